Background: an optimization exercise with open tools, aiming at small area, a short achievable clock period and few clock cycles. Do not read the settings as production practice. At most, simulation tests tie the RTL to the original design; equivalence was not proved. Runs are listed by start time; runs that overlapped did not see each other's results, and the first one shown may already differ from the original design. Not every run is shown, and edits may drop behaviour that the tests do not exercise. Only the layout flow was run in run 2; the RTL was not checked for function there. No activity file was given, so power comes from the tool's default toggle rates.

$ cat flow/run.sh
#!/bin/bash
# synth_recipe.tcl (not shown) runs the flow's synth.tcl, then flattens the netlist and writes it again
# the make line also repeats each setting of config.mk as NAME=value (left out here)
make -C /OpenROAD-flow-scripts/flow DESIGN_CONFIG=/design/flow/config.mk WORK_HOME=/design/flow/orfs CLKGATE_MAP_FILE= SYNTH_SCRIPT=/design/flow/synth_recipe.tcl finish
$ cat flow/config.mk
export PLATFORM = sky130hd
export DESIGN_NAME = lrtf_tick_scheduler_top
export DESIGN_NICKNAME = lrtf_tick_scheduler_top
export VERILOG_FILES = /design/flow/design.v
export SDC_FILE = /design/flow/constraint.sdc
export NUM_CORES = 4
export LEC_CHECK = 0
export CAP_MARGIN = 20
export CORE_MARGIN = 2
export CORE_UTILIZATION = 40
export SETUP_SLACK_MARGIN = 1.5
export SLEW_MARGIN = 20
$ cat flow/constraint.sdc
create_clock -name core_clock -period 6.0 [get_ports {clk}]
set_input_delay 1.2000 -clock core_clock [delete_from_list [all_inputs] [get_ports {clk}]]
set_output_delay 1.2000 -clock core_clock [all_outputs]
set_load 0.01 [all_outputs]
$ cat flow/design.v
package lrtf_pkg;
    localparam int TIME_W   = 32;
    localparam int VALUE_W  = 16;
    localparam int CMD_W    = 2;
    localparam int STATUS_W = 3;
    localparam int PID_W    = 4;
    localparam int IN_W     = 32;
    localparam int OUT_W    = 136;
    localparam logic [CMD_W-1:0] CMD_ADD   = 2'd0;
    localparam logic [CMD_W-1:0] CMD_TICK  = 2'd1;
    localparam logic [CMD_W-1:0] CMD_CLEAR = 2'd2;
    localparam logic [STATUS_W-1:0] ST_ADDED    = 3'd0;
    localparam logic [STATUS_W-1:0] ST_REJECTED = 3'd1;
    localparam logic [STATUS_W-1:0] ST_IDLE     = 3'd2;
    localparam logic [STATUS_W-1:0] ST_RAN      = 3'd3;
    localparam logic [STATUS_W-1:0] ST_FINISHED = 3'd4;
    localparam logic [STATUS_W-1:0] ST_CLEARED  = 3'd5;
endpackage
module lrtf_tick_scheduler_top #(
    parameter int MAX_PROCESSES = 16
) (
    input  logic                           clk,
    input  logic                           rst_n,
    input  logic                           s_tvalid,
    output logic                           s_tready,
    input  logic [lrtf_pkg::IN_W-1:0]      s_tdata,
    input  logic [lrtf_pkg::CMD_W-1:0]     s_tuser,
    output logic                           m_tvalid,
    input  logic                           m_tready,
    output logic [lrtf_pkg::OUT_W-1:0]     m_tdata,
    output logic [lrtf_pkg::STATUS_W-1:0]  m_tuser
);
    localparam int NS  = 16;
    localparam int FSW = 20;
    logic [31:0]      t_reg;
    logic [4:0]       n_reg;
    logic [NS-1:0]    elig;           
    logic [NS-1:0]    pend;           
    logic [15:0]      arr   [NS];
    logic [16:0]      ab    [NS];     
    logic [15:0]      rem   [NS];
    logic [FSW-1:0]   fs    [NS];
    logic [NS-1:0]    started;
    logic             pm    [NS][NS];  
    logic             p_valid;
    logic [2:0]       p_status;
    logic [3:0]       p_id;
    logic [15:0]      p_arr;
    logic [16:0]      p_ab;
    logic [FSW-1:0]   p_fs;
    logic        acc, is_add, is_tick, is_clr, add_ok, arrived_now;
    logic [15:0] s_arr, s_burst;
    assign s_tready = !p_valid || m_tready;
    assign acc      = s_tvalid && s_tready;
    assign s_arr    = s_tdata[15:0];
    assign s_burst  = s_tdata[31:16];
    assign is_add   = acc && (s_tuser == lrtf_pkg::CMD_ADD);
    assign is_tick  = acc && (s_tuser == lrtf_pkg::CMD_TICK);
    assign is_clr   = acc && (s_tuser == lrtf_pkg::CMD_CLEAR);
    assign add_ok   = is_add && (s_burst != 16'd0) && !n_reg[4];
    assign arrived_now = (t_reg[31:16] != 16'd0) || (s_arr <= t_reg[15:0]);
    logic [NS-1:0] win, one, sel, wr, upd;
    logic [15:0]   rem_dec [NS];
    logic [NS-1:0] beats   [NS];
    for (genvar i = 0; i < NS; i++)
    begin : g_win
        for (genvar j = 0; j < NS; j++)
        begin : g_pair
            if (i < j)
                assign beats[i][j] = pm[i][j] || !elig[j];
            else if (i > j)
                assign beats[i][j] = !pm[j][i] || !elig[j];
            else
                assign beats[i][j] = 1'b1;
        end
        assign win[i]     = elig[i] && (&beats[i]);
        assign rem_dec[i] = rem[i] - 16'd1;
        assign one[i]     = (rem[i] == 16'd1);
    end
    logic        found, win_last, win_started;
    logic [3:0]  win_id;
    logic [15:0] win_rem_dec, win_arr;
    logic [16:0] win_ab;
    logic [FSW-1:0] win_fs;
    always_comb
    begin
        found       = |elig;
        win_last    = 1'b0;
        win_started = 1'b0;
        win_id      = '0;
        win_rem_dec = '0;
        win_arr     = '0;
        win_ab      = '0;
        win_fs      = '0;
        for (int i = 0; i < NS; i++)
        begin
            win_last    |= win[i] & one[i];
            win_started |= win[i] & started[i];
            win_id      |= {4{win[i]}} & 4'(i);
            win_rem_dec |= {16{win[i]}} & rem_dec[i];
            win_arr     |= {16{win[i]}} & arr[i];
            win_ab      |= {17{win[i]}} & ab[i];
            win_fs      |= {FSW{win[i]}} & fs[i];
        end
    end
    logic [31:0]   kb;
    logic [NS-1:0] kgt, keq;
    assign kb = (s_tuser == lrtf_pkg::CMD_TICK) ? {win_rem_dec, ~win_arr} : {s_burst, ~s_arr};
    for (genvar j = 0; j < NS; j++)
    begin : g_cmp
        assign kgt[j] = kb >  {rem[j], ~arr[j]};
        assign keq[j] = kb == {rem[j], ~arr[j]};
    end
    for (genvar i = 0; i < NS; i++)
    begin : g_row
        for (genvar j = i + 1; j < NS; j++)
        begin : g_col
            always_ff @(posedge clk)
            begin
                if (upd[i])
                    pm[i][j] <= kgt[j] || keq[j];
                else if (upd[j])
                    pm[i][j] <= !kgt[i];
            end
        end
    end
    logic [31:0] t_inc;
    logic [16:0] t_lo1;
    logic        t_hi0;
    assign t_inc = (t_reg == 32'hFFFF_FFFF) ? t_reg : t_reg + 32'd1;
    assign t_lo1 = {1'b0, t_reg[15:0]} + 17'd1;
    assign t_hi0 = (t_reg[31:16] == 16'd0) && !t_lo1[16];
    for (genvar i = 0; i < NS; i++)
    begin : g_slot
        logic arrive;
        assign wr[i]  = add_ok && (n_reg[3:0] == 4'(i));
        assign sel[i] = is_tick && win[i];
        assign upd[i] = wr[i] || sel[i];
        assign arrive = pend[i] && t_hi0 && (arr[i] == t_lo1[15:0]);
        always_ff @(posedge clk)
        begin
            if (wr[i])
            begin
                arr[i]     <= s_arr;
                ab[i]      <= {1'b0, s_arr} + {1'b0, s_burst};
                rem[i]     <= s_burst;
                started[i] <= 1'b0;
            end
            else if (sel[i])
            begin
                rem[i]     <= rem_dec[i];
                started[i] <= 1'b1;
                if (!started[i])
                    fs[i] <= t_reg[FSW-1:0];
            end
        end
        always_ff @(posedge clk or negedge rst_n)
        begin
            if (!rst_n)
            begin
                elig[i] <= 1'b0;
                pend[i] <= 1'b0;
            end
            else if (is_clr)
            begin
                elig[i] <= 1'b0;
                pend[i] <= 1'b0;
            end
            else if (wr[i])
            begin
                elig[i] <= arrived_now;
                pend[i] <= !arrived_now;
            end
            else if (is_tick)
            begin
                elig[i] <= (elig[i] && !(win[i] && one[i])) || arrive;
                pend[i] <= pend[i] && !arrive;
            end
        end
    end
    always_ff @(posedge clk or negedge rst_n)
    begin
        if (!rst_n)
        begin
            t_reg    <= '0;
            n_reg    <= '0;
            p_valid  <= 1'b0;
            p_status <= '0;
            p_id     <= '0;
        end
        else
        begin
            if (s_tready)
                p_valid <= s_tvalid;
            if (acc)
            begin
                p_id <= '0;
                case (s_tuser)
                    lrtf_pkg::CMD_ADD:
                    begin
                        if (add_ok)
                        begin
                            p_status <= lrtf_pkg::ST_ADDED;
                            p_id     <= n_reg[3:0];
                            n_reg    <= n_reg + 5'd1;
                        end
                        else
                            p_status <= lrtf_pkg::ST_REJECTED;
                    end
                    lrtf_pkg::CMD_TICK:
                    begin
                        t_reg <= t_inc;
                        if (!found)
                            p_status <= lrtf_pkg::ST_IDLE;
                        else
                        begin
                            p_id     <= win_id;
                            p_status <= win_last ? lrtf_pkg::ST_FINISHED : lrtf_pkg::ST_RAN;
                        end
                    end
                    lrtf_pkg::CMD_CLEAR:
                    begin
                        p_status <= lrtf_pkg::ST_CLEARED;
                        t_reg    <= '0;
                        n_reg    <= '0;
                    end
                    default:
                        p_status <= lrtf_pkg::ST_REJECTED;
                endcase
            end
        end
    end
    always_ff @(posedge clk)
    begin
        if (acc)
        begin
            p_arr <= win_arr;
            p_ab  <= win_ab;
            p_fs  <= win_started ? win_fs : t_reg[FSW-1:0];
        end
    end
    logic [31:0] o_fs, o_tat, o_resp, o_wait;
    logic [32:0] o_w33;
    logic        o_fin;
    assign o_fs   = {t_reg[31:FSW] - {{(31-FSW){1'b0}}, (p_fs > t_reg[FSW-1:0])}, p_fs};
    assign o_tat  = t_reg - {16'd0, p_arr};
    assign o_resp = o_fs - {16'd0, p_arr};
    assign o_w33  = {1'b0, t_reg} - {16'd0, p_ab};
    assign o_wait = o_w33[32] ? 32'd0 : o_w33[31:0];
    assign o_fin  = (p_status == lrtf_pkg::ST_FINISHED);
    assign m_tvalid = p_valid;
    assign m_tuser  = p_status;
    assign m_tdata  = o_fin ? {4'd0, o_wait, o_tat, o_resp, t_reg, p_id}
                            : {132'd0, p_id};
endmodule
==> results of run 1 <==
## metal layers
| layer | wire (um) | vias up | global-route usage (%) |
|---|---|---|---|
| met5 | 260 | - | 0 |
| met4 | 25900 | 34 | 19.7 |
| met3 | 54900 | 1083 | 11.5 |
| met2 | 178000 | 5300 | 56.4 |
| met1 | 173000 | 37200 | 55.3 |
| li1 | - | 30300 | - |
## final timing paths
| kind | start | end | depth (start not counted) |
|---|---|---|---|
| max in group asynchronous | rst_n | elig[8] | 2 |
| max reg2reg | rem[13][7] | pm[71] | 19 |
| min reg2reg | n_reg[4] | n_reg[4] | 1 |
| min | rst_n | t_reg[21] | 1 |
| max | t_reg[3] | m_tdata[62] | 14 |
| min in group core_clock | n_reg[4] | n_reg[4] | 1 |
## where the power goes
| group | switching [W] | leakage [nW] | internal, W |
|---|---|---|---|
| logic | 0.00471 | 25.9 | 0.00314 |
| clock network | 0.00435 | 2.54 | 0.00551 |
| registers | 0.000199 | 12.9 | 0.0108 |
## logic make-up (layout without fill, tap and decap cells)
logic type / Yosys count / count (layout)
xor+xnor: 581 / 581
flops: 1370 / 1370
compound gates: 1795 / 1796
fa+ha+maj: 656 / 656
mux: 137 / 137
other cells: 1 / 24
simple gates: 2057 / 2059
buf+inv: 779 / 1981
## per-stage QoR
stage          std cells  worst slack (ps)  util, %  total power, W  hold slack [ps]
2_1_floorplan       7379              1070        -          0.0145              457
3_3_place_gp       10700              -668     46.1          0.0177              469
3_5_place_dp       10700              -656     46.1          0.0178              477
4_1_cts            11100               222     49.9          0.0280              292
5_1_grt            11300              33.5     51.6          0.0294              335
6_report           11300               169     51.6          0.0287              327
## Yosys cell counts (134+ instances only)
| master | count |
|---|---|
| edfxtp_1 | 1277 |
| ha_1 | 652 |
| nor2_1 | 594 |
| a21oi_1 | 419 |
| nand2_1 | 411 |
| inv_1 | 398 |
| xnor2_1 | 382 |
| o21ai_0 | 287 |
| clkbuf_1 | 254 |
| nand4_1 | 254 |
| a22oi_1 | 213 |
| a221oi_1 | 157 |
| nor3_1 | 144 |
| a22o_1 | 142 |
| nand3_1 | 142 |
| xor2_1 | 134 |
## final cells by class
type	instances	area, um^2
fillers	18100	98800
multi-input cells	5233	42800
flip-flops and latches	1370	40600
repair buffers	1283	11800
clock buffers	194	4150
well taps	2688	3360
inverters	408	1610
clock inverters	96	1060
diodes	20	50.0
## cells in the final DEF (no fill, tap or decap), types with 138 or more instances in the layout
master     netlist  final
a221oi_1       157    138
a22oi_1        213    202
nor2_1         594    537
a22o_1         142    138
clkbuf_16        0    165
nand2_1        411    400
inv_1          398    367
ha_1           652    604
a21oi_1        419    359
xnor2_1        382    343
nand4_1        254    254
o21ai_0        287    215
buf_4            9    902
edfxtp_1      1277   1277
## repair_timing
action	in CTS	in global routing
setup buffers	104	119
pin swaps	97	162
resized for setup	535	470
setup endpoints to repair	257	310
gates cloned	8	9
==> run notes, run 1 <==
* Skew final at 74.2 ps
* Max frequency at 0.171 GHz
* EDFF count, synth at 1,277
* Largest net degree at the start of global routing at 87
* Nets at 9,149
* Vias per inst at 6.55
* Cells after Synth at 7,376
* Num ports at 179
* DR vias at 74,000
* Count of TritonRoute iterations in the first routing pass at 7
* PortBufs at 174
* Number of clock sinks at 1,370
* Initial antenna violation count at 41
* # DRC at 0
* CP peak stage delay at 760 ps
* Pwr Density at 272 mW/mm^2
* DRT iter0 DRCs at 11,600
* Largest cells by area after synthesis: edfxtp_1 (47%), ha_1 (9.9%), xnor2_1 (4.1%)
* Initial Utilization at 40.2%
* Bufs on Longest Clock Path at 3
* TritonCTS Buffers at 159
* Final Cycle Share at 97.2%
* Core area at 0.204 mm^2
* Min-Delay Path Class: input pin to async pin
* Hold Vio Cnt, Final at 0
* Share of the synthesized area in the top cell type at 46.8%
* CP Cell Sequence: inv_1 > ha_1 > a21oi_1 > o221ai_1 > a21oi_2 > nor2_1 > ha_2 > or3b_4 > nor2_4 > xnor2_2 > or4_1 > or2_4 > a21oi_4 > buf_2
* Worst-Skew Late Latency at 860 ps
* Final Routed Wirelength at 431,000 um
* Leakage power at 41.3 nW
* Slew headroom at 14.6%
* Synthesis-to-layout area growth at 28.5%
* Hold Buf Count CTS at 0
* Register bit count reported by yosys at 1,370
* Arr. time, crit path at 4630 ps
* Slowest-stage cell, CP: dfrtp_1
* Most used flip-flop cell after synthesis: edfxtp_1
* Post-route design area at 0.105 mm^2
* Req. time, crit path at 4800 ps
* Routed Antenna Nets at 0
* Post-Syn Area per Cell at 11.1 um^2
* Sequential share of the synthesized area at 49.5%
* Biggest regs: fs x320, ab x272
* CP Launch Type: register
* Post-synth ARST share at 5.62%
* Vias in the first global route at 67,600
* Compound-Gate Fraction of Synth Area at 15.1%
* Synth warn at 8
* Largest family of logic cells by synthesized area: compound AO/OA/AOI/OAI gates
* Die Area at 0.209 mm^2
* XOR/XNOR share of the synthesized area at 7.27%
* Remaining Overflow, GRT at 0
* Synth area leader: edfxtp_1
* FF-to-FF setup slack at 320 ps
* Synth cell types at 99
* Hpwl dp at 320,000 um
* Buf/Inv on CP at 2
* Mux contribution to synthesized area at 1.82%
* CTS tree: built
* Global-route wire length before repair at 574,000 um
* Clock root buffer: clkbuf_16
* CP Capture Type: output pin
* Routed len/inst at 38.2 um
* Simple-gate share of the synthesized area at 12.5%
* All-Layer GR Usage at 39.8%
* Crit-path leading delay family: simple AND/OR/NAND/NOR gates
* Clk slew on worst S/H paths at 60 ps
* Fin crit period at 5830 ps
* Gp weighted congestion at 1.13
* H-Tree Depth at 4
* Row cnt at 166
* Fin Setup TNS at 0 ps
* Max FO, Critical Path at 5
* Peak supply drop at 0.364 mV
* Worst Tran Pin Value at 1250 ps
* Status: complete, no violations
* Fraction of the mapped netlist area in adder cells at 10.0%
* Final setup fails at 0
* RSZ-0062 raised after global routing: yes
* Max reg flops at 320
* Share of cells above drive strength 1 at 25.3%
* Max-slew violations at 0
* Max-cap violations at 0
* Post-Syn Area at 0.0820 mm^2
* Die X at 457 um
* Placed cell areas at 0.0941 mm^2
* Top reg by flops: fs
* Worst Setup Path Type: register to output pin
* Die H at 457 um
==> run 2: changes to the inputs <==
==> flow/design.v (replaced) <==
package lrtf_pkg;
    localparam int TIME_W   = 32;
    localparam int VALUE_W  = 16;
    localparam int CMD_W    = 2;
    localparam int STATUS_W = 3;
    localparam int PID_W    = 4;
    localparam int IN_W     = 32;
    localparam int OUT_W    = 136;
    localparam logic [CMD_W-1:0] CMD_ADD   = 2'd0;
    localparam logic [CMD_W-1:0] CMD_TICK  = 2'd1;
    localparam logic [CMD_W-1:0] CMD_CLEAR = 2'd2;
    localparam logic [STATUS_W-1:0] ST_ADDED    = 3'd0;
    localparam logic [STATUS_W-1:0] ST_REJECTED = 3'd1;
    localparam logic [STATUS_W-1:0] ST_IDLE     = 3'd2;
    localparam logic [STATUS_W-1:0] ST_RAN      = 3'd3;
    localparam logic [STATUS_W-1:0] ST_FINISHED = 3'd4;
    localparam logic [STATUS_W-1:0] ST_CLEARED  = 3'd5;
endpackage
module lrtf_dec16 (
    input  logic [15:0] a,
    output logic [15:0] d
);
    logic [15:0] z;
    assign z[0] = 1'b1;
    for (genvar i = 1; i < 16; i++)
    begin : g_bit
        assign z[i] = ~|a[i-1:0];
    end
    assign d = a ^ z;
endmodule
module lrtf_tick_scheduler_top #(
    parameter int MAX_PROCESSES = 16
) (
    input  logic                           clk,
    input  logic                           rst_n,
    input  logic                           s_tvalid,
    output logic                           s_tready,
    input  logic [lrtf_pkg::IN_W-1:0]      s_tdata,
    input  logic [lrtf_pkg::CMD_W-1:0]     s_tuser,
    output logic                           m_tvalid,
    input  logic                           m_tready,
    output logic [lrtf_pkg::OUT_W-1:0]     m_tdata,
    output logic [lrtf_pkg::STATUS_W-1:0]  m_tuser
);
    localparam int NS  = 16;
    localparam int FSW = 20;
    logic [31:0]      t_reg;
    logic [4:0]       n_reg;
    logic [NS-1:0]    elig;           
    logic [NS-1:0]    pend;           
    logic [NS-1:0]    win_q;          
    logic [15:0]      kd_q;           
    logic [15:0]      ka_q;           
    logic [15:0]      arr   [NS];
    logic [15:0]      burst [NS];
    logic [15:0]      rem   [NS];
    logic [FSW-1:0]   fs    [NS];
    logic [NS-1:0]    started;
    logic             pm    [NS][NS];
    logic             r_valid;
    logic [1:0]       r_cmd;
    logic             r_add, r_tick, r_clr;
    logic [15:0]      r_arr, r_burst;
    logic             r_bnz;
    logic             p_valid;
    logic [2:0]       p_status;
    logic             p_fin;
    logic [3:0]       p_id;
    logic [15:0]      p_tlo;          
    logic             p_tb;           
    logic [FSW-1:0]   p_rlo;          
    logic [1:0]       p_rb;           
    logic [16:0]      p_wlo;          
    logic             p_wb;           
    logic go, proc, acc, c_add, c_tick, c_clr, add_ok, arrived_now;
    assign go       = !p_valid || m_tready;
    assign s_tready = !r_valid || go;
    assign acc      = s_tvalid && s_tready;
    assign proc     = r_valid && go;
    always_ff @(posedge clk or negedge rst_n)
    begin
        if (!rst_n)
            r_valid <= 1'b0;
        else if (s_tready)
            r_valid <= s_tvalid;
    end
    always_ff @(posedge clk)
    begin
        if (acc)
        begin
            r_cmd   <= s_tuser;
            r_add   <= (s_tuser == lrtf_pkg::CMD_ADD);
            r_tick  <= (s_tuser == lrtf_pkg::CMD_TICK);
            r_clr   <= (s_tuser == lrtf_pkg::CMD_CLEAR);
            r_arr   <= s_tdata[15:0];
            r_burst <= s_tdata[31:16];
            r_bnz   <= (s_tdata[31:16] != 16'd0);
        end
    end
    assign c_add       = r_valid && r_add;
    assign c_tick      = r_valid && r_tick;
    assign c_clr       = r_valid && r_clr;
    assign add_ok      = c_add && r_bnz && !n_reg[4];
    assign arrived_now = (t_reg[31:16] == 16'd0) && (r_arr <= t_reg[15:0]);
    logic           found, win_last, win_started;
    logic [3:0]     win_id;
    logic [15:0]    win_arr, win_burst;
    logic [FSW-1:0] win_fs;
    always_comb
    begin
        found       = |win_q;
        win_started = 1'b0;
        win_id      = '0;
        win_arr     = '0;
        win_burst   = '0;
        win_fs      = '0;
        for (int i = 0; i < NS; i++)
        begin
            win_started |= win_q[i] & started[i];
            win_id      |= {4{win_q[i]}} & 4'(i);
            win_arr     |= {16{win_q[i]}} & arr[i];
            win_burst   |= {16{win_q[i]}} & burst[i];
            win_fs      |= {FSW{win_q[i]}} & fs[i];
        end
    end
    assign win_last = (kd_q == 16'd0);
    logic [15:0]   kd, ka;
    logic [NS-1:0] kgt, keq, sel, wr, upd;
    assign kd = kd_q;
    assign ka = ka_q;
    for (genvar j = 0; j < NS; j++)
    begin : g_cmp
        assign kgt[j] = {kd, ~ka} >  {rem[j], ~arr[j]};
        assign keq[j] = {kd, ~ka} == {rem[j], ~arr[j]};
    end
    logic          pm_n   [NS][NS];
    logic [NS-1:0] elig_n;
    logic [NS-1:0] pend_n;
    logic [NS-1:0] win_n;
    for (genvar i = 0; i < NS; i++)
    begin : g_row
        for (genvar j = i + 1; j < NS; j++)
        begin : g_col
            assign pm_n[i][j] = upd[i] ? (kgt[j] || keq[j]) : (upd[j] ? !kgt[i] : pm[i][j]);
            always_ff @(posedge clk)
                if (proc)
                    pm[i][j] <= pm_n[i][j];
        end
    end
    logic [31:0] t_inc;
    logic [15:0] t1_q;
    logic        t1_ok;
    assign t_inc = (t_reg == 32'hFFFF_FFFF) ? t_reg : t_reg + 32'd1;
    for (genvar i = 0; i < NS; i++)
    begin : g_slot
        logic arrive;
        assign wr[i]  = add_ok && (n_reg[3:0] == 4'(i));
        assign sel[i] = c_tick && win_q[i];
        assign upd[i] = wr[i] || sel[i];
        assign arrive = pend[i] && t1_ok && (arr[i] == t1_q);
        always_comb
        begin
            elig_n[i] = elig[i];
            pend_n[i] = pend[i];
            if (c_clr)
            begin
                elig_n[i] = 1'b0;
                pend_n[i] = 1'b0;
            end
            else if (wr[i])
            begin
                elig_n[i] = arrived_now;
                pend_n[i] = !arrived_now;
            end
            else if (c_tick)
            begin
                elig_n[i] = (elig[i] && !(win_q[i] && win_last)) || arrive;
                pend_n[i] = pend[i] && !arrive;
            end
        end
        always_ff @(posedge clk)
        begin
            if (proc)
            begin
                if (upd[i])
                    rem[i] <= kd;
                if (wr[i])
                begin
                    arr[i]     <= r_arr;
                    burst[i]   <= r_burst;
                    started[i] <= 1'b0;
                end
                else if (sel[i])
                begin
                    started[i] <= 1'b1;
                    if (!started[i])
                        fs[i] <= t_reg[FSW-1:0];
                end
            end
        end
    end
    logic [NS-1:0] s_best;            
    logic [NS-1:0] s_tick;            
    logic [NS-1:0] s_set;
    logic [NS-1:0] u_above;           
    logic [NS-1:0] u_beats;           
    logic          u_elig, u_wins;
    logic [15:0]   s_rem, s_arr;
    assign u_elig = r_tick ? (found && !win_last) : (add_ok && arrived_now);
    for (genvar i = 0; i < NS; i++)
    begin : g_set
        assign s_set[i] = (elig[i] && !win_q[i]) || (pend[i] && t1_ok && (arr[i] == t1_q));
    end
    for (genvar i = 0; i < NS; i++)
    begin : g_win
        logic [NS-1:0] beats_old;
        for (genvar j = 0; j < NS; j++)
        begin : g_pair
            if (i < j)
                assign beats_old[j] = !s_set[j] || pm[i][j];
            else if (i > j)
                assign beats_old[j] = !s_set[j] || !pm[j][i];
            else
                assign beats_old[j] = 1'b1;
        end
        if (i < NS - 1)
            assign u_above[i] = |upd[NS-1:i+1];
        else
            assign u_above[i] = 1'b0;
        assign s_tick[i]  = s_set[i] && (&beats_old);
        assign u_beats[i] = kgt[i] || (keq[i] && !u_above[i]);
    end
    assign s_best = r_tick ? s_tick : (r_clr ? '0 : win_q);
    always_comb
    begin
        s_rem = '0;
        s_arr = '0;
        for (int i = 0; i < NS; i++)
        begin
            s_rem |= {16{s_best[i]}} & rem[i];
            s_arr |= {16{s_best[i]}} & arr[i];
        end
    end
    assign u_wins = u_elig && !(|(s_best & ~u_beats));
    assign win_n  = u_wins ? upd : s_best;
    logic [15:0] u_dec, s_dec;
    lrtf_dec16 u_udec (.a(kd), .d(u_dec));
    lrtf_dec16 u_sdec (.a(s_rem), .d(s_dec));
    always_ff @(posedge clk)
    begin
        if (acc && (s_tuser == lrtf_pkg::CMD_ADD))
        begin
            kd_q <= s_tdata[31:16];
            ka_q <= s_tdata[15:0];
        end
        else if (proc)
        begin
            kd_q <= u_wins ? u_dec : s_dec;
            ka_q <= u_wins ? ka : s_arr;
        end
    end
    always_ff @(posedge clk or negedge rst_n)
    begin
        if (!rst_n)
        begin
            elig  <= '0;
            pend  <= '0;
            win_q <= '0;
        end
        else if (proc)
        begin
            elig  <= elig_n;
            pend  <= pend_n;
            win_q <= win_n;
        end
    end
    always_ff @(posedge clk or negedge rst_n)
    begin
        if (!rst_n)
        begin
            t_reg    <= '0;
            t1_q     <= 16'd1;
            t1_ok    <= 1'b1;
            n_reg    <= '0;
            p_valid  <= 1'b0;
            p_status <= '0;
            p_fin    <= 1'b0;
            p_id     <= '0;
        end
        else
        begin
            if (go)
                p_valid <= r_valid;
            if (proc)
            begin
                p_id  <= '0;
                p_fin <= 1'b0;
                case (r_cmd)
                    lrtf_pkg::CMD_ADD:
                    begin
                        if (add_ok)
                        begin
                            p_status <= lrtf_pkg::ST_ADDED;
                            p_id     <= n_reg[3:0];
                            n_reg    <= n_reg + 5'd1;
                        end
                        else
                            p_status <= lrtf_pkg::ST_REJECTED;
                    end
                    lrtf_pkg::CMD_TICK:
                    begin
                        t_reg <= t_inc;
                        t1_q  <= t1_q + 16'd1;
                        t1_ok <= t1_ok && (t1_q != 16'hFFFF);
                        if (!found)
                            p_status <= lrtf_pkg::ST_IDLE;
                        else
                        begin
                            p_id <= win_id;
                            if (win_last)
                            begin
                                p_status <= lrtf_pkg::ST_FINISHED;
                                p_fin    <= 1'b1;
                            end
                            else
                                p_status <= lrtf_pkg::ST_RAN;
                        end
                    end
                    lrtf_pkg::CMD_CLEAR:
                    begin
                        p_status <= lrtf_pkg::ST_CLEARED;
                        t_reg    <= '0;
                        t1_q     <= 16'd1;
                        t1_ok    <= 1'b1;
                        n_reg    <= '0;
                    end
                    default:
                        p_status <= lrtf_pkg::ST_REJECTED;
                endcase
            end
        end
    end
    logic [FSW-1:0] f_fs;
    logic [16:0]    f_t17;
    logic [20:0]    f_r21;
    logic [17:0]    f_w18;
    assign f_fs  = win_started ? win_fs : t_reg[FSW-1:0];
    assign f_t17 = {1'b0, t_inc[15:0]} - {1'b0, win_arr};
    assign f_r21 = {1'b0, f_fs} - {5'd0, win_arr};
    assign f_w18 = {1'b0, t_inc[16:0]} - ({2'b0, win_arr} + {2'b0, win_burst});
    always_ff @(posedge clk)
    begin
        if (proc)
        begin
            p_tlo <= f_t17[15:0];
            p_tb  <= f_t17[16];
            p_rlo <= f_r21[FSW-1:0];
            p_rb  <= 2'(f_r21[20]) + 2'(f_fs > t_inc[FSW-1:0]);
            p_wlo <= f_w18[16:0];
            p_wb  <= f_w18[17];
        end
    end
    logic [31:0] o_tat, o_resp, o_wait;
    logic [15:0] o_thi;
    logic [15:0] o_whi;
    assign o_thi  = t_reg[31:16] - 16'(p_tb);
    assign o_tat  = {o_thi, p_tlo};
    assign o_resp = {t_reg[31:FSW] - 12'(p_rb), p_rlo};
    assign o_whi  = {1'b0, t_reg[31:17]} - 16'(p_wb);
    assign o_wait = o_whi[15] ? 32'd0 : {o_whi[14:0], p_wlo};
    assign m_tvalid = p_valid;
    assign m_tuser  = p_status;
    assign m_tdata  = {4'd0, o_wait & {32{p_fin}}, o_tat & {32{p_fin}}, o_resp & {32{p_fin}},
                       t_reg & {32{p_fin}}, p_id};
endmodule
--- a/flow/config.mk
+++ b/flow/config.mk
@@ -7,6 +7,7 @@
 export LEC_CHECK = 0
 export CAP_MARGIN = 20
 export CORE_MARGIN = 2
-export CORE_UTILIZATION = 40
+export CORE_UTILIZATION = 65
+export PLACE_DENSITY = 0.75
 export SETUP_SLACK_MARGIN = 1.5
 export SLEW_MARGIN = 20
==> run 2 against run 1 <==
Net effect: the flow now stops in global routing; synthesized cell count is 1.2% lower; synthesized area increased by 0.86%.
==> run notes, run 2 <==
* Number of clock sinks at 1,463 (+6.8%)
* Hpwl dp at 305,000 um (-4.6%)
* Inst Count DP at 9,213 (-14%)
* Post-Syn Area per Cell at 11.3 um^2 (+2.0%)
* TritonCTS Buffers at 148 (-6.9%)
* Cells after Synth at 7,290 (-1.2%)
* Post-synth ARST share at 7.66% (+2.0 points)
* Bufs on Longest Clock Path at 3 (unchanged)
* Initial Utilization at 65.7% (+26 points)
* Largest family of logic cells by synthesized area: compound AO/OA/AOI/OAI gates
* Remaining Overflow, GRT at 695
* All-Layer GR Usage at 85.4%
* Halt Stage: global routing
* Compound-Gate Fraction of Synth Area at 17.1% (+2.0 points)
* Most used flip-flop cell after synthesis: edfxtp_1
* Simple-gate share of the synthesized area at 12.3% (-0.24 points)
* Largest cells by area after synthesis: edfxtp_1 (49%), ha_1 (9.4%), a22oi_1 (4.0%)
* Post-Syn Area at 0.0827 mm^2 (+0.86%)
* Status: stopped before the end
* Gp weighted congestion at 1.27 (+13%)
* PortBufs at 174 (unchanged)
* Largest net degree at the start of global routing at 76
* Mux contribution to synthesized area at 0.280% (-1.5 points)
* Sequential share of the synthesized area at 52.4% (+2.9 points)
* Synth cell types at 102 (+3.0%)
* Synth top cells by count: edfxtp_1 (1,351), ha_1 (622), nand2_1 (478)
* Num ports at 179 (unchanged)
* Synth area leader: edfxtp_1
* Share of the synthesized area in the top cell type at 49.1% (+2.3 points)
* Row cnt at 130 (-22%)
* Clock root buffer: clkbuf_16
* Register bit count reported by yosys at 1,463 (+6.8%)
* H-Tree Depth at 4 (unchanged)
* XOR/XNOR share of the synthesized area at 3.90% (-3.4 points)
* Fraction of the mapped netlist area in adder cells at 9.89% (-0.15 points)
* Die H at 361 um (-21%)
* Most frequent cell after synthesis: edfxtp_1
* EDFF count, synth at 1,351 (+5.8%)
* Synth warn at 7 (-1)
* Die X at 361 um (-21%)
* First Err: [ERROR GRT-0232] Routing congestion too high. Check the congestion heatmap in the GUI.
run 2: power by group through the flow:
stage               sequential [W]  clock [W]  combinational (W)
floorplan                   0.0136          0             0.0104
global placement            0.0138          0             0.0159
detailed placement          0.0138          0             0.0169
CTS                         0.0134    0.00968             0.0212
run 2: metrics by stage:
step / instance area, um^2 / util, % / total power, W / setup slack, ps
after CTS: 99800 / 79.2 / 0.0443 / 847
after detailed placement: 89400 / 71.0 / 0.0307 / 137
after global placement: 89300 / 71.0 / 0.0297 / 256
after floorplan: 83100 / - / 0.0240 / 1070
run 2: cell families after synthesis:
logic type | Yosys count
buffers and inverters | 830
AO/OA/AOI/OAI | 2008
XOR/XNOR | 367
AND/OR/NAND/NOR | 1957
multiplexers | 22
other | 1
flip-flops | 1463
adder cells (fa/ha/maj) | 642
run 2: timing repair:
item / CTS
hold buffers: 0
pin swaps: 147
setup buffers: 362
gates cloned: 4
gates resized for setup: 480
endpoints found under the setup margin: 184
run 2: worst max-delay path by stage:
stage | from | endpoint | slack [ps] | cells after the start
2_1_floorplan | m_tready | fs[2][0] | 1070 | 7
3_3_place_gp | t1_q[9] | kd_q[9] | 260 | 22
3_5_place_dp | t1_q[9] | kd_q[9] | 140 | 22
4_1_cts | t_reg[17] | m_tdata[128] | 850 | 7
run 2: per-layer routing:
layer	overflow	global-route usage [%]
met5	7	57.0
met4	236	79.2
met3	76	78.8
met2	318	94.7
met1	58	86.8
==> run 3: changes to the inputs <==
--- a/flow/design.v
+++ b/flow/design.v
@@ -28,6 +28,34 @@
     end
     assign d = a ^ z;
 endmodule
+module lrtf_keycmp (
+    input  logic [15:0] ar,
+    input  logic [15:0] aa,
+    input  logic [15:0] br,
+    input  logic [15:0] ba,
+    output logic        gt,
+    output logic        eq
+);
+    logic [31:0] a, b;
+    logic [31:0] g [6];
+    logic [31:0] e [6];
+    assign a = {ar, ~aa};
+    assign b = {br, ~ba};
+    assign g[0] = a & ~b;
+    assign e[0] = ~(a ^ b);
+    for (genvar l = 0; l < 5; l++)
+    begin : g_lvl
+        for (genvar i = 0; i < (16 >> l); i++)
+        begin : g_node
+            assign g[l+1][i] = g[l][2*i+1] | (e[l][2*i+1] & g[l][2*i]);
+            assign e[l+1][i] = e[l][2*i+1] & e[l][2*i];
+        end
+        assign g[l+1][31:(16 >> l)] = '0;
+        assign e[l+1][31:(16 >> l)] = '0;
+    end
+    assign gt = g[5][0];
+    assign eq = e[5][0];
+endmodule
 module lrtf_tick_scheduler_top #(
     parameter int MAX_PROCESSES = 16
 ) (
@@ -48,6 +76,7 @@
     logic [4:0]       n_reg;
     logic [NS-1:0]    elig;           
     logic [NS-1:0]    pend;           
+    logic [NS-1:0]    an_q;           
     logic [NS-1:0]    win_q;          
     logic [15:0]      kd_q;           
     logic [15:0]      ka_q;           
@@ -60,7 +89,6 @@
     logic             r_valid;
     logic [1:0]       r_cmd;
     logic             r_add, r_tick, r_clr;
-    logic [15:0]      r_arr, r_burst;
     logic             r_bnz;
     logic             p_valid;
     logic [2:0]       p_status;
@@ -92,8 +120,6 @@
             r_add   <= (s_tuser == lrtf_pkg::CMD_ADD);
             r_tick  <= (s_tuser == lrtf_pkg::CMD_TICK);
             r_clr   <= (s_tuser == lrtf_pkg::CMD_CLEAR);
-            r_arr   <= s_tdata[15:0];
-            r_burst <= s_tdata[31:16];
             r_bnz   <= (s_tdata[31:16] != 16'd0);
         end
     end
@@ -101,24 +127,22 @@
     assign c_tick      = r_valid && r_tick;
     assign c_clr       = r_valid && r_clr;
     assign add_ok      = c_add && r_bnz && !n_reg[4];
-    assign arrived_now = (t_reg[31:16] == 16'd0) && (r_arr <= t_reg[15:0]);
+    assign arrived_now = (t_reg[31:16] != 16'd0) || (ka_q <= t_reg[15:0]);
     logic           found, win_last, win_started;
     logic [3:0]     win_id;
-    logic [15:0]    win_arr, win_burst;
+    logic [15:0]    win_burst;
     logic [FSW-1:0] win_fs;
     always_comb
     begin
         found       = |win_q;
         win_started = 1'b0;
         win_id      = '0;
-        win_arr     = '0;
         win_burst   = '0;
         win_fs      = '0;
         for (int i = 0; i < NS; i++)
         begin
             win_started |= win_q[i] & started[i];
             win_id      |= {4{win_q[i]}} & 4'(i);
-            win_arr     |= {16{win_q[i]}} & arr[i];
             win_burst   |= {16{win_q[i]}} & burst[i];
             win_fs      |= {FSW{win_q[i]}} & fs[i];
         end
@@ -130,8 +154,7 @@
     assign ka = ka_q;
     for (genvar j = 0; j < NS; j++)
     begin : g_cmp
-        assign kgt[j] = {kd, ~ka} >  {rem[j], ~arr[j]};
-        assign keq[j] = {kd, ~ka} == {rem[j], ~arr[j]};
+        lrtf_keycmp u_cmp (.ar(kd), .aa(ka), .br(rem[j]), .ba(arr[j]), .gt(kgt[j]), .eq(keq[j]));
     end
     logic          pm_n   [NS][NS];
     logic [NS-1:0] elig_n;
@@ -148,8 +171,13 @@
         end
     end
     logic [31:0] t_inc;
-    logic [15:0] t1_q;
-    logic        t1_ok;
+    logic [16:0] t1, t2;
+    logic        t1_ok, t2_ok;
+    assign t1    = {1'b0, t_reg[15:0]} + 17'd1;
+    assign t2    = {1'b0, t_reg[15:0]} + 17'd2;
+    assign t1_ok = (t_reg[31:16] == 16'd0) && !t1[16];
+    assign t2_ok = (t_reg[31:16] == 16'd0) && !t2[16];
+    logic [NS-1:0] an_n;
     assign t_inc = (t_reg == 32'hFFFF_FFFF) ? t_reg : t_reg + 32'd1;
     for (genvar i = 0; i < NS; i++)
     begin : g_slot
@@ -157,25 +185,29 @@
         assign wr[i]  = add_ok && (n_reg[3:0] == 4'(i));
         assign sel[i] = c_tick && win_q[i];
         assign upd[i] = wr[i] || sel[i];
-        assign arrive = pend[i] && t1_ok && (arr[i] == t1_q);
+        assign arrive = an_q[i];
         always_comb
         begin
             elig_n[i] = elig[i];
             pend_n[i] = pend[i];
+            an_n[i]   = an_q[i];
             if (c_clr)
             begin
                 elig_n[i] = 1'b0;
                 pend_n[i] = 1'b0;
+                an_n[i]   = 1'b0;
             end
             else if (wr[i])
             begin
                 elig_n[i] = arrived_now;
                 pend_n[i] = !arrived_now;
+                an_n[i]   = !arrived_now && t1_ok && (ka_q == t1[15:0]);
             end
             else if (c_tick)
             begin
                 elig_n[i] = (elig[i] && !(win_q[i] && win_last)) || arrive;
                 pend_n[i] = pend[i] && !arrive;
+                an_n[i]   = pend[i] && !arrive && t2_ok && (arr[i] == t2[15:0]);
             end
         end
         always_ff @(posedge clk)
@@ -186,8 +218,8 @@
                     rem[i] <= kd;
                 if (wr[i])
                 begin
-                    arr[i]     <= r_arr;
-                    burst[i]   <= r_burst;
+                    arr[i]     <= ka_q;
+                    burst[i]   <= kd_q;
                     started[i] <= 1'b0;
                 end
                 else if (sel[i])
@@ -209,7 +241,7 @@
     assign u_elig = r_tick ? (found && !win_last) : (add_ok && arrived_now);
     for (genvar i = 0; i < NS; i++)
     begin : g_set
-        assign s_set[i] = (elig[i] && !win_q[i]) || (pend[i] && t1_ok && (arr[i] == t1_q));
+        assign s_set[i] = (elig[i] && !win_q[i]) || an_q[i];
     end
     for (genvar i = 0; i < NS; i++)
     begin : g_win
@@ -265,12 +297,14 @@
         begin
             elig  <= '0;
             pend  <= '0;
+            an_q  <= '0;
             win_q <= '0;
         end
         else if (proc)
         begin
             elig  <= elig_n;
             pend  <= pend_n;
+            an_q  <= an_n;
             win_q <= win_n;
         end
     end
@@ -279,8 +313,6 @@
         if (!rst_n)
         begin
             t_reg    <= '0;
-            t1_q     <= 16'd1;
-            t1_ok    <= 1'b1;
             n_reg    <= '0;
             p_valid  <= 1'b0;
             p_status <= '0;
@@ -310,8 +342,6 @@
                     lrtf_pkg::CMD_TICK:
                     begin
                         t_reg <= t_inc;
-                        t1_q  <= t1_q + 16'd1;
-                        t1_ok <= t1_ok && (t1_q != 16'hFFFF);
                         if (!found)
                             p_status <= lrtf_pkg::ST_IDLE;
                         else
@@ -330,8 +360,6 @@
                     begin
                         p_status <= lrtf_pkg::ST_CLEARED;
                         t_reg    <= '0;
-                        t1_q     <= 16'd1;
-                        t1_ok    <= 1'b1;
                         n_reg    <= '0;
                     end
                     default:
@@ -345,9 +373,9 @@
     logic [20:0]    f_r21;
     logic [17:0]    f_w18;
     assign f_fs  = win_started ? win_fs : t_reg[FSW-1:0];
-    assign f_t17 = {1'b0, t_inc[15:0]} - {1'b0, win_arr};
-    assign f_r21 = {1'b0, f_fs} - {5'd0, win_arr};
-    assign f_w18 = {1'b0, t_inc[16:0]} - ({2'b0, win_arr} + {2'b0, win_burst});
+    assign f_t17 = {1'b0, t_inc[15:0]} - {1'b0, ka_q};
+    assign f_r21 = {1'b0, f_fs} - {5'd0, ka_q};
+    assign f_w18 = {1'b0, t_inc[16:0]} - ({2'b0, ka_q} + {2'b0, win_burst});
     always_ff @(posedge clk)
     begin
         if (proc)
--- a/flow/config.mk
+++ b/flow/config.mk
@@ -7,7 +7,10 @@
 export LEC_CHECK = 0
 export CAP_MARGIN = 20
 export CORE_MARGIN = 2
-export CORE_UTILIZATION = 65
-export PLACE_DENSITY = 0.75
+export CORE_UTILIZATION = 55
+export CTS_CLUSTER_DIAMETER = 60
+export CTS_CLUSTER_SIZE = 25
+export PLACE_DENSITY = 0.7
 export SETUP_SLACK_MARGIN = 1.5
 export SLEW_MARGIN = 20
+export SYNTH_HIERARCHICAL = 1
==> run 3 against run 2 <==
Net effect: synthesized cell count decreased by 5.0%; synthesized area decreased by 4.7%; now clean on timing, DRC and antenna.
==> run notes, run 3 <==
* Clock root buffer: clkbuf_16
* CP Launch Type: register
* Slew headroom at 15.6%
* Gp weighted congestion at 1.12 (-12%)
* Routed Antenna Nets at 0
* Cells after Synth at 6,927 (-5.0%)
* Reg2reg start: t_reg[1]
* EDFF count, synth at 1,319 (-2.4%)
* Core area at 0.142 mm^2
* Routed len/inst at 35.3 um
* Worst Tran Pin Value at 1250 ps
* Layout fillers at 11,000
* Count of TritonRoute iterations in the first routing pass at 8
* # DRC at 0
* R2R depth at 12
* Die X at 383 um (+6.1%)
* Skew final at 43.6 ps
* Fin Setup TNS at 0 ps
* All-Layer GR Usage at 43.9%
* Vias in the first global route at 61,400
* Largest cells by area after synthesis: edfxtp_1 (50%), ha_1 (9.9%), dfrtp_1 (3.5%)
* CP most frequent cell: buf_4
* Synth cell types at 89 (-13%)
* Final setup fails at 0
* Synth top cells by count: edfxtp_1 (1,319), inv_1 (669), ha_1 (622)
* Most frequent cell after synthesis: edfxtp_1
* Hpwl dp at 233,000 um (-24%)
* Worst Setup Path Type: register to register
* Sequential share of the synthesized area at 53.8% (+1.3 points)
* Max-cap violations at 0
* PortBufs at 174 (unchanged)
* Die Area at 0.146 mm^2
* Max reg flops at 320
* Post-Syn Area per Cell at 11.4 um^2 (+0.32%)
* Share of the synthesized area in the top cell type at 50.2% (+1.2 points)
* DR vias at 65,700
* Slowest-stage cell, CP: nor4_1
* CP Cell Sequence: buf_4 > nand3_1 > xnor2_2 > buf_4 > xor2_1 > nand4_1 > nor4_1 > nand4_1 > nor4_1 > buf_4 > a21oi_1 > o31ai_1
* Max frequency at 0.212 GHz
* Clk slew on worst S/H paths at 70 ps
* Hold Vio Cnt, Final at 0
* Most common cell after layout, fill and taps aside: edfxtp_1
* Register bit count reported by yosys at 1,430 (-2.3%)
* Number of clock sinks at 1,430 (-2.3%)
* H-Tree Depth at 4 (unchanged)
* FF-to-FF setup slack at 1290 ps
* Post-synth ARST share at 7.76% (+0.11 points)
* Top reg by flops: fs
* Leakage power at 36.8 nW
* Final Cycle Share at 78.5%
* Commonest cells after routing, fill and taps aside: edfxtp_1 (1,319), inv_1 (664), ha_1 (617), nand2_1 (460), buf_4 (369)
* Max-slew violations at 0
* Largest net degree at the start of global routing at 95
* Vias per inst at 7.03
* Fin crit period at 4710 ps
* Status: complete, no violations
* Share of cells above drive strength 1 at 13.4%
* Post-Syn Area at 0.0788 mm^2 (-4.7%)
* Row cnt at 138 (+6.2%)
* Synthesis-to-layout area growth at 16.5%
* CP Capture Type: register
* Worst flop-to-flop path endpoint: an_q[8]
* Min-Delay Path Class: input pin to async pin
* Global-route wire length before repair at 456,000 um
* Bufs on Longest Clock Path at 3 (unchanged)
* CP peak stage delay at 880 ps
* Peak supply drop at 0.512 mV
* RSZ-0062 raised after global routing: yes
* Remaining Overflow, GRT at 0
* Num ports at 179 (unchanged)
* Buf/Inv on CP at 3
* TritonCTS Buffers at 134 (-9.5%)
* Die H at 383 um (+6.1%)
* Synth warn at 22 (+15)
* Initial Utilization at 55.5% (-10 points)
* Initial antenna violation count at 12
* Post-layout util at 64.7%
* DRT iter0 DRCs at 11,300
* Max FO, Critical Path at 26
* Pwr Density at 473 mW/mm^2
* Arr. time, crit path at 5400 ps
* Final Routed Wirelength at 330,000 um
* CTS tree: built
* Req. time, crit path at 6690 ps
* Nets at 8,015
* Synth area leader: edfxtp_1
* Most used flip-flop cell after synthesis: edfxtp_1
* Crit-path leading delay family: simple AND/OR/NAND/NOR gates
* Worst-Skew Late Latency at 820 ps
run 3: logic make-up after synthesis:
logic type / count (synthesis) / synth area share, %
simple gates: 1639 / 10.8
other cells: 1 / 0.00476
compound gates: 1782 / 15.3
mux: 5 / 0.0667
buf+inv: 1016 / 4.99
fa+ha+maj: 642 / 10.4
xor+xnor: 412 / 4.62
flops: 1430 / 53.8
run 3: metal layers:
metal	global-route usage [%]	up-vias	wire length (um)
met3	14.0	1102	49500
met4	25.1	16	22900
met1	60.1	32100	123000
met2	61.3	5650	135000
met5	0.165	-	133
li1	-	26900	-
run 3: final cells by class:
class,count,area [um^2],area share [%]
inverters,670,2520,2.75
flip-flops and latches,1430,42400,46.2
clock inverters,102,1320,1.43
clock buffers,147,3510,3.82
diodes,10,25.0,0.0273
multi-input cells,4485,34000,37.0
repair buffers,614,5670,6.17
well taps,1890,2360,2.58
run 3: modules after synthesis, one instance, submodules excluded:
module / flip-flops and latches / cell area, um^2 / cells inside
lrtf_tick_scheduler_top: 1430 / 65500 / 5083
lrtf_keycmp: 0 / 795 / 110
lrtf_dec16: 0 / 302 / 42
run 3: where the power goes:
group          leakage (nW)  internal [W]  switching (W)
clock                  2.34       0.00500        0.00446
sequential             13.6        0.0129       0.000457
combinational          20.8       0.00726         0.0134
run 3: what timing repair did:
item                       4_1_cts  5_1_grt
pin swaps                       18       54
gates cloned                     0        4
setup buffers                   40       81
hold buffers                     0        0
gates resized for setup        171      199
setup endpoints to repair      132      106
run 3: worst reg2reg max path, stage by stage, from the launching register on:
cell and delay (ps):
dfrtp_2 420, buf_4 480, nand3_1 340, xnor2_2 520, buf_4 450, xor2_1 370, nand4_1 130, nor4_1 880
nand4_1 300, nor4_1 260, buf_4 220, a21oi_1 60, o31ai_1 200
run 3: per-stage QoR:
stage | cell area (um^2) | hold slack [ps] | std cells | setup WS, ps | power, W
after floorplan | 78900 | 453 | 6930 | 1130 | 0.0246
after global placement | 84400 | 465 | 8964 | 793 | 0.0311
after detailed placement | 84500 | 475 | 8964 | 841 | 0.0315
after CTS | 90300 | 334 | 9253 | 1410 | 0.0414
after global routing | 91800 | 384 | 9338 | 1450 | 0.0449
final | 91800 | 383 | 9348 | 1290 | 0.0434
run 3: worst max-delay path by stage:
stage | startpoint | end | slack, ps | cells after the start
after floorplan | m_tready | fs[8][0] | 1130 | 7
after global placement | ka_q[13] | kd_q[8] | 790 | 15
after detailed placement | kd_q[6] | kd_q[12] | 840 | 15
after CTS | t_reg[0] | p_tlo[14] | 1410 | 19
after global routing | win_q[13] | p_rb[0] | 1450 | 17
final | t_reg[1] | an_q[8] | 1290 | 12
Testbench counts for the RTL of run 3, summed over its fixed seeds: cycles 8,386.
==> run 4: changes to the inputs <==
--- a/flow/config.mk
+++ b/flow/config.mk
@@ -8,8 +8,9 @@
 export CAP_MARGIN = 20
 export CORE_MARGIN = 2
 export CORE_UTILIZATION = 55
-export CTS_CLUSTER_DIAMETER = 60
-export CTS_CLUSTER_SIZE = 25
+export CTS_BUF_LIST = sky130_fd_sc_hd__clkbuf_8
+export CTS_CLUSTER_DIAMETER = 50
+export CTS_CLUSTER_SIZE = 18
 export PLACE_DENSITY = 0.7
 export SETUP_SLACK_MARGIN = 1.5
 export SLEW_MARGIN = 20
==> run 4 against run 3 <==
Net effect: count of clock-buffer cells in the layout rose by 10; synthesized area did not move; die area did not move; design area fell by 1.2%; combinational power barely moved; critical path type unchanged; largest cell class unchanged; highest routed layer unchanged.
==> run notes, run 4 <==
* Status: complete, no violations
* Sw Ratio at 43.7% (+1.5 points)
* Pre-CTS setup slack at 841 ps (unchanged)
* Register bit count reported by yosys at 1,430 (unchanged)
* Synth cell types at 89 (unchanged)
* Commonest cells after routing, fill and taps aside: edfxtp_1 (1,319), inv_1 (671), ha_1 (615), nand2_1 (460), buf_4 (392)
* FF-to-FF setup slack at 1220 ps (-70 ps)
* Max-cap violations at 0 (unchanged)
* Largest net degree at the start of global routing at 95 (unchanged)
* Share of cells above drive strength 1 at 14.0% (+0.64 points)
* Final Routed Wirelength at 331,000 um (+0.37%)
* Req. time, crit path at 6860 ps (+170 ps)
* Share of the synthesized area in the top cell type at 50.2% (unchanged)
* Core area at 0.142 mm^2 (unchanged)
* Bufs on Longest Clock Path at 3 (unchanged)
* CP startpoint: t_reg[1]
* Power share of the sequential group at 32.3% (+1.6 points)
* Arr. time, crit path at 5640 ps (+240 ps)
* Finished Layout Cells at 9,404 (+0.60%)
* Die H at 383 um (unchanged)
* Final Cycle Share at 79.7% (+1.2 points)
* Num ports at 179 (unchanged)
* Hpwl dp at 233,000 um (unchanged)
* Hold Buf Count CTS at 0 (unchanged)
* Leakage power at 36.4 nW (-0.93%)
* Synth warn at 22 (unchanged)
* Largest cells by area after synthesis: edfxtp_1 (50%), ha_1 (9.9%), dfrtp_1 (3.5%)
* Int Pwr at 0.0232 W (-7.5%)
* Most used flip-flop cell after synthesis: edfxtp_1
* Post-synth ARST share at 7.76% (unchanged)
* Max-slew violations at 0 (unchanged)
* Fin crit period at 4780 ps (+71.3 ps)
* Synth area leader: edfxtp_1
* EDFF count, synth at 1,319 (unchanged)
* Post-route design area at 0.0907 mm^2 (-1.2%)
* Number of clock sinks at 1,430 (unchanged)
* Peak supply drop at 0.553 mV (+8.0%)
* Pwr Density at 455 mW/mm^2 (-3.7%)
* PortBufs at 174 (unchanged)
* Post-Syn Area at 0.0788 mm^2 (unchanged)
* Max FO, Critical Path at 26 (unchanged)
* Synth top cells by count: edfxtp_1 (1,319), inv_1 (669), ha_1 (622)
* Hold Vio Cnt, Final at 0 (unchanged)
* Gp weighted congestion at 1.12 (unchanged)
* Worst Tran Pin Value at 1220 ps (-30.3 ps)
* Initial Utilization at 55.5% (unchanged)
* Remaining Overflow, GRT at 0 (unchanged)
* R2R depth at 12 (unchanged)
* Inst Count DP at 8,964 (unchanged)
* Count of TritonRoute iterations in the first routing pass at 8 (unchanged)
* DRT iter0 DRCs at 11,400 (+1.2%)
* # DRC at 0 (unchanged)
* Die Area at 0.146 mm^2 (unchanged)
* CP Launch Type: register
* All-Layer GR Usage at 44.0% (+0.12 points)
* Most common cell after layout, fill and taps aside: edfxtp_1
* Cells after Synth at 6,927 (unchanged)
* Final setup fails at 0 (unchanged)
* Vias per inst at 7.01 (-0.27%)
* Clk slew on worst S/H paths at 100 ps (+30 ps)
* Die X at 383 um (unchanged)
* Most frequent cell after synthesis: edfxtp_1
* H-Tree Depth at 4 (unchanged)
* Synthesis-to-layout area growth at 15.0%
* Top reg by flops: fs
* Clock root buffer: clkbuf_8
* Worst flop-to-flop path endpoint: an_q[8]
* Worst-Skew Late Latency at 980 ps (+160 ps)
* Global-route wire length before repair at 457,000 um (+0.23%)
* Sw power at 0.0180 W (-1.5%)
* Skew final at 57.4 ps (+13.8 ps)
* Routed len/inst at 35.2 um (-0.23%)
* Vias in the first global route at 61,500 (+0.23%)
* RSZ-0062 raised after global routing: yes
* CTS tree: built
* Nets at 8,060 (+0.56%)
* Post-Syn Area per Cell at 11.4 um^2 (unchanged)
* DR vias at 65,900 (+0.33%)
* CP Capture Type: register
* PnR worst setup slack at 1220 ps (-71.3 ps)
* Sequential share of the synthesized area at 53.8% (unchanged)
* Routed Antenna Nets at 0 (unchanged)
* Row cnt at 138 (unchanged)
* Placed cell areas at 0.0845 mm^2 (unchanged)
* End of the critical path: an_q[8]
* Worst Setup Path Type: register to register
* Reg2reg start: t_reg[1]
* Slew headroom at 17.7% (+2.0 points)
* Initial antenna violation count at 9 (-3)
* TritonCTS Buffers at 152 (+13%)
* Combinational power share at 49.7% (+2.2 points)
* Fin Setup TNS at 0 ps (unchanged)
* Max frequency at 0.209 GHz (-1.5%)
* Max reg flops at 320 (unchanged)
* Min-Delay Path Class: input pin to async pin
* Clk pwr share at 18.1% (-3.7 points)
==> run 4: metrics by stage <==
step	hold WS, ps	utilization [%]	total power, W
2_1_floorplan	453	-	0.0246
6_report	198	63.9	0.0412
3_5_place_dp	475	59.5	0.0315
5_1_grt	221	63.9	0.0428
3_3_place_gp	465	59.5	0.0311
4_1_cts	154	62.8	0.0393
==> run 4: area by class of cell <==
| type | instances | area, um^2 |
|---|---|---|
| fill | 11100 | 51300 |
| sequential | 1430 | 42400 |
| multi-input combinational | 4486 | 34000 |
| timing repair buffer | 640 | 5830 |
| inverter | 670 | 2520 |
| tap | 1890 | 2360 |
| clock buffer | 157 | 2160 |
| clock inverter | 123 | 1340 |
| antenna | 8 | 20.0 |
==> run 4: per-layer routing <==
| layer | global-route usage (%) | up-vias | share of wire [%] |
|---|---|---|---|
| met2 | 61.6 | 5652 | 41 |
| met3 | 13.8 | 1129 | 15 |
| met1 | 60.4 | 32200 | 37 |
| met5 | 0 | - | 0.018 |
| li1 | - | 26900 | - |
| met4 | 24.8 | 8 | 6.9 |
==> run 4: critical path, stage by stage, from the launching register on <==
cell,delay [ps]
dfrtp_2,420
buf_4,500
nand3_1,330
xnor2_2,520
buf_4,440
xor2_1,340
nand4_1,130
nor4_1,910
nand4_1,290
nor4_1,270
buf_4,230
a21oi_1,60
o31ai_1,200
==> run 4: power by group through the flow <==
stage / combinational (W) / clock [W] / sequential (W)
CTS: 0.0186 / 0.00744 / 0.0133
finish: 0.0205 / 0.00745 / 0.0133
detailed placement: 0.0180 / 0 / 0.0136
global route: 0.0217 / 0.00775 / 0.0133
floorplan: 0.0105 / 0 / 0.0141
global placement: 0.0175 / 0 / 0.0136
==> run 4: cell families (layout without fill, tap and decap cells) <==
family,count (synthesis),after routing,synth area share [%]
adders and majority gates,642,642,10.4
muxes,5,5,0.0667
xor gates and xnor gates,412,412,4.62
DFF,1430,1430,53.8
and+or+nand+nor,1639,1639,10.8
other,1,12,0.00476
buffers and inverters,1016,1590,4.99
AOI/OAI and AO/OA,1782,1784,15.3
==> run 4: worst min path at each step <==
stage / from / end / slack, ps / cells after the start
floorplan: elig[0] / elig[0] / 450 / 2
global placement: elig[0] / elig[0] / 470 / 2
detailed placement: p_status[2] / p_status[2] / 470 / 2
CTS: rst_n / elig[14] / 150 / 1
global route: rst_n / elig[14] / 220 / 1
finish: rst_n / elig[14] / 200 / 1
==> run 4: timing repair <==
| action | in CTS | in global routing |
|---|---|---|
| cloned | 2 | 4 |
| endpoints found under the hold margin | 0 | 0 |
| gates resized for setup | 213 | 183 |
| setup buffers | 52 | 93 |
| setup endpoints to repair | 136 | 106 |
| pin swaps | 24 | 47 |
==> run 4: modules after synthesis (local to each module, per instance) <==
module / flops+latches / area (um^2) / times used
lrtf_dec16: 0 / 302 / 2
lrtf_keycmp: 0 / 795 / 16
lrtf_tick_scheduler_top: 1430 / 65500 / 1
==> run 5: changes to the inputs <==
--- a/flow/design.v
+++ b/flow/design.v
@@ -171,12 +171,8 @@
         end
     end
     logic [31:0] t_inc;
-    logic [16:0] t1, t2;
+    logic [15:0] t1_q, t2_q;
     logic        t1_ok, t2_ok;
-    assign t1    = {1'b0, t_reg[15:0]} + 17'd1;
-    assign t2    = {1'b0, t_reg[15:0]} + 17'd2;
-    assign t1_ok = (t_reg[31:16] == 16'd0) && !t1[16];
-    assign t2_ok = (t_reg[31:16] == 16'd0) && !t2[16];
     logic [NS-1:0] an_n;
     assign t_inc = (t_reg == 32'hFFFF_FFFF) ? t_reg : t_reg + 32'd1;
     for (genvar i = 0; i < NS; i++)
@@ -201,13 +197,13 @@
             begin
                 elig_n[i] = arrived_now;
                 pend_n[i] = !arrived_now;
-                an_n[i]   = !arrived_now && t1_ok && (ka_q == t1[15:0]);
+                an_n[i]   = !arrived_now && t1_ok && (ka_q == t1_q);
             end
             else if (c_tick)
             begin
                 elig_n[i] = (elig[i] && !(win_q[i] && win_last)) || arrive;
                 pend_n[i] = pend[i] && !arrive;
-                an_n[i]   = pend[i] && !arrive && t2_ok && (arr[i] == t2[15:0]);
+                an_n[i]   = pend[i] && !arrive && t2_ok && (arr[i] == t2_q);
             end
         end
         always_ff @(posedge clk)
@@ -313,6 +309,10 @@
         if (!rst_n)
         begin
             t_reg    <= '0;
+            t1_q     <= 16'd1;
+            t1_ok    <= 1'b1;
+            t2_q     <= 16'd2;
+            t2_ok    <= 1'b1;
             n_reg    <= '0;
             p_valid  <= 1'b0;
             p_status <= '0;
@@ -342,6 +342,10 @@
                     lrtf_pkg::CMD_TICK:
                     begin
                         t_reg <= t_inc;
+                        t1_q  <= t2_q;
+                        t1_ok <= t2_ok;
+                        t2_q  <= t2_q + 16'd1;
+                        t2_ok <= t2_ok && (t2_q != 16'hFFFF);
                         if (!found)
                             p_status <= lrtf_pkg::ST_IDLE;
                         else
@@ -360,6 +364,10 @@
                     begin
                         p_status <= lrtf_pkg::ST_CLEARED;
                         t_reg    <= '0;
+                        t1_q     <= 16'd1;
+                        t1_ok    <= 1'b1;
+                        t2_q     <= 16'd2;
+                        t2_ok    <= 1'b1;
                         n_reg    <= '0;
                     end
                     default:
--- a/flow/config.mk
+++ b/flow/config.mk
@@ -8,9 +8,8 @@
 export CAP_MARGIN = 20
 export CORE_MARGIN = 2
 export CORE_UTILIZATION = 55
-export CTS_BUF_LIST = sky130_fd_sc_hd__clkbuf_8
-export CTS_CLUSTER_DIAMETER = 50
-export CTS_CLUSTER_SIZE = 18
+export CTS_CLUSTER_DIAMETER = 60
+export CTS_CLUSTER_SIZE = 25
 export PLACE_DENSITY = 0.7
 export SETUP_SLACK_MARGIN = 1.5
 export SLEW_MARGIN = 20
==> run 5 against run 4 <==
Net effect: register-to-register slack better by 250 ps; synthesized cell count is 0.30% higher; utilization is 0.58 points higher; count of clock-buffer cells in the layout is 7 lower; via count is 1.8% lower; non-clock buffer count is 39 higher; critical endpoint is now kd_q[11]; power is 4.5% higher; sequential cell count is 34 higher; largest cell class unchanged; critical path depth is 4 higher.
==> run notes, run 5 <==
* Arr. time, crit path at 5030 ps (-610 ps)
* Synth cell types at 89 (unchanged)
* Vias per inst at 6.88 (-1.9%)
* Bufs on Longest Clock Path at 3 (unchanged)
* Clk slew on worst S/H paths at 90 ps (about the same)
* Cells after Synth at 6,948 (+0.30%)
* Pwr Density at 466 mW/mm^2 (+2.4%)
* Worst Tran Pin Value at 1230 ps (+7.05 ps)
* DRT iter0 DRCs at 9,127 (-20%)
* TritonCTS Buffers at 133 (-13%)
* Initial Utilization at 55.3% (-0.24 points)
* Reg2reg start: win_q[3]
* # DRC at 0 (unchanged)
* Global-route wire length before repair at 450,000 um (-1.7%)
* Sw power at 0.0176 W (-2.0%)
* Routed Antenna Nets at 0 (unchanged)
* Initial antenna violation count at 14 (+5)
* Largest net degree at the start of global routing at 88 (-7.4%)
* CP Capture Type: register
* Row cnt at 139 (+0.72%)
* Hold_ws at 483 ps (+286 ps)
* Synth top cells by count: edfxtp_1 (1,319), inv_1 (667), ha_1 (622)
* CP startpoint: win_q[3]
* Max-cap violations at 0 (unchanged)
* R2R depth at 16 (+4)
* Hold Vio Cnt, Final at 0 (unchanged)
* Int Pwr at 0.0254 W (+9.5%)
* Post-synth ARST share at 9.90% (+2.1 points)
* Largest cells by area after synthesis: edfxtp_1 (50%), ha_1 (9.8%), dfrtp_1 (4.4%)
* Max frequency at 0.221 GHz (+5.5%)
* Remaining Overflow, GRT at 0 (unchanged)
* FF-to-FF setup slack at 1470 ps (+250 ps)
* Hold Buf Count CTS at 0 (unchanged)
* Fin Setup TNS at 0 ps (unchanged)
* Clock root buffer: clkbuf_16
* Most frequent cell after synthesis: edfxtp_1
* Core area at 0.143 mm^2 (+1.1%)
* Nets at 8,081 (+0.26%)
* Num ports at 179 (unchanged)
* Die X at 384 um (+0.33%)
* CTS tree: built
* Register bit count reported by yosys at 1,464 (+2.4%)
* All-Layer GR Usage at 43.1% (-0.89 points)
* Skew final at 50.6 ps (-6.83 ps)
* Routed len/inst at 34.5 um (-2.2%)
* Vias in the first global route at 61,200 (-0.46%)
* Gp weighted congestion at 1.06 (-5.4%)
* Sw Ratio at 41.0% (-2.7 points)
* Sequential share of the synthesized area at 54.5% (+0.72 points)
* Max reg flops at 320 (unchanged)
* Fin crit period at 4530 ps (-251 ps)
* Status: complete, no violations
* CP Launch Type: register
* Worst Setup Path Type: register to register
* Most used flip-flop cell after synthesis: edfxtp_1
* Post-Syn Area per Cell at 11.4 um^2 (+0.36%)
* Die H at 384 um (+0.33%)
* Synthesis-to-layout area growth at 16.6%
* DR vias at 64,700 (-1.8%)
* Clk pwr share at 21.6% (+3.5 points)
* H-Tree Depth at 4 (unchanged)
* Die Area at 0.147 mm^2 (+0.65%)
* Leakage power at 37.7 nW (+3.4%)
* Max FO, Critical Path at 15 (-42%)
* Final setup fails at 0 (unchanged)
* Final Cycle Share at 75.5% (-4.2 points)
* Slew headroom at 17.3% (-0.36 points)
* Min-Delay Path Class: input pin to async pin
* Synth warn at 22 (unchanged)
* Count of TritonRoute iterations in the first routing pass at 7 (-1)
* Combinational power share at 46.7% (-3.0 points)
* Worst-Skew Late Latency at 820 ps (-160 ps)
* Top reg by flops: fs
* PnR Total Power at 0.0431 W (+4.5%)
* Post-Syn Area at 0.0794 mm^2 (+0.66%)
* Synth area leader: edfxtp_1
* Peak supply drop at 0.368 mV (-34%)
* Worst flop-to-flop path endpoint: kd_q[11]
* RSZ-0062 raised after global routing: yes
* Req. time, crit path at 6500 ps (-360 ps)
* EDFF count, synth at 1,319 (unchanged)
* Power share of the sequential group at 31.8% (-0.5 points)
* Most common cell after layout, fill and taps aside: edfxtp_1
* PortBufs at 174 (unchanged)
* Number of clock sinks at 1,464 (+2.4%)
* Max-slew violations at 0 (unchanged)
* Share of the synthesized area in the top cell type at 49.9% (-0.33 points)
* Hpwl dp at 233,000 um (about the same)
* Share of cells above drive strength 1 at 13.5% (-0.49 points)
* Final Routed Wirelength at 324,000 um (-2.1%)
* Commonest cells after routing, fill and taps aside: edfxtp_1 (1,319), inv_1 (659), ha_1 (609), nand2_1 (478), buf_4 (450)
[run 5: cell types whose count changed after synthesis, moves of 34 or more]
cell	previous run	this run
a221oi_1	143	180
a22o_1	114	165
a22oi_1	333	261
buf_2	62	9
clkbuf_1	228	301
o21ai_0	365	323
o21bai_1	60	16
o22ai_1	7	41
[run 5: worst max path at each step]
| stage | to | slack (ps) | cells after the start |
|---|---|---|---|
| CTS | m_tdata[102] | 1450 | 6 |
| finish | kd_q[11] | 1470 | 16 |
| global placement | kd_q[9] | 700 | 15 |
| detailed placement | kd_q[8] | 660 | 14 |
| global route | kd_q[11] | 1290 | 18 |
| floorplan | fs[7][0] | 1120 | 7 |
[run 5: logic make-up after synthesis]
| kind of cell | after synthesis | share of synthesized area, % |
|---|---|---|
| AO/OA/AOI/OAI | 1731 | 14.8 |
| XOR/XNOR | 404 | 4.46 |
| adder cells (fa/ha/maj) | 641 | 10.3 |
| buffers and inverters | 1034 | 4.96 |
| flip-flops | 1464 | 54.5 |
| multiplexers | 20 | 0.260 |
| other | 1 | 0.00473 |
| AND/OR/NAND/NOR | 1653 | 10.7 |
[run 5: repair_timing]
item,CTS,global route
setup endpoints to repair,152,90
setup buffers,106,77
resized for setup,147,136
gates cloned,2,1
pin swaps,23,49
[run 5: critical path, stage by stage, from the launching register on]
cell and delay, ps:
dfrtp_4 540, buf_6 190, nor2b_1 110, buf_4 210, nor2_1 200, o2111ai_2 390
nor3_1 110, a22o_2 420, a22o_1 300, a221oi_1 350, nand4_1 290, nor3b_4 360
buf_4 190, nand4b_1 150, xnor2_1 180, mux2i_1 150, a21oi_1 80
[run 5: per-stage QoR]
| step | instances | worst slack (ps) | util, % | area [um^2] |
|---|---|---|---|---|
| floorplan | 6951 | 1120 | - | 79400 |
| global placement | 8983 | 704 | 59.3 | 85100 |
| detailed placement | 8983 | 660 | 59.3 | 85100 |
| CTS | 9331 | 1450 | 63.6 | 91300 |
| global route | 9410 | 1290 | 64.5 | 92500 |
| finish | 9413 | 1470 | 64.5 | 92500 |
[run 5: layer usage]
layer	share of wire, %	up-vias	global-route usage, %
li1	-	27000	-
met1	36	31800	54.5
met2	44	4813	66.5
met3	12	1124	11.0
met4	7.5	10	27.1
met5	0.023	-	0
[run 5: power by group through the flow]
stage	Sequential [W]	Combinational [W]	Clock, W
after floorplan	0.0144	0.0102	0
after global placement	0.0142	0.0169	0
after detailed placement	0.0142	0.0173	0
after CTS	0.0137	0.0185	0.00930
after global routing	0.0137	0.0214	0.00964
final	0.0137	0.0201	0.00930
[run 5: cell type report]
| class | instances | area [um^2] |
|---|---|---|
| diodes | 3 | 7.51 |
| inverters | 668 | 2510 |
| multi-input cells | 4456 | 33500 |
| repair buffers | 679 | 6090 |
| well taps | 1903 | 2380 |
| fillers | 11100 | 51000 |
| clock inverters | 90 | 1070 |
| flip-flops and latches | 1464 | 43300 |
| clock buffers | 150 | 3600 |
[run 5: modules after synthesis, one instance, submodules excluded]
module / flip-flops and latches / times used / area, um^2 / cells
lrtf_tick_scheduler_top: 1464 / 1 / 66000 / 5104
lrtf_keycmp: 0 / 16 / 795 / 110
lrtf_dec16: 0 / 2 / 302 / 42
Testbench counts for the RTL of run 5, summed over its fixed seeds: cycles 8,386.
==> run 6: changes to the inputs <==
--- a/flow/config.mk
+++ b/flow/config.mk
@@ -10,7 +10,6 @@
 export CORE_UTILIZATION = 55
 export CTS_CLUSTER_DIAMETER = 60
 export CTS_CLUSTER_SIZE = 25
-export PLACE_DENSITY = 0.7
 export SETUP_SLACK_MARGIN = 1.5
 export SLEW_MARGIN = 20
 export SYNTH_HIERARCHICAL = 1
==> run 6 against run 5 <==
Net effect: global-route usage about the same; cell count decreased by 0.33%; power decreased by 1.2%; via count decreased by 0.51%; non-clock buffer count decreased by 34; synthesized cell count unchanged; design area decreased by 0.17%; count of clock-buffer cells in the layout decreased by 4; critical path type unchanged.
==> run notes, run 6 <==
* PortBufs at 174 (unchanged)
* Most frequent cell after synthesis: edfxtp_1
* Hpwl dp at 229,000 um (-1.4%)
* Post-Syn Area at 0.0794 mm^2 (unchanged)
* Most used flip-flop cell after synthesis: edfxtp_1
* Top reg by flops: fs
* DR vias at 64,400 (-0.51%)
* Synthesis-to-layout area growth at 16.4%
* Initial Utilization at 55.3% (unchanged)
* Finished Layout Cells at 9,382 (-0.33%)
* Remaining Overflow, GRT at 0 (unchanged)
* Skew final at 43.2 ps (-7.38 ps)
* Arr. time, crit path at 5130 ps (+100 ps)
* Pwr Density at 461 mW/mm^2 (-1.1%)
* CP peak stage delay at 680 ps (+140 ps)
* TritonCTS Buffers at 133 (unchanged)
* Synth area leader: edfxtp_1
* Post-Syn Area per Cell at 11.4 um^2 (unchanged)
* Count of TritonRoute iterations in the first routing pass at 7 (unchanged)
* Nets at 8,044 (-0.46%)
* Die H at 384 um (unchanged)
* Synth cell types at 89 (unchanged)
* Worst Setup Path Type: register to register
* CP Capture Type: register
* Synth top cells by count: edfxtp_1 (1,319), inv_1 (667), ha_1 (622)
* Final Routed Wirelength at 323,000 um (-0.36%)
* Synth warn at 22 (unchanged)
* Max-cap violations at 0 (unchanged)
* Slowest-stage cell, CP: a2111oi_0
* Min-Delay Path Class: input pin to async pin
* # DRC at 0 (unchanged)
* Clk pwr share at 21.7% (about the same)
* Slew headroom at 19.2% (+1.9 points)
* Commonest cells after routing, fill and taps aside: edfxtp_1 (1,319), inv_1 (661), ha_1 (612), nand2_1 (478), buf_4 (400)
* Core area at 0.143 mm^2 (unchanged)
* CP Cell Sequence: buf_6 > nor2b_1 > nor2_1 > buf_4 > o2111ai_1 > a2111oi_0 > a22o_4 > buf_4 > a22oi_1 > nand4_1 > or3_4 > buf_12 > mux2i_1 > a21oi_1
* Worst Tran Pin Value at 1210 ps (-18.3 ps)
* Share of cells above drive strength 1 at 13.3% (-0.22 points)
* Vias in the first global route at 61,700 (+0.73%)
* Hold Vio Cnt, Final at 0 (unchanged)
* Crit-path leading delay family: compound AO/OA/AOI/OAI gates
* Gp weighted congestion at 1.01 (-4.3%)
* Num ports at 179 (unchanged)
* Global-route wire length before repair at 449,000 um (about the same)
* Inst Count DP at 8,978 (-0.056%)
* Most common cell after layout, fill and taps aside: edfxtp_1
* Cells after Synth at 6,948 (unchanged)
* Int Pwr at 0.0251 W (-1.3%)
* H-Tree Depth at 4 (unchanged)
* Combinational power share at 46.2% (-0.5 points)
* Clock root buffer: clkbuf_16
* Routed len/inst at 34.5 um (about the same)
* Clk slew on worst S/H paths at 90 ps (about the same)
* Leakage power at 37.4 nW (-0.80%)
* Fin crit period at 4610 ps (+77.7 ps)
* Power share of the sequential group at 32.2% (+0.4 points)
* Peak supply drop at 0.363 mV (-1.3%)
* Max reg flops at 320 (unchanged)
* Final setup fails at 0 (unchanged)
* Max frequency at 0.217 GHz (-1.7%)
* Fin Setup TNS at 0 ps (unchanged)
* Sequential share of the synthesized area at 54.5% (unchanged)
* Largest cells by area after synthesis: edfxtp_1 (50%), ha_1 (9.8%), dfrtp_1 (4.4%)
* Req. time, crit path at 6520 ps (+20 ps)
* EDFF count, synth at 1,319 (unchanged)
* Routed Antenna Nets at 0 (unchanged)
* Initial antenna violation count at 13 (-1)
* Sw Ratio at 41.0% (+0.049 points)
* All-Layer GR Usage at 43.1% (about the same)
* Worst-Skew Late Latency at 800 ps (-20 ps)
* Bufs on Longest Clock Path at 3 (unchanged)
* Vias per inst at 6.87 (-0.18%)
* Status: complete, no violations
* Sw power at 0.0175 W (-1.1%)
* Max FO, Critical Path at 40 (+25)
* DRT iter0 DRCs at 8,806 (-3.5%)
* Number of clock sinks at 1,464 (unchanged)
* Die Area at 0.147 mm^2 (unchanged)
* RSZ-0062 raised after global routing: yes
* Final Cycle Share at 76.8% (+1.3 points)
* Buf/Inv on CP at 4 (+1)
* CTS tree: built
* Row cnt at 139 (unchanged)
* Max-slew violations at 0 (unchanged)
* Register bit count reported by yosys at 1,464 (unchanged)
* CP Launch Type: register
* Share of the synthesized area in the top cell type at 49.9% (unchanged)
* Largest net degree at the start of global routing at 69 (-22%)
* CP most frequent cell: buf_4
* Die X at 384 um (unchanged)
* Hold Buf Count CTS at 0 (unchanged)
* Post-synth ARST share at 9.90% (unchanged)
-- run 6: kinds of logic (layout without fill, tap and decap cells) --
family	count (synthesis)	after routing	synth area share, %
mux	20	20	0.260
simple gates	1653	1653	10.7
xor+xnor	404	404	4.46
fa+ha+maj	641	641	10.3
compound gates	1731	1731	14.8
other cells	1	8	0.00473
flops	1464	1464	54.5
buf+inv	1034	1558	4.96
-- run 6: Yosys stat by module (local to each module, per instance) --
| module | cell area [um^2] | flip-flops and latches |
|---|---|---|
| lrtf_dec16 | 302 | 0 |
| lrtf_keycmp | 795 | 0 |
| lrtf_tick_scheduler_top | 66000 | 1464 |
-- run 6: power groups by stage --
stage          Sequential, W  Clock (W)  Combinational, W
2_1_floorplan         0.0144          0            0.0102
3_3_place_gp          0.0141          0            0.0168
3_5_place_dp          0.0142          0            0.0171
4_1_cts               0.0137    0.00922            0.0183
5_1_grt               0.0137    0.00957            0.0210
6_report              0.0137    0.00922            0.0197
-- run 6: layout make-up --
cell class / count / area, um^2
repair buffers: 645 / 5880
clock inverters: 99 / 1150
clock buffers: 146 / 3460
inverters: 668 / 2520
well taps: 1903 / 2380
fillers: 11300 / 51100
flip-flops and latches: 1464 / 43300
diodes: 4 / 10.0
multi-input cells: 4453 / 33600
-- run 6: worst paths after layout --
| path | slack, ps | cells past startpoint | endpoint | start |
|---|---|---|---|---|
| max in group asynchronous | 4300 | 2 | win_q[6] | rst_n |
| max reg2reg | 1390 | 14 | kd_q[15] | win_q[15] |
| max | 1390 | 14 | kd_q[15] | win_q[15] |
| min | 370 | 1 | p_id[1] | rst_n |
| min reg2reg | 490 | 2 | p_id[1] | p_id[1] |
| min in group core_clock | 490 | 2 | p_id[1] | p_id[1] |
-- run 6: metal layers --
metal	vias to the layer above	part of all wire (%)	track usage, %	routed length [um]
met5	-	0.035	0	114
met4	16	8.7	29.8	28000
met3	1231	12	9.99	37600
met2	4674	44	66.5	143000
met1	31600	35	54.0	114000
li1	26900	-	-	-
-- run 6: per-stage QoR --
stage | hold WS [ps] | setup slack (ps) | power [W] | instance area [um^2] | util (%)
3_3_place_gp | 466 | 472 | 0.0309 | 85000 | 59.3
4_1_cts | 382 | 1370 | 0.0412 | 91300 | 63.7
6_report | 375 | 1390 | 0.0426 | 92300 | 64.4
5_1_grt | 402 | 1340 | 0.0443 | 92300 | 64.3
3_5_place_dp | 477 | 686 | 0.0313 | 85000 | 59.3
2_1_floorplan | 449 | 1120 | 0.0246 | 79400 | -
-- run 6: timing repair --
item / 4_1_cts / 5_1_grt
setup buffers: 112 / 39
pin swaps: 27 / 48
endpoints found under the setup margin: 157 / 114
resized for setup: 181 / 143
cloned: 2 / 2
==> run 7: changes to the inputs <==
--- a/flow/config.mk
+++ b/flow/config.mk
@@ -10,6 +10,7 @@
 export CORE_UTILIZATION = 55
 export CTS_CLUSTER_DIAMETER = 60
 export CTS_CLUSTER_SIZE = 25
-export SETUP_SLACK_MARGIN = 1.5
+export PLACE_DENSITY = 0.7
+export SETUP_SLACK_MARGIN = 1.75
 export SLEW_MARGIN = 20
 export SYNTH_HIERARCHICAL = 1
==> run 7 against run 6 <==
Net effect: worst setup slack improved by 150 ps; global-route usage rose by 0.84 points; maximum frequency rose by 3.4%; critical path depth rose by 2; synthesized area did not move; utilization rose by 1.7 points; design area rose by 2.6%; cell count rose by 1.5%; routed wire length rose by 3.9%; still clean; largest power group unchanged; die area did not move; register-to-register slack improved by 150 ps; count of clock-buffer cells in the layout fell by 18.
==> run notes, run 7 <==
* Status: complete, no violations
* Commonest cells after routing, fill and taps aside: edfxtp_1 (1,319), inv_1 (653), ha_1 (605), buf_4 (504), nand2_1 (470)
* Worst Setup Path Type: register to register
* Clock root buffer: clkbuf_16
* Worst-Skew Late Latency at 810 ps (about the same)
* TritonCTS Buffers at 121 (-9.0%)
* Crit-path leading delay family: simple AND/OR/NAND/NOR gates
* Register bit count reported by yosys at 1,464 (unchanged)
* Nets at 8,182 (+1.7%)
* Slowest-stage cell, CP: nor3_1
* Final Cycle Share at 74.3% (-2.5 points)
* Core area at 0.143 mm^2 (unchanged)
* Max-slew violations at 0 (unchanged)
* Synth area leader: edfxtp_1
* Max-cap violations at 0 (unchanged)
* Worst Tran Pin Value at 1270 ps (+59.4 ps)
* CP Launch Type: register
* Largest net degree at the start of global routing at 65 (-5.8%)
* EDFF count, synth at 1,319 (unchanged)
* Remaining Overflow, GRT at 0 (unchanged)
* RSZ-0062 raised after global routing: yes
* Hold Vio Cnt, Final at 0 (unchanged)
* Vias in the first global route at 61,600 (-0.11%)
* Most frequent cell after synthesis: edfxtp_1
* Share of cells above drive strength 1 at 17.4% (+4.0 points)
* Synth top cells by count: edfxtp_1 (1,319), inv_1 (667), ha_1 (622)
* Int Pwr at 0.0257 W (+2.5%)
* CP Cell Sequence: buf_4 > a22oi_2 > nand3_2 > nor2_4 > buf_4 > buf_6 > buf_6 > nor3_1 > a21oi_1 > ha_1 > nand4_1 > nor4_2 > o21ai_0 > o211ai_1 > a2bb2oi_2 > ha_1
* Pwr Density at 465 mW/mm^2 (+0.80%)
* Combinational power share at 48.6% (+2.4 points)
* Max FO, Critical Path at 21 (-48%)
* Slew headroom at 15.2% (-4.0 points)
* Share of the synthesized area in the top cell type at 49.9% (unchanged)
* Synthesis-to-layout area growth at 19.4%
* Cells after Synth at 6,948 (unchanged)
* Post-Syn Area per Cell at 11.4 um^2 (unchanged)
* CTS tree: built
* Hpwl dp at 232,000 um (+1.0%)
* Power share of the sequential group at 31.2% (-1.0 points)
* Fin Setup TNS at 0 ps (unchanged)
* Routed Antenna Nets at 0 (unchanged)
* FF-to-FF setup slack at 1540 ps (+150 ps)
* Placed cell areas at 0.0849 mm^2 (-0.16%)
* DRT iter0 DRCs at 9,383 (+6.6%)
* Clk pwr share at 20.2% (-1.5 points)
* CP Capture Type: register
* Num ports at 179 (unchanged)
* Sequential share of the synthesized area at 54.5% (unchanged)
* Max reg flops at 320 (unchanged)
* PortBufs at 174 (unchanged)
* Initial antenna violation count at 20 (+7)
* Buf/Inv on CP at 4 (unchanged)
* Initial Utilization at 55.3% (unchanged)
* Vias per inst at 6.90 (+0.50%)
* Fin crit period at 4460 ps (-152 ps)
* Most common cell after layout, fill and taps aside: edfxtp_1
* Req. time, crit path at 6560 ps (+40 ps)
* Pre-CTS setup slack at 839 ps (+153 ps)
* Bufs on Longest Clock Path at 3 (unchanged)
* Final Routed Wirelength at 336,000 um (+3.9%)
* CP peak stage delay at 560 ps (-120 ps)
* Met2 usage at 67.9% (+1.4 points)
* Peak supply drop at 0.418 mV (+15%)
* H-Tree Depth at 3 (-1)
* Arr. time, crit path at 5020 ps (-110 ps)
* Sw power at 0.0183 W (+4.7%)
* Largest cells by area after synthesis: edfxtp_1 (50%), ha_1 (9.8%), dfrtp_1 (4.4%)
* DR vias at 65,700 (+2.0%)
* PnR worst setup slack at 1540 ps (+152 ps)
* Row cnt at 139 (unchanged)
* Die H at 384 um (unchanged)
* # DRC at 0 (unchanged)
* Post-route design area at 0.0947 mm^2 (+2.6%)
* Count of TritonRoute iterations in the first routing pass at 6 (-1)
* Top reg by flops: fs
* Most used flip-flop cell after synthesis: edfxtp_1
* Synth warn at 22 (unchanged)
* Gr busiest metal: met2
* All-Layer GR Usage at 43.9% (+0.84 points)
* Routed len/inst at 35.3 um (+2.4%)
* Final setup fails at 0 (unchanged)
* Skew final at 46.8 ps (+3.54 ps)
* GR Util met3 at 10.6% (+0.64 points)
* Post-synth ARST share at 9.90% (unchanged)
* Die X at 384 um (unchanged)
* Sw Ratio at 41.5% (+0.50 points)
* Leakage power at 38.5 nW (+2.9%)
* Clk slew on worst S/H paths at 90 ps (about the same)
* Max frequency at 0.224 GHz (+3.4%)
* Number of clock sinks at 1,464 (unchanged)
* Synth cell types at 89 (unchanged)
* Post-Syn Area at 0.0794 mm^2 (unchanged)
* Die Area at 0.147 mm^2 (unchanged)
* Min-Delay Path Class: input pin to async pin
* Global-route wire length before repair at 457,000 um (+1.7%)
* Gp weighted congestion at 1.06 (+4.2%)
* Met1 usage in global routing at 54.5% (+0.58 points)
-- run 7: cell count changes in the layout (fill, tap and decap cells not counted), sizes merged, moves of 2 or more --
cell,change
clkdlybuf4s15,-4
clkbuf,-4
dlymetal6s2s,+6
o31a,+2
clkinv,+10
a22o,+4
clkdlybuf4s50,-31
inv,-10
bufbuf,+3
buf,+161
diode,+3
dlygate4sd2,-6
-- run 7: worst reg2reg max path, stage by stage, from the launching register on --
cell       delay [ps]
dfrtp_2           440
buf_4             360
a22oi_2           150
nand3_2           120
nor2_4             50
buf_4             160
buf_6             170
buf_6             190
nor3_1            560
a21oi_1           240
ha_1              360
nand4_1           260
nor4_2            390
o21ai_0           140
o211ai_1          130
a2bb2oi_2         230
ha_1              260
-- run 7: routing by layer --
metal,vias to the layer above,wire [um]
li1,27200,-
met1,32200,116000
met2,5080,148000
met3,1235,42400
met4,20,29100
met5,-,308
-- run 7: cells by family (layout without fill, tap and decap cells) --
family                   count (synthesis)  in the layout  synth area share [%]
buffers and inverters                 1034           1685                  4.96
adder cells (fa/ha/maj)                641            641                  10.3
AND/OR/NAND/NOR                       1653           1653                  10.7
flip-flops                            1464           1464                  54.5
multiplexers                            20             20                 0.260
XOR/XNOR                               404            404                  4.46
AO/OA/AOI/OAI                         1731           1738                  14.8
other                                    1             11               0.00473
-- run 7: power groups by stage --
stage / Sequential, W / Clock, W / Combinational (W)
floorplan: 0.0144 / 0 / 0.0103
finish: 0.0137 / 0.00890 / 0.0214
global route: 0.0137 / 0.00924 / 0.0227
CTS: 0.0137 / 0.00888 / 0.0191
global placement: 0.0142 / 0 / 0.0169
detailed placement: 0.0142 / 0 / 0.0173
-- run 7: worst paths after layout --
kind | to | cells after the start | from
max in group asynchronous | win_q[15] | 2 | rst_n
min | t_reg[2] | 1 | rst_n
min in group core_clock | t1_q[7] | 2 | t1_q[7]
max reg2reg | p_rb[0] | 16 | win_q[7]
max | p_rb[0] | 16 | win_q[7]
min reg2reg | t1_q[7] | 2 | t1_q[7]
-- run 7: stage by stage --
| step | util (%) | hold slack, ps | instances | total power, W |
|---|---|---|---|---|
| detailed placement | 59.2 | 476 | 8956 | 0.0314 |
| global route | 66.0 | 459 | 9513 | 0.0457 |
| global placement | 59.2 | 462 | 8956 | 0.0311 |
| finish | 66.0 | 433 | 9519 | 0.0440 |
| CTS | 64.2 | 424 | 9355 | 0.0417 |
| floorplan | - | 449 | 6951 | 0.0247 |
-- run 7: what timing repair did --
item,4_1_cts,5_1_grt
resized for setup,432,299
endpoints found under the setup margin,173,147
setup buffers,162,147
hold buffers,0,0
cloned,8,8
pin swaps,71,122
-- run 7: modules after synthesis (local to each module, per instance) --
module / times used / cells inside / cell area [um^2]
lrtf_dec16: 2 / 42 / 302
lrtf_tick_scheduler_top: 1 / 5104 / 66000
lrtf_keycmp: 16 / 110 / 795
-- run 7: layout make-up --
cell class | count | area, um^2
clock buffers | 128 | 3060
clock inverters | 101 | 1380
flip-flops and latches | 1464 | 43300
multi-input cells | 4460 | 34800
repair buffers | 788 | 7240
fillers | 10800 | 48800
diodes | 7 | 17.5
well taps | 1903 | 2380
inverters | 668 | 2530
==> run 8: changes to the inputs <==
--- a/flow/config.mk
+++ b/flow/config.mk
@@ -8,9 +8,10 @@
 export CAP_MARGIN = 20
 export CORE_MARGIN = 2
 export CORE_UTILIZATION = 55
-export CTS_CLUSTER_DIAMETER = 60
-export CTS_CLUSTER_SIZE = 25
+export CTS_BUF_LIST = sky130_fd_sc_hd__clkbuf_8
+export CTS_CLUSTER_DIAMETER = 50
+export CTS_CLUSTER_SIZE = 18
 export PLACE_DENSITY = 0.7
-export SETUP_SLACK_MARGIN = 1.75
+export SETUP_SLACK_MARGIN = 1.5
 export SLEW_MARGIN = 20
 export SYNTH_HIERARCHICAL = 1
==> run 8 against run 7 <==
Net effect: via count is 1.9% lower; synthesized area stayed put; critical path depth decreased by 1; cell count is 0.65% lower; sequential cell count unchanged; clock power down 14%; register-to-register slack lost 130 ps.
==> run notes, run 8 <==
* Commonest cells after routing, fill and taps aside: edfxtp_1 (1,319), inv_1 (666), ha_1 (610), nand2_1 (477), buf_4 (442)
* Synth area leader: edfxtp_1
* Bufs on Longest Clock Path at 3 (unchanged)
* Initial Utilization at 55.3% (unchanged)
* PnR Total Power at 0.0413 W (-6.0%)
* Most used flip-flop cell after synthesis: edfxtp_1
* Slew headroom at 22.9% (+7.6 points)
* Count of TritonRoute iterations in the first routing pass at 9 (+3)
* Register bit count reported by yosys at 1,464 (unchanged)
* Clock root buffer: clkbuf_8
* Top reg by flops: fs
* Final Cycle Share at 76.4% (+2.1 points)
* Final setup fails at 0 (unchanged)
* DR vias at 64,400 (-1.9%)
* Largest cells by area after synthesis: edfxtp_1 (50%), ha_1 (9.8%), dfrtp_1 (4.4%)
* Post-Syn Area per Cell at 11.4 um^2 (unchanged)
* Share of the synthesized area in the top cell type at 49.9% (unchanged)
* Nets at 8,101 (-0.99%)
* Largest net degree at the start of global routing at 88 (+35%)
* Die H at 384 um (unchanged)
* Gp weighted congestion at 1.06 (+0.25%)
* CTS tree: built
* Routed len/inst at 34.3 um (-2.7%)
* Peak supply drop at 0.311 mV (-26%)
* Vias per inst at 6.81 (-1.2%)
* Max reg flops at 320 (unchanged)
* Worst Setup Path Type: register to register
* Max frequency at 0.218 GHz (-2.7%)
* Status: complete, no violations
* H-Tree Depth at 4 (+1)
* Leakage power at 37.2 nW (-3.3%)
* Pwr Density at 452 mW/mm^2 (-2.7%)
* Hold Vio Cnt, Final at 0 (unchanged)
* PnR worst setup slack at 1420 ps (-125 ps)
* Most common cell after layout, fill and taps aside: edfxtp_1
* Remaining Overflow, GRT at 0 (unchanged)
* Post-Syn Area at 0.0794 mm^2 (unchanged)
* Die Area at 0.147 mm^2 (unchanged)
* Max-slew violations at 0 (unchanged)
* Die X at 384 um (unchanged)
* Core area at 0.143 mm^2 (unchanged)
* Routed Antenna Nets at 0 (unchanged)
* # DRC at 0 (unchanged)
* Global-route wire length before repair at 450,000 um (-1.5%)
* Area occupied by multi-input gates at 0.0335 mm^2 (-3.6%)
* Fin Setup TNS at 0 ps (unchanged)
* Cells after Synth at 6,948 (unchanged)
* Num ports at 179 (unchanged)
* Share of cells above drive strength 1 at 14.2% (-3.1 points)
* CP peak stage delay at 580 ps (+20 ps)
* PortBufs at 174 (unchanged)
* Row cnt at 139 (unchanged)
* EDFF count, synth at 1,319 (unchanged)
* Synth cell types at 89 (unchanged)
* Slowest-stage cell, CP: dfrtp_4
* Hpwl dp at 233,000 um (+0.36%)
* Pre-CTS setup slack at 660 ps (-179 ps)
* Vias in the first global route at 61,300 (-0.56%)
* Most frequent cell after synthesis: edfxtp_1
* Worst-Skew Late Latency at 980 ps (+170 ps)
* Clk slew on worst S/H paths at 100 ps (about the same)
* CP most frequent cell: buf_4
* DRT iter0 DRCs at 8,899 (-5.2%)
* Final Routed Wirelength at 325,000 um (-3.3%)
* Post-synth ARST share at 9.90% (unchanged)
* Fin crit period at 4580 ps (+125 ps)
* Hold Buf Count CTS at 0 (unchanged)
* Synthesis-to-layout area growth at 15.2%
* Worst Tran Pin Value at 1150 ps (-122 ps)
* CP Launch Type: register
* Layout fillers at 11,200 (+3.9%)
* TritonCTS Buffers at 157 (+30%)
* Req. time, crit path at 6680 ps (+120 ps)
* Arr. time, crit path at 5260 ps (+240 ps)
* Synth top cells by count: edfxtp_1 (1,319), inv_1 (667), ha_1 (622)
* Post-layout util at 63.7% (-2.3 points)
* Number of clock sinks at 1,464 (unchanged)
* Max FO, Critical Path at 18 (-14%)
* Sequential share of the synthesized area at 54.5% (unchanged)
* CP Capture Type: register
* Max-cap violations at 0 (unchanged)
* Storage element area at 0.0433 mm^2 (about the same)
* Initial antenna violation count at 13 (-35%)
* Min-Delay Path Class: input pin to async pin
* Synth warn at 22 (unchanged)
* CP Cell Sequence: buf_4 > nor2b_1 > buf_4 > o21ai_0 > o2111ai_1 > nor3_1 > a22o_4 > buf_4 > a221oi_1 > nand4_1 > nor4_1 > nand4_1 > xnor2_1 > mux2i_1 > a21oi_1
* RSZ-0062 raised after global routing: yes
* Skew final at 73.7 ps (+27.0 ps)
* All-Layer GR Usage at 43.2% (-0.73 points)
==> run 8: changes by cell type in the layout (fill, tap and decap cells not counted), sizes merged, moves of 4 or more <==
cell	change
dlygate4sd2	+11
clkbuf	+30
inv	+15
buf	-124
clkdlybuf4s50	+6
bufinv	+5
diode	-4
a22o	-4
==> run 8: path summary, 6_finish.rpt <==
kind / startpoint / endpoint / slack, ps / cells past startpoint
max in group asynchronous: rst_n / p_fin / 4510 / 2
worst max-delay path: win_q[1] / kd_q[15] / 1420 / 15
min in group core_clock: t1_q[2] / t1_q[2] / 500 / 2
worst max register to register: win_q[1] / kd_q[15] / 1420 / 15
worst min-delay path: rst_n / t_reg[13] / 320 / 1
worst min register to register: t1_q[2] / t1_q[2] / 500 / 2
==> run 8: per-layer routing <==
layer  track usage, %  up-vias  share of wire, %
met1             54.2    31700                36
met5                0        -             0.027
met3             11.4     1106                12
li1                 -    27000                 -
met2             66.8     4686                45
met4             26.9       12               7.5
==> run 8: layout make-up <==
class	instances	area share, %
flip-flops and latches	1464	47.4
multi-input cells	4455	36.7
repair buffers	676	6.63
inverters	668	2.75
well taps	1903	2.60
clock buffers	162	2.44
clock inverters	126	1.54
diodes	3	0.00821
==> run 8: timing repair <==
| action | 4_1_cts | 5_1_grt |
|---|---|---|
| setup buffers | 104 | 73 |
| endpoints found under the setup margin | 159 | 143 |
| cloned | 3 | 2 |
| pin swaps | 24 | 56 |
| gates resized for setup | 205 | 152 |
==> run 8: modules after synthesis (local to each module, per instance) <==
| module | times used | cell area (um^2) |
|---|---|---|
| lrtf_dec16 | 2 | 302 |
| lrtf_tick_scheduler_top | 1 | 66000 |
| lrtf_keycmp | 16 | 795 |
==> run 8: worst max-delay path, delay by kind of cell (launching register included) <==
kind / cells / cell delay, ps
buffers and inverters: 3 / 770
and+or+nand+nor: 5 / 1130
DFF: 1 / 580
xor gates and xnor gates: 1 / 160
AOI/OAI and AO/OA: 5 / 1480
muxes: 1 / 150
==> run 8: stage by stage <==
stage	hold slack, ps	instance area (um^2)	std cells
after floorplan	449	79400	6951
after detailed placement	472	85100	8983
after global placement	466	85100	8983
after global routing	360	91400	9455
final	322	91400	9457
after CTS	299	90200	9378
==> run 8: cell families after synthesis <==
logic type                 after synthesis  synth area share [%]
AOI/OAI and AO/OA                     1731                  14.8
xor gates and xnor gates               404                  4.46
adders and majority gates              641                  10.3
buffers and inverters                 1034                  4.96
DFF                                   1464                  54.5
muxes                                   20                 0.260
other                                    1               0.00473
and+or+nand+nor                       1653                  10.7
==> run 8: power by group <==
| group | internal (W) | total (W) | leakage, nW | switching (W) |
|---|---|---|---|---|
| Combinational | 0.00744 | 0.0200 | 21.5 | 0.0126 |
| Sequential | 0.0132 | 0.0137 | 13.9 | 0.000497 |
| Clock | 0.00335 | 0.00765 | 1.84 | 0.00430 |
| Total | 0.0239 | 0.0413 | 37.2 | 0.0174 |

## separate check: timing with driven ports
No port has a modelled driver above. Below, the same layouts with a new extraction and two added sets of constraints. Step 1 (the two cells are an assumption about what drives the block):
set clk [get_ports {clk}]
set_driving_cell -lib_cell sky130_fd_sc_hd__clkbuf_16 $clk
set_driving_cell -lib_cell sky130_fd_sc_hd__buf_2 [delete_from_list [all_inputs] $clk]
Step 2 adds t to the input delays and takes it off the output delays; t is the mean of the earliest and latest rising clock arrival at the registers after step 1. Input paths then give back, and output paths get back, about the clock's delay inside the block. Three values: no drivers, after step 1, after step 2; two values: the first two.
run | shift t [ns] | slack for setup (ns) | latest minus earliest clock arrival (ns) | worst register clock-pin slew, ns
run 1 | 0.935 | 0.169 / 0.065 / -0.100 | 0.083 / 0.083 | 0.07 / 0.07
run 3 | 0.883 | 1.289 / 1.289 / 1.289 | 0.044 / 0.043 | 0.09 / 0.09
run 4 | 1.034 | 1.217 / 1.217 / 1.217 | 0.058 / 0.057 | 0.11 / 0.11
run 5 | 0.889 | 1.468 / 1.436 / 1.444 | 0.059 / 0.059 | 0.10 / 0.10
run 6 | 0.869 | 1.391 / 1.338 / 1.362 | 0.045 / 0.045 | 0.10 / 0.10
run 7 | 0.877 | 1.543 / 1.543 / 1.278 | 0.047 / 0.047 | 0.10 / 0.10
run 8 | 1.034 | 1.418 / 1.333 / 1.418 | 0.074 / 0.074 | 0.11 / 0.11
Met with ideal ports but missed after step 2: setup timing in run 1. The setup slack of run 1, which loses most, moves by -0.104 ns with the drivers and by -0.269 ns with both steps.
